This is an optimization exercise on Yosys and OpenROAD, whose aim is small area, not a production implementation.
Where RTL was checked, it was by simulation tests only, not by an equivalence proof against the original.
Runs are listed by start time; runs that overlapped did not see each other's results, and the first one shown may already differ from the original design.
Not every run is shown, and edits may drop behaviour that the tests do not exercise.
Function not checked in runs 6 to 8: the RTL went through the layout flow alone.
No activity file was given, so power comes from the tool's default toggle rates.

==> run.sh <==
#!/bin/bash
# synth_recipe.tcl (not shown) runs the flow's synth.tcl, then flattens the netlist and writes it again
# the make line also repeats each setting of config.mk as NAME=value (left out here)
make -C /OpenROAD-flow-scripts/flow DESIGN_CONFIG=/design/flow/config.mk WORK_HOME=/design/flow/orfs CLKGATE_MAP_FILE= SYNTH_SCRIPT=/design/flow/synth_recipe.tcl finish
==> config.mk <==
export PLATFORM = sky130hd
export DESIGN_NAME = csr_unit
export DESIGN_NICKNAME = csr_unit
export VERILOG_FILES = /design/flow/design.v
export SDC_FILE = /design/flow/constraint.sdc
export NUM_CORES = 4
export LEC_CHECK = 0
export CAP_MARGIN = 20
export CORE_MARGIN = 2
export CORE_UTILIZATION = 40
export SLEW_MARGIN = 20
==> constraint.sdc <==
create_clock -name core_clock -period 4.0 [get_ports {clk_i}]
set_input_delay 0.8000 -clock core_clock [delete_from_list [all_inputs] [get_ports {clk_i}]]
set_output_delay 0.8000 -clock core_clock [all_outputs]
set_load 0.01 [all_outputs]
==> design.v <==
package secv_pkg;
    localparam int XLEN      = 64;                   
    localparam int HART_ID_W = 4;                    
    typedef enum logic [3:0] {
        EXC_INSTR_MISALIGN = 4'd0,                   
        EXC_ILLEGAL_INSTR  = 4'd2,                   
        EXC_BREAKPOINT     = 4'd3,                   
        EXC_LOAD_MISALIGN  = 4'd4,                   
        EXC_STORE_MISALIGN = 4'd6,                   
        EXC_ECALL_M        = 4'd11                   
    } exc_t;
endpackage
package csr_pkg;
    localparam logic [11:0] CSR_ADDR_MVENDORID = 12'hF11;
    localparam logic [11:0] CSR_ADDR_MARCHID   = 12'hF12;
    localparam logic [11:0] CSR_ADDR_MIMPID    = 12'hF13;
    localparam logic [11:0] CSR_ADDR_MHARTID   = 12'hF14;
    localparam logic [11:0] CSR_ADDR_MSTATUS   = 12'h300;
    localparam logic [11:0] CSR_ADDR_MISA      = 12'h301;
    localparam logic [11:0] CSR_ADDR_MIE       = 12'h304;
    localparam logic [11:0] CSR_ADDR_MTVEC     = 12'h305;
    localparam logic [11:0] CSR_ADDR_MSCRATCH  = 12'h340;
    localparam logic [11:0] CSR_ADDR_MEPC      = 12'h341;
    localparam logic [11:0] CSR_ADDR_MCAUSE    = 12'h342;
    localparam logic [11:0] CSR_ADDR_MTVAL     = 12'h343;
    localparam logic [11:0] CSR_ADDR_MIP       = 12'h344;
    localparam logic [11:0] CSR_ADDR_MCYCLE    = 12'hB00;
    localparam logic [11:0] CSR_ADDR_MINSTRET  = 12'hB02;
    typedef enum logic [1:0] {
        CSR_OP_WRITE = 2'd0,                         
        CSR_OP_SET   = 2'd1,                         
        CSR_OP_CLEAR = 2'd2                          
    } csr_op_t;
    localparam int MSTATUS_MIE  = 3;
    localparam int MSTATUS_MPIE = 7;
    localparam logic [63:0] MSTATUS_MASK =
        (64'd1 << MSTATUS_MIE) | (64'd1 << MSTATUS_MPIE);
    localparam logic [63:0] MISA_VALUE =
        (64'd2 << 62) | (64'd1 << 8) | (64'd1 << 20);
    localparam logic [63:0] MVENDORID = 64'h0;
    localparam logic [63:0] MARCHID   = 64'h0000_0000_0000_5EC5;
    localparam logic [63:0] MIMPID    = 64'h0000_0000_0001_0000;
endpackage
module csr_unit (
    input  logic                           clk_i,
    input  logic                           rst_i,
    input  logic                           wb_cyc_i,
    input  logic                           wb_stb_i,
    input  logic                           wb_we_i,
    input  logic [11:0]                    wb_adr_i,
    input  logic [secv_pkg::XLEN-1:0]      wb_dat_i,
    output logic [secv_pkg::XLEN-1:0]      wb_dat_o,
    output logic                           wb_ack_o,
    output logic                           wb_err_o,
    input  logic [1:0]                     csr_op_i,      
    input  logic [secv_pkg::HART_ID_W-1:0] hartid_i,
    input  logic                           exc_i,
    input  logic [3:0]                     exc_type_i,
    input  logic [secv_pkg::XLEN-1:0]      pc_i,
    input  logic [secv_pkg::XLEN-1:0]      tval_i,
    input  logic                           mret_i,
    input  logic                           retire_i,
    output logic                           trap_o,
    output logic [secv_pkg::XLEN-1:0]      redirect_pc_o
);
    localparam int XLEN = secv_pkg::XLEN;
    logic             mie_b;                         
    logic             mpie_b;                        
    logic [XLEN-1:0]  mie;
    logic [XLEN-1:0]  mtvec;
    logic [XLEN-1:0]  mscratch;
    logic [XLEN-1:1]  mepc;                          
    logic [XLEN-1:0]  mcause;
    logic [XLEN-1:0]  mtval;
    logic [XLEN-1:0]  mip;
    logic [XLEN-1:0]  mcycle;
    logic [XLEN-1:0]  minstret;
    logic             rd_wb_q;                       
    logic             rd_tv_q;                       
    logic             rd_ep_q;                       
    logic s_mstatus, s_misa, s_mie, s_mtvec, s_mscratch, s_mepc, s_mcause, s_mtval, s_mip;
    logic s_mcycle, s_minstret, s_mvendorid, s_marchid, s_mimpid, s_mhartid;
    logic hit, bad, req, wr, ev;
    assign s_mstatus   = wb_adr_i == csr_pkg::CSR_ADDR_MSTATUS;
    assign s_misa      = wb_adr_i == csr_pkg::CSR_ADDR_MISA;
    assign s_mie       = wb_adr_i == csr_pkg::CSR_ADDR_MIE;
    assign s_mtvec     = wb_adr_i == csr_pkg::CSR_ADDR_MTVEC;
    assign s_mscratch  = wb_adr_i == csr_pkg::CSR_ADDR_MSCRATCH;
    assign s_mepc      = wb_adr_i == csr_pkg::CSR_ADDR_MEPC;
    assign s_mcause    = wb_adr_i == csr_pkg::CSR_ADDR_MCAUSE;
    assign s_mtval     = wb_adr_i == csr_pkg::CSR_ADDR_MTVAL;
    assign s_mip       = wb_adr_i == csr_pkg::CSR_ADDR_MIP;
    assign s_mcycle    = wb_adr_i == csr_pkg::CSR_ADDR_MCYCLE;
    assign s_minstret  = wb_adr_i == csr_pkg::CSR_ADDR_MINSTRET;
    assign s_mvendorid = wb_adr_i == csr_pkg::CSR_ADDR_MVENDORID;
    assign s_marchid   = wb_adr_i == csr_pkg::CSR_ADDR_MARCHID;
    assign s_mimpid    = wb_adr_i == csr_pkg::CSR_ADDR_MIMPID;
    assign s_mhartid   = wb_adr_i == csr_pkg::CSR_ADDR_MHARTID;
    assign hit = s_mstatus | s_misa | s_mie | s_mtvec | s_mscratch | s_mepc | s_mcause |
                 s_mtval | s_mip | s_mcycle | s_minstret | s_mvendorid | s_marchid |
                 s_mimpid | s_mhartid;
    assign bad = ~hit | (wb_we_i & (wb_adr_i[11:10] == 2'b11));
    assign req = wb_cyc_i & wb_stb_i & ~wb_ack_o & ~wb_err_o;
    assign wr  = req & wb_we_i & ~bad & ~rst_i;      
    assign ev  = exc_i | mret_i;
    logic [XLEN-1:0] old_val;
    assign old_val =
        ({XLEN{s_mstatus}}  & {56'd0, mpie_b, 3'd0, mie_b, 3'd0}) |
        ({XLEN{s_misa}}     & csr_pkg::MISA_VALUE) |
        ({XLEN{s_mie}}      & mie) |
        ({XLEN{s_mtvec}}    & mtvec) |
        ({XLEN{s_mscratch}} & mscratch) |
        ({XLEN{s_mepc}}     & {mepc, 1'b0}) |
        ({XLEN{s_mcause}}   & mcause) |
        ({XLEN{s_mtval}}    & mtval) |
        ({XLEN{s_mip}}      & mip) |
        ({XLEN{s_mcycle}}   & mcycle) |
        ({XLEN{s_minstret}} & minstret) |
        ({XLEN{s_marchid}}  & csr_pkg::MARCHID) |
        ({XLEN{s_mimpid}}   & csr_pkg::MIMPID) |
        ({XLEN{s_mhartid}}  & {60'd0, hartid_i});
    logic [XLEN-1:0] wdata;
    always_comb begin
        case (csr_op_i)
            2'd1:    wdata = old_val | wb_dat_i;
            2'd2:    wdata = old_val & ~wb_dat_i;
            default: wdata = wb_dat_i;
        endcase
    end
    logic w_mie, w_mtvec, w_mscratch, w_mip, w_mepc, w_mcause, w_mtval, w_mcycle, w_minstret;
    logic h_mie, h_mtvec, h_mscratch, h_mip, h_mepc, h_mcause, h_mtval, h_mcycle, h_minstret;
    logic t_load;                                    
    logic i_minstret;                                
    assign w_mie      = wr & s_mie;
    assign w_mtvec    = wr & s_mtvec;
    assign w_mscratch = wr & s_mscratch;
    assign w_mip      = wr & s_mip;
    assign w_mepc     = wr & s_mepc & ~ev;
    assign w_mcause   = wr & s_mcause & ~ev;
    assign w_mtval    = wr & s_mtval & ~ev;
    assign w_mcycle   = wr & s_mcycle;
    assign w_minstret = wr & s_minstret;
    assign t_load     = exc_i & ~rst_i;
    assign h_mie      = ~rst_i & ~w_mie;
    assign h_mtvec    = ~rst_i & ~w_mtvec;
    assign h_mscratch = ~rst_i & ~w_mscratch;
    assign h_mip      = ~rst_i & ~w_mip;
    assign h_mepc     = ~rst_i & ~w_mepc & ~exc_i;
    assign h_mcause   = ~rst_i & ~w_mcause & ~exc_i;
    assign h_mtval    = ~rst_i & ~w_mtval & ~exc_i;
    assign h_mcycle   = ~rst_i & ~w_mcycle;
    assign h_minstret = ~rst_i & ~w_minstret;
    assign i_minstret = retire_i;
    logic [XLEN-1:0] mcycle_inc;
    logic [XLEN-1:0] minstret_inc;
    assign mcycle_inc   = mcycle + 1'b1;
    assign minstret_inc = minstret + {63'd0, i_minstret};
    always_ff @(posedge clk_i) begin
        mie      <= ({XLEN{w_mie}} & wdata) | ({XLEN{h_mie}} & mie);
        mtvec    <= ({XLEN{w_mtvec}} & wdata) | ({XLEN{h_mtvec}} & mtvec);
        mscratch <= ({XLEN{w_mscratch}} & wdata) | ({XLEN{h_mscratch}} & mscratch);
        mip      <= ({XLEN{w_mip}} & wdata) | ({XLEN{h_mip}} & mip);
        mepc     <= ({(XLEN-1){w_mepc}} & wdata[XLEN-1:1]) |
                    ({(XLEN-1){t_load}} & pc_i[XLEN-1:1]) |
                    ({(XLEN-1){h_mepc}} & mepc);
        mcause   <= ({XLEN{w_mcause}} & wdata) |
                    ({XLEN{t_load}} & {60'd0, exc_type_i}) |
                    ({XLEN{h_mcause}} & mcause);
        mtval    <= ({XLEN{w_mtval}} & wdata) |
                    ({XLEN{t_load}} & tval_i) |
                    ({XLEN{h_mtval}} & mtval);
        mcycle   <= ({XLEN{w_mcycle}} & wdata) | ({XLEN{h_mcycle}} & mcycle_inc);
        minstret <= ({XLEN{w_minstret}} & wdata) | ({XLEN{h_minstret}} & minstret_inc);
    end
    always_ff @(posedge clk_i) begin
        if (rst_i) begin
            mie_b  <= 1'b0;
            mpie_b <= 1'b0;
        end else if (exc_i) begin
            mie_b  <= 1'b0;
            mpie_b <= mie_b;
        end else if (mret_i) begin
            mie_b  <= mpie_b;
            mpie_b <= 1'b1;
        end else if (wr && s_mstatus) begin
            mie_b  <= wdata[csr_pkg::MSTATUS_MIE];
            mpie_b <= wdata[csr_pkg::MSTATUS_MPIE];
        end
    end
    always_ff @(posedge clk_i) begin
        wb_ack_o <= ~rst_i & req & ~bad;
        wb_err_o <= ~rst_i & req & bad;
        wb_dat_o <= old_val;
    end
    always_ff @(posedge clk_i) begin
        trap_o  <= ~rst_i & ev;
        rd_wb_q <= exc_i & s_mtvec;
        rd_tv_q <= exc_i & ~s_mtvec;
        rd_ep_q <= ~exc_i;
    end
    assign redirect_pc_o[XLEN-1:2] = ({(XLEN-2){rd_wb_q}} & wb_dat_o[XLEN-1:2]) |
                                     ({(XLEN-2){rd_tv_q}} & mtvec[XLEN-1:2]) |
                                     ({(XLEN-2){rd_ep_q}} & mepc[XLEN-1:2]);
    assign redirect_pc_o[1]        = rd_ep_q & mepc[1];
    assign redirect_pc_o[0]        = 1'b0;
endmodule
==> flow_metrics.env, run 1 <==
export IMPL_multi_input_area_mm2=0.0151
export IMPL_antenna_found_initial=3
export IMPL_p_per_area_mw_per_mm2=393
export IMPL_routed_wirelength_um=128000
export IMPL_fin_cells=4743
export IMPL_rows=99
export IMPL_drtIter0Drc=4090
export IMPL_io_pins=353
export IMPL_placed_cell_area_mm2=0.0355
export IMPL_grt_usage=0.326
export IMPL_ctsLongestPathBuffers=3
export IMPL_fin_area_mm2=0.0380
export IMPL_avgSynthCellArea_um2=8.68
export IMPL_die_x_um=276
export IMPL_period_minus_slack_ns=3.65
export IMPL_dieArea_mm2=0.0761
export IMPL_syn_cell_area_mm2=0.0296
export IMPL_dpl_cell_count=4611
export IMPL_io_buffers=350
export IMPL_worst_pin_slew_ns=1.09
export IMPL_grt_pass1_vias=28800
export IMPL_seqCellArea_mm2=0.0130
export IMPL_overflow=0
export IMPL_avgRoutedWirePerCell_um=27.0
export IMPL_fin_nets=3954
export IMPL_layout_drive_gt1_share=0.120
export IMPL_area_delta_synth_final_pct=28.5
export IMPL_hold_slack_ns=0.471
export IMPL_cts_hold_fix_buffers=0
export IMPL_path_class="input pin to flip-flop"
export IMPL_synth_top_area_frac=0.438
export IMPL_cap_violations=0
export IMPL_synth_cells=3405
export IMPL_yosysWarningCount=1
export IMPL_cp_end_kind="flip-flop"
export IMPL_coreArea_mm2=0.0731
export IMPL_irDropWorstVdd_uv=227
export IMPL_cts_resized=0
export IMPL_netlist_top_cells_count="647 x dfxtp_1, 448 x o21ai_0, 426 x nand3_1"
export IMPL_synth_area_leaders="dfxtp_1 44%, o21ai_0 7.6%, nand3_1 7.2%, a22oi_1 5.3%, a222oi_1 4.7%"
export IMPL_max_freq_mhz=274
export IMPL_finalMaxSlewViolations=0
export IMPL_cts_tree="built"
export IMPL_vias_per_cell=6.50
export IMPL_dieHeight_um=276
export IMPL_dpl_hpwl_um=87000
export IMPL_relSlewSlack=0.277
export IMPL_numCtsBuffers=73
export IMPL_fin_tns_setup_ns=0
export IMPL_clk_insertion_delay_late_ns=0.64
export IMPL_synth_most_common_cell="dfxtp_1"
export IMPL_cts_setup_buffers=0
export IMPL_synthArstFlopShare=0
export IMPL_fill_cells=6948
export IMPL_drc=0
export IMPL_critPathLaunchType="input pin"
export IMPL_finalSetupViolCount=0
export IMPL_leakage_nw=13.3
export IMPL_outcome="complete, no violations"
export IMPL_total_power_w=0.0149
export IMPL_clkTransAtPathRegs_ns=0.06
export IMPL_clock_sinks=647
export IMPL_hold_class="flip-flop to flip-flop"
export IMPL_rsz0062_at_grt="no"
export IMPL_critPathArrivalTime_ns=4.13
export IMPL_first_pass_iters=26
export IMPL_drtAntennaViolNets=0
export IMPL_root_buffer="clkbuf_16"
export IMPL_ys_types=72
export IMPL_htree_levels=3
export IMPL_final_hold_violation_count=0
export IMPL_fin_crit_sh=0.913
export IMPL_ys_flop_type="dfxtp_1"
export IMPL_crit_fanout=16
export IMPL_vias=30800
export IMPL_synth_enable_flop_cells=0
export IMPL_ys_ff_latch=647
export IMPL_place_gp_congestion=0.981
export IMPL_yosysSeqAreaShare=0.438
export IMPL_grt_max_degree=120
export IMPL_synth_top_area_cell="dfxtp_1"
export IMPL_cp_required_ns=4.48
export IMPL_grt_pass1_wl_um=188000
export IMPL_initial_core_util=0.405
export IMPL_worst_clock_skew_ns=0.0347
-- power by group --
part	total (W)	internal (W)	switching, W
sequential	0.00660	0.00652	0.0000738
clock	0.00699	0.00418	0.00280
combinational	0.00134	0.000535	0.000803
total	0.0149	0.0112	0.00368
-- registers in the layout, indices dropped and copies added, names as in the netlist --
| name | flops |
|---|---|
| minstret | 64 |
| wb_dat_o | 64 |
| mpie_b | 1 |
| mcause | 64 |
| mip | 64 |
| wb_ack_o | 1 |
| rd_tv_q | 1 |
| mie | 64 |
| mie_b | 1 |
| mtval | 64 |
| mcycle | 64 |
| mscratch | 64 |
| rd_wb_q | 1 |
| mtvec | 64 |
| mepc | 63 |
| rd_ep_q | 1 |
| trap_o | 1 |
| wb_err_o | 1 |
-- critical path, cell delays in order --
cell and delay [ns]:
clkdlybuf4s50_1 0.79, or4b_2 0.31, nor4_2 0.07, buf_4 0.18
buf_12 0.18, a222oi_1 0.68, a41oi_1 0.22, o21ai_1 0.70
o22ai_1 0.19
-- worst paths after layout --
check	startpoint	end	slack (ns)	cells after the start
setup / recovery	wb_adr_i[2]	mepc[30]$_DFF_P_	0.35	9
setup reg to reg	mcycle[1]$_DFF_P_	mcycle[44]$_DFF_P_	0.68	8
hold / removal	mcause[7]$_DFF_P_	mcause[7]$_DFF_P_	0.47	2
hold reg to reg	mcause[7]$_DFF_P_	mcause[7]$_DFF_P_	0.47	2
-- routing by layer --
layer  share of wire  up-vias  GRT usage  wire length (µm)
met5         0.00017        -          0                22
met4           0.040        4      0.136              5140
met3           0.094      292     0.0579             12000
met2            0.45     1614      0.515             57900
met1            0.41    15000      0.438             53100
li1                -    13900          -                 -
-- kinds of logic after synthesis --
family / synth area share
adder cells (fa/ha/maj): 0.00212
other: 0.000127
multiplexers: 0.0251
XOR/XNOR: 0.0196
AND/OR/NAND/NOR: 0.164
AO/OA/AOI/OAI: 0.294
buffers and inverters: 0.0563
flip-flops: 0.438
-- cells in the final DEF (no fill, tap or decap), drive strengths merged, types with 50 or more instances in the layout --
| cell | netlist | routed |
|---|---|---|
| clkdlybuf4s50 | 0 | 346 |
| inv | 91 | 97 |
| nand2 | 96 | 96 |
| buf | 59 | 245 |
| clkbuf | 285 | 111 |
| o21ai | 466 | 466 |
| mux2 | 50 | 50 |
| dfxtp | 647 | 647 |
| a22oi | 210 | 210 |
| a222oi | 138 | 138 |
| nand4 | 65 | 65 |
| nand3 | 426 | 426 |
| o211ai | 80 | 80 |
| o22ai | 176 | 176 |
-- cell type report --
type	instances	area share
multi-input combinational	2321	0.398
sequential	647	0.341
timing repair buffer	591	0.154
clock buffer	111	0.0590
tap	959	0.0316
inverter	93	0.00939
clock inverter	18	0.00606
antenna	3	0.000198
-- per-stage QoR --
step | utilization | setup WS (ns)
2_1_floorplan | - | 0.596
3_3_place_gp | 0.486 | -0.133
3_5_place_dp | 0.486 | -0.178
4_1_cts | 0.520 | 0.450
5_1_grt | 0.520 | 0.236
6_report | 0.520 | 0.350
==> run 2, diff against run 1 <==
==> flow/run.sh (new file) <==
#!/bin/bash
# Own layout flow: the standard ORFS flow, with
#  - an area-oriented ABC mapping script in synthesis (the rest of synthesis unchanged),
#  - minimum-size buffers on the ports,
#  - a clock tree built from smaller buffers.
# Each tool's output is logged in this folder (and ORFS keeps its own logs under orfs/logs).
set -euo pipefail
W=$PWD
F=$W/flow

# Synthesis script: synth_recipe.tcl, with ORFS's synth.tcl swapped for a copy whose abc call
# uses our own ABC script.
sed 's#^\(\s*\)log_cmd abc {\*}\$abc_args#\1set abc_args [lreplace $abc_args 1 1 '"$F"'/abc_area2.script]\n\1log_cmd abc {*}$abc_args#' \
    "$FLOW_HOME/scripts/synth.tcl" > "$W/synth_area.tcl"
grep -q "abc_area2.script" "$W/synth_area.tcl"
sed "s#\$::env(SCRIPTS_DIR)/synth.tcl#$W/synth_area.tcl#" "$W/synth_recipe.tcl" > "$W/synth_recipe_area.tcl"
grep -q "synth_area.tcl" "$W/synth_recipe_area.tcl"

export BUFFER_PORTS_ARGS="-buffer_cell sky130_fd_sc_hd__buf_1"
bash standard.sh synth SYNTH_SCRIPT="$W/synth_recipe_area.tcl" > "$W/flow_synth.log" 2>&1
bash standard.sh finish > "$W/flow_finish.log" 2>&1
==> flow/abc_area2.script (new file) <==
&get -n
&st
&dch
&nf -p -a
&put
==> standard.sh (new file) <==
#!/bin/bash
# synth_recipe.tcl (not shown) runs the flow's synth.tcl, then flattens the netlist and writes it again
# the make line also repeats each setting of config.mk as NAME=value (left out here)
make -C /OpenROAD-flow-scripts/flow DESIGN_CONFIG=/design/flow/config.mk WORK_HOME=/design/flow/orfs CLKGATE_MAP_FILE= SYNTH_SCRIPT=/design/flow/synth_recipe.tcl "${@:-finish}"
removed: run.sh
==> run 2 against run 1 <==
Compared with the run above: area after synthesis shrank 10%; sequential cell count is the same; via count is 7.3% lower; die area down 10%; core utilization decreased by 1.2 points; first-iteration DRC count increased by 2.4%; critical endpoint is now minstret[58]$_DFF_P_; highest routed layer is now met4.
==> flow_metrics.env, run 2 <==
export IMPL_synth_top_area_frac=0.488
export IMPL_grt_pass1_vias=27800
export IMPL_cpPeakStageDelay_ns=0.64
export IMPL_rrSetupSlack_ns=0.58
export IMPL_drtAntennaViolNets=0
export IMPL_fin_nets=3740
export IMPL_grt_usage=0.324
export IMPL_grt_max_degree=70
export IMPL_yosysSeqAreaShare=0.488
export IMPL_cts_hold_fix_buffers=0
export IMPL_area_delta_synth_final_pct=25.6
export IMPL_drtIter0Drc=4188
export IMPL_cts_setup_buffers=0
export IMPL_cp_required_ns=4.47
export IMPL_layout_drive_gt1_share=0.0893
export IMPL_worstHoldPathCells=3
export IMPL_place_gp_congestion=0.957
export IMPL_numCtsBuffers=71
export IMPL_layout_common_cells="644 x dfxtp_1, 500 x nand2_1, 391 x o21ai_0"
export IMPL_pre_cts_slack_ns=-0.0911
export IMPL_clk_insertion_delay_late_ns=0.63
export IMPL_worst_clock_skew_ns=0.0322
export IMPL_avgRoutedWirePerCell_um=25.8
export IMPL_dpl_hpwl_um=73500
export IMPL_leakage_nw=11.0
export IMPL_ys_types=56
export IMPL_vias=28600
export IMPL_final_hold_violation_count=0
export IMPL_htree_levels=3
export IMPL_slowest_stage="or4b_1"
export IMPL_synth_most_common_cell="dfxtp_1"
export IMPL_drc=0
export IMPL_rr_startpoint="minstret[0]$_DFF_P_"
export IMPL_outcome="complete, no violations"
export IMPL_fin_crit_sh=0.884
export IMPL_finalSetupViolCount=0
export IMPL_first_pass_iters=10
export IMPL_hold_class="input pin to flip-flop"
export IMPL_cp_end_kind="flip-flop"
export IMPL_path_delay_family="simple AND/OR/NAND/NOR gates"
export IMPL_critPathLaunchType="input pin"
export IMPL_grt_pass1_wl_um=170000
export IMPL_rsz0062_at_grt="no"
export IMPL_crit_fanout=5
export IMPL_cts_tree="built"
export IMPL_overflow=0
export IMPL_cts_resized=0
export IMPL_cap_violations=0
export IMPL_antenna_found_initial=1
export IMPL_finalMaxSlewViolations=0
export IMPL_relSlewSlack=0.233
export IMPL_vias_per_cell=6.44
export IMPL_synth_top_area_cell="dfxtp_1"
export IMPL_worst_pin_slew_ns=1.14
export IMPL_irDropWorstVdd_uv=241
export IMPL_crit_chain="buf_1 > ha_1 > ha_1 > nand3_1 > or4b_1 > or4b_1 > buf_4 > or2_0 > buf_4 > nor4_1 > buf_4 > nand3_1 > nand3_1 > o21ai_0"
export IMPL_fin_ws_ns=0.464
export IMPL_hold_path_end="mtval[48]$_DFF_P_"
export IMPL_dieHeight_um=262
export IMPL_synth_enable_flop_cells=0
export IMPL_hold_slack_ns=0.379
export IMPL_reg2regPathDepth=13
export IMPL_period_minus_slack_ns=3.54
export IMPL_netlist_top_cells_count="647 x dfxtp_1, 506 x nand2_1, 392 x o21ai_0"
export IMPL_die_x_um=262
export IMPL_max_freq_mhz=283
export IMPL_root_buffer="clkbuf_16"
export IMPL_clock_sinks=647
export IMPL_clkTransAtPathRegs_ns=0.06
export IMPL_synth_area_leaders="dfxtp_1 49%, a222oi_1 8.5%, o21ai_0 7.4%, nand2_1 7.2%, o221ai_1 4.1%"
export IMPL_synth_cells=2933
export IMPL_coreArea_mm2=0.0657
export IMPL_initial_core_util=0.404
export IMPL_routed_wirelength_um=114000
export IMPL_synthArstFlopShare=0
export IMPL_critPathArrivalTime_ns=4.00
export IMPL_ys_ff_latch=647
export IMPL_path_buf_inv=4
export IMPL_r2r_end="minstret[58]$_DFF_P_"
export IMPL_avgSynthCellArea_um2=9.06
export IMPL_io_buffers=350
export IMPL_dieArea_mm2=0.0685
export IMPL_layout_commonest_cell="dfxtp_1"
export IMPL_ctsLongestPathBuffers=3
export IMPL_syn_cell_area_mm2=0.0266
export IMPL_io_pins=353
export IMPL_path_class="input pin to flip-flop"
export IMPL_yosysWarningCount=1
export IMPL_ys_flop_type="dfxtp_1"
export IMPL_rows=94
export IMPL_min_from="tval_i[48]"
export IMPL_p_per_area_mw_per_mm2=443
run 2: cell type report:
type | instances | area [µm²]
diodes | 1 | 2.50
clock buffers | 103 | 2160
clock inverters | 29 | 412
fillers | 6168 | 32400
inverters | 209 | 785
multi-input cells | 2076 | 13100
flip-flops and latches | 647 | 13000
well taps | 864 | 1080
repair buffers | 508 | 2850
run 2: logic make-up after synthesis:
kind of cell    Yosys count  synth area share
xor+xnor                100            0.0330
other cells               1          0.000141
simple gates            907             0.160
mux                       1          0.000377
flops                   647             0.488
compound gates         1062             0.287
buf+inv                 210            0.0298
fa+ha+maj                 5           0.00236
run 2: report_power, final:
group	leakage, nW	internal, W	total, W	switching, W
Combinational	4.44	0.000293	0.000967	0.000673
Sequential	5.24	0.00653	0.00661	0.0000792
Clock	1.28	0.00441	0.00720	0.00279
run 2: worst register-to-register path, stage by stage (launching register included):
cell and delay, ns:
dfxtp_1 0.33, ha_1 0.16, ha_1 0.17, nand3_1 0.10
or4b_1 0.54, or4b_1 0.64, buf_4 0.21, or2_0 0.29
buf_4 0.18, nor4_1 0.21, buf_4 0.20, nand3_1 0.09
nand3_1 0.10, o21ai_0 0.07
run 2: worst max-delay path by stage:
stage          cells past startpoint  slack, ns                    to        start
2_1_floorplan                      8      -0.51     mcause[3]$_DFF_P_  wb_adr_i[9]
3_3_place_gp                      14      -0.11  minstret[54]$_DFF_P_     retire_i
3_5_place_dp                      13      -0.09  minstret[52]$_DFF_P_     retire_i
4_1_cts                           13       0.56  minstret[52]$_DFF_P_     retire_i
5_1_grt                           14       0.35  minstret[54]$_DFF_P_     retire_i
6_report                          14       0.46  minstret[58]$_DFF_P_     retire_i
run 2: metal layers:
metal,up-vias,routed length (µm),global-route usage
met5,-,0,0
met3,233,11900,0.0543
met1,13900,47600,0.446
met2,1741,51600,0.509
li1,12700,-,-
met4,0,3350,0.120
run 2: metrics by stage:
step / TNS (ns) / cell area (µm²) / instances / total power, W / utilization
2_1_floorplan: -197.85 / 26800 / 2933 / 0.00714 / -
3_3_place_gp: -0.308 / 30800 / 4303 / 0.00766 / 0.468
3_5_place_dp: -0.298 / 30800 / 4303 / 0.00769 / 0.468
4_1_cts: 0 / 33400 / 4435 / 0.0148 / 0.507
5_1_grt: 0 / 33400 / 4436 / 0.0152 / 0.507
6_report: 0 / 33400 / 4437 / 0.0148 / 0.508
==> run 3, diff against run 2 <==
--- a/design.v
+++ b/design.v
@@ -82,19 +82,33 @@
     logic s_mcycle, s_minstret, s_mvendorid, s_marchid, s_mimpid, s_mhartid;
     logic hit, bad, req, wr, ev;
-    assign s_mstatus   = wb_adr_i == csr_pkg::CSR_ADDR_MSTATUS;
-    assign s_misa      = wb_adr_i == csr_pkg::CSR_ADDR_MISA;
-    assign s_mie       = wb_adr_i == csr_pkg::CSR_ADDR_MIE;
-    assign s_mtvec     = wb_adr_i == csr_pkg::CSR_ADDR_MTVEC;
-    assign s_mscratch  = wb_adr_i == csr_pkg::CSR_ADDR_MSCRATCH;
-    assign s_mepc      = wb_adr_i == csr_pkg::CSR_ADDR_MEPC;
-    assign s_mcause    = wb_adr_i == csr_pkg::CSR_ADDR_MCAUSE;
-    assign s_mtval     = wb_adr_i == csr_pkg::CSR_ADDR_MTVAL;
-    assign s_mip       = wb_adr_i == csr_pkg::CSR_ADDR_MIP;
-    assign s_mcycle    = wb_adr_i == csr_pkg::CSR_ADDR_MCYCLE;
-    assign s_minstret  = wb_adr_i == csr_pkg::CSR_ADDR_MINSTRET;
-    assign s_mvendorid = wb_adr_i == csr_pkg::CSR_ADDR_MVENDORID;
-    assign s_marchid   = wb_adr_i == csr_pkg::CSR_ADDR_MARCHID;
-    assign s_mimpid    = wb_adr_i == csr_pkg::CSR_ADDR_MIMPID;
-    assign s_mhartid   = wb_adr_i == csr_pkg::CSR_ADDR_MHARTID;
+    logic a_hi3, a_hib, a_hif, a_m0, a_m1, a_m4;
+    logic a_l0, a_l1, a_l2, a_l3, a_l4, a_l5;
+    assign a_hi3 = wb_adr_i[11:8] == 4'h3;
+    assign a_hib = wb_adr_i[11:8] == 4'hB;
+    assign a_hif = wb_adr_i[11:8] == 4'hF;
+    assign a_m0  = wb_adr_i[7:4] == 4'h0;
+    assign a_m1  = wb_adr_i[7:4] == 4'h1;
+    assign a_m4  = wb_adr_i[7:4] == 4'h4;
+    assign a_l0  = wb_adr_i[3:0] == 4'h0;
+    assign a_l1  = wb_adr_i[3:0] == 4'h1;
+    assign a_l2  = wb_adr_i[3:0] == 4'h2;
+    assign a_l3  = wb_adr_i[3:0] == 4'h3;
+    assign a_l4  = wb_adr_i[3:0] == 4'h4;
+    assign a_l5  = wb_adr_i[3:0] == 4'h5;
+    assign s_mstatus   = a_hi3 & a_m0 & a_l0;
+    assign s_misa      = a_hi3 & a_m0 & a_l1;
+    assign s_mie       = a_hi3 & a_m0 & a_l4;
+    assign s_mtvec     = a_hi3 & a_m0 & a_l5;
+    assign s_mscratch  = a_hi3 & a_m4 & a_l0;
+    assign s_mepc      = a_hi3 & a_m4 & a_l1;
+    assign s_mcause    = a_hi3 & a_m4 & a_l2;
+    assign s_mtval     = a_hi3 & a_m4 & a_l3;
+    assign s_mip       = a_hi3 & a_m4 & a_l4;
+    assign s_mcycle    = a_hib & a_m0 & a_l0;
+    assign s_minstret  = a_hib & a_m0 & a_l2;
+    assign s_mvendorid = a_hif & a_m1 & a_l1;
+    assign s_marchid   = a_hif & a_m1 & a_l2;
+    assign s_mimpid    = a_hif & a_m1 & a_l3;
+    assign s_mhartid   = a_hif & a_m1 & a_l4;
     assign hit = s_mstatus | s_misa | s_mie | s_mtvec | s_mscratch | s_mepc | s_mcause |
                  s_mtval | s_mip | s_mcycle | s_minstret | s_mvendorid | s_marchid |
@@ -102,29 +116,26 @@
     assign bad = ~hit | (wb_we_i & (wb_adr_i[11:10] == 2'b11));
     assign req = wb_cyc_i & wb_stb_i & ~wb_ack_o & ~wb_err_o;
-    assign wr  = req & wb_we_i & ~bad & ~rst_i;      
+    assign wr  = req & wb_we_i & ~rst_i;
     assign ev  = exc_i | mret_i;
-    logic [XLEN-1:0] old_val;
-    assign old_val =
-        ({XLEN{s_mstatus}}  & {56'd0, mpie_b, 3'd0, mie_b, 3'd0}) |
-        ({XLEN{s_misa}}     & csr_pkg::MISA_VALUE) |
-        ({XLEN{s_mie}}      & mie) |
-        ({XLEN{s_mtvec}}    & mtvec) |
-        ({XLEN{s_mscratch}} & mscratch) |
-        ({XLEN{s_mepc}}     & {mepc, 1'b0}) |
-        ({XLEN{s_mcause}}   & mcause) |
-        ({XLEN{s_mtval}}    & mtval) |
-        ({XLEN{s_mip}}      & mip) |
-        ({XLEN{s_mcycle}}   & mcycle) |
-        ({XLEN{s_minstret}} & minstret) |
-        ({XLEN{s_marchid}}  & csr_pkg::MARCHID) |
-        ({XLEN{s_mimpid}}   & csr_pkg::MIMPID) |
-        ({XLEN{s_mhartid}}  & {60'd0, hartid_i});
-    logic [XLEN-1:0] wdata;
-    always_comb begin
-        case (csr_op_i)
-            2'd1:    wdata = old_val | wb_dat_i;
-            2'd2:    wdata = old_val & ~wb_dat_i;
-            default: wdata = wb_dat_i;
-        endcase
+    logic [XLEN-1:0] grp_a, grp_b, grp_c, grp_x, old_val;
+    assign grp_a = ({XLEN{s_mie}} & mie) | ({XLEN{s_mtvec}} & mtvec) |
+                   ({XLEN{s_mscratch}} & mscratch);
+    assign grp_b = ({XLEN{s_mepc}} & {mepc, 1'b0}) | ({XLEN{s_mcause}} & mcause) |
+                   ({XLEN{s_mtval}} & mtval);
+    assign grp_c = ({XLEN{s_mip}} & mip) | ({XLEN{s_mcycle}} & mcycle) |
+                   ({XLEN{s_minstret}} & minstret);
+    assign grp_x = ({XLEN{s_mstatus}} & {56'd0, mpie_b, 3'd0, mie_b, 3'd0}) |
+                   ({XLEN{s_misa}}    & csr_pkg::MISA_VALUE) |
+                   ({XLEN{s_marchid}} & csr_pkg::MARCHID) |
+                   ({XLEN{s_mimpid}}  & csr_pkg::MIMPID) |
+                   ({XLEN{s_mhartid}} & {60'd0, hartid_i});
+    assign old_val = grp_a | grp_b | grp_c | grp_x;
+    logic op_clr, op_keep;
+    logic [XLEN-1:0] wdata, old_kept;
+    assign op_clr   = csr_op_i == 2'd2;
+    assign op_keep  = csr_op_i == 2'd1 || csr_op_i == 2'd2;
+    assign old_kept = old_val & {XLEN{op_keep}};
+    for (genvar i = 0; i < XLEN; i++) begin : g_rmw
+        assign wdata[i] = wb_dat_i[i] ? ~op_clr : old_kept[i];
     end
     logic w_mie, w_mtvec, w_mscratch, w_mip, w_mepc, w_mcause, w_mtval, w_mcycle, w_minstret;
@@ -152,8 +163,28 @@
     assign h_minstret = ~rst_i & ~w_minstret;
     assign i_minstret = retire_i;
-    logic [XLEN-1:0] mcycle_inc;
-    logic [XLEN-1:0] minstret_inc;
-    assign mcycle_inc   = mcycle + 1'b1;
-    assign minstret_inc = minstret + {63'd0, i_minstret};
+    logic [XLEN-1:0] mcycle_cy, minstret_cy, mcycle_inc, minstret_inc;
+    logic [7:0]      mcycle_all, minstret_all, mcycle_gc, minstret_gc;
+    for (genvar k = 0; k < 8; k++) begin : g_cgrp
+        assign mcycle_all[k]   = &mcycle[8*k+7:8*k];
+        assign minstret_all[k] = &minstret[8*k+7:8*k];
+        if (k == 0) begin : g_first
+            assign mcycle_gc[k]   = 1'b1;
+            assign minstret_gc[k] = i_minstret;
+        end else begin : g_next
+            assign mcycle_gc[k]   = mcycle_gc[k-1] & mcycle_all[k-1];
+            assign minstret_gc[k] = minstret_gc[k-1] & minstret_all[k-1];
+        end
+        for (genvar i = 0; i < 8; i++) begin : g_cbit
+            if (i == 0) begin : g_lsb
+                assign mcycle_cy[8*k]   = mcycle_gc[k];
+                assign minstret_cy[8*k] = minstret_gc[k];
+            end else begin : g_up
+                assign mcycle_cy[8*k+i]   = mcycle_cy[8*k+i-1] & mcycle[8*k+i-1];
+                assign minstret_cy[8*k+i] = minstret_cy[8*k+i-1] & minstret[8*k+i-1];
+            end
+        end
+    end
+    assign mcycle_inc   = mcycle ^ mcycle_cy;
+    assign minstret_inc = minstret ^ minstret_cy;
     always_ff @(posedge clk_i) begin
         mie      <= ({XLEN{w_mie}} & wdata) | ({XLEN{h_mie}} & mie);
--- a/flow/run.sh
+++ b/flow/run.sh
@@ -17,4 +17,5 @@
 grep -q "synth_area.tcl" "$W/synth_recipe_area.tcl"
 
+export CTS_ARGS="-sink_clustering_enable -repair_clock_nets -dont_use_dummy_load -sink_clustering_size 16 -sink_clustering_max_diameter 60 -buf_list sky130_fd_sc_hd__clkbuf_8"
 export BUFFER_PORTS_ARGS="-buffer_cell sky130_fd_sc_hd__buf_1"
 bash standard.sh synth SYNTH_SCRIPT="$W/synth_recipe_area.tcl" > "$W/flow_synth.log" 2>&1
--- a/config.mk
+++ b/config.mk
@@ -9,3 +9,4 @@
 export CORE_MARGIN = 2
 export CORE_UTILIZATION = 40
+export GPL_TIMING_DRIVEN = 0
 export SLEW_MARGIN = 20
==> run 3 against run 2 <==
Compared with the run above: first-iteration DRC count is 21% lower; critical path type is now flip-flop to flip-flop; cell area decreased by 7.8%; area after synthesis decreased by 4.2%; die area is 4.2% lower; global-route usage decreased by 3.5 points; non-clock buffer count is 56 lower; sequential cell count did not move; sequential share of layout area rose by 3.3 points; via count down 14%; synthesized cell count shrank 19%; critical endpoint is now mcycle[62]$_DFF_P_; combinational power shrank 15%; power down 27%.
==> flow_metrics.env, run 3 <==
export IMPL_outcome="complete, no violations"
export IMPL_vias_per_cell=6.55
export IMPL_fill_cells=5900
export IMPL_grt_pass1_wl_um=149000
export IMPL_grt_usage=0.289
export IMPL_htree_levels=2
export IMPL_rsz0062_at_grt="no"
export IMPL_numCtsBuffers=54
export IMPL_yosysSeqAreaShare=0.509
export IMPL_synth_top_area_cell="dfxtp_1"
export IMPL_fin_nets=3219
export IMPL_busiest_layer="met2"
export IMPL_hold_class="input pin to flip-flop"
export IMPL_worst_pin_slew_ns=1.12
export IMPL_critPathLaunchType="flip-flop"
export IMPL_io_buffers=350
export IMPL_slowest_stage="dfxtp_1"
export IMPL_drtIter0Drc=3297
export IMPL_crit_chain="ha_1 > nand3_1 > nor2_2 > nand2_1 > nor3_4 > nand2_2 > nor3_2 > nor3b_4 > nor3b_2 > ha_1 > ha_1 > ha_1 > ha_1 > ha_1 > ha_1 > ha_1 > a22o_1"
export IMPL_grt_use_met2=0.460
export IMPL_avgRoutedWirePerCell_um=26.4
export IMPL_yosysWarningCount=1
export IMPL_fin_area_mm2=0.0308
export IMPL_clk_insertion_delay_late_ns=0.70
export IMPL_use_met3=0.0572
export IMPL_rows=92
export IMPL_ys_ff_latch=647
export IMPL_dieHeight_um=256
export IMPL_layout_common_cells="644 x dfxtp_1, 420 x a22o_1, 349 x buf_1"
export IMPL_layout_drive_gt1_share=0.0763
export IMPL_root_buffer="clkbuf_8"
export IMPL_pre_cts_slack_ns=-1.66
export IMPL_ys_flop_type="dfxtp_1"
export IMPL_synth_cells=2378
export IMPL_path_class="flip-flop to flip-flop"
export IMPL_avgSynthCellArea_um2=10.7
export IMPL_max_freq_mhz=263
export IMPL_synth_most_common_cell="dfxtp_1"
export IMPL_grt_max_degree=64
export IMPL_cp_end_kind="flip-flop"
export IMPL_total_power_w=0.0108
export IMPL_io_pins=353
export IMPL_clkTransAtPathRegs_ns=0.10
export IMPL_relSlewSlack=0.247
export IMPL_finalSetupViolCount=0
export IMPL_ctsLongestPathBuffers=3
export IMPL_dieArea_mm2=0.0656
export IMPL_irDropWorstVdd_uv=262
export IMPL_fin_crit_sh=0.949
export IMPL_finalMaxSlewViolations=0
export IMPL_cpMostUsedCell="ha_1"
export IMPL_clock_sinks=647
export IMPL_met1_usage=0.397
export IMPL_die_x_um=256
export IMPL_synthArstFlopShare=0
export IMPL_fin_tns_setup_ns=0
export IMPL_critPathArrivalTime_ns=4.38
export IMPL_p_per_area_mw_per_mm2=350
export IMPL_area_delta_synth_final_pct=21.0
export IMPL_syn_cell_area_mm2=0.0254
export IMPL_place_gp_congestion=0.844
export IMPL_drtAntennaViolNets=0
export IMPL_first_pass_iters=9
export IMPL_overflow=0
export IMPL_cts_tree="built"
export IMPL_cpPeakStageDelay_ns=0.38
export IMPL_crit_fanout=3
export IMPL_cp_required_ns=4.58
export IMPL_synth_enable_flop_cells=0
export IMPL_vias=24500
export IMPL_routed_wirelength_um=98700
export IMPL_initial_core_util=0.404
export IMPL_layout_commonest_cell="dfxtp_1"
export IMPL_final_core_util=0.489
export IMPL_antenna_found_initial=7
export IMPL_synth_top_area_frac=0.509
export IMPL_drc=0
export IMPL_coreArea_mm2=0.0630
export IMPL_fin_ws_ns=0.203
export IMPL_synth_area_leaders="dfxtp_1 51%, a22o_1 14%, a222oi_1 9.6%, ha_1 5.5%, nand2_1 4.7%"
export IMPL_grt_pass1_vias=24500
export IMPL_dpl_hpwl_um=68100
export IMPL_period_minus_slack_ns=3.80
export IMPL_leakage_nw=12.3
export IMPL_worst_clock_skew_ns=0.0825
export IMPL_final_hold_violation_count=0
export IMPL_netlist_top_cells_count="647 x dfxtp_1, 420 x a22o_1, 321 x nand2_1"
export IMPL_placed_cell_area_mm2=0.0298
export IMPL_cap_violations=0
export IMPL_ys_types=40
run 3: cell count changes after synthesis, sizes merged, moves of 35 or more:
cell	delta
a31oi	-51
o21ai	-344
nand4	-35
a22oi	+127
xnor2	-51
nand2	-185
o22ai	-94
nand3	-65
o2bb2ai	-60
ha	+107
o221ai	-125
a22o	+410
clkinv	-87
run 3: final cells by class:
| type | count | area [µm²] | area share |
|---|---|---|---|
| Tap cell | 846 | 1060 | 0.0344 |
| Sequential cell | 647 | 13000 | 0.421 |
| Buffer | 1 | 7.51 | 0.000244 |
| Inverter | 122 | 463 | 0.0150 |
| Antenna cell | 6 | 15.0 | 0.000488 |
| Clock buffer | 54 | 743 | 0.0242 |
| Timing Repair Buffer | 451 | 3030 | 0.0985 |
| Multi-Input combinational cell | 1608 | 12500 | 0.406 |
run 3: what timing repair did:
item | in CTS | in global routing
gates resized for setup | 14 | 7
endpoints found under the setup margin | 63 | 21
cloned | 0 | 0
pin swaps | 2 | 1
hold buffers | 0 | 0
setup buffers | 2 | 3
hold endpoints to repair | 0 | 0
run 3: final timing paths:
| check | startpoint | endpoint | slack, ns | cells past startpoint |
|---|---|---|---|---|
| setup reg to reg | mcycle[0]$_DFF_P_ | mcycle[62]$_DFF_P_ | 0.20 | 17 |
| hold reg to reg | mtval[34]$_DFF_P_ | mtval[34]$_DFF_P_ | 0.43 | 2 |
| hold / removal | pc_i[41] | mepc[41]$_DFF_P_ | 0.33 | 3 |
| setup / recovery | mcycle[0]$_DFF_P_ | mcycle[62]$_DFF_P_ | 0.20 | 17 |
run 3: logic make-up after synthesis:
family          Yosys count  share of synthesized area
other cells               1                   0.000147
fa+ha+maj               112                     0.0551
mux                       1                   0.000394
simple gates            561                      0.101
compound gates          917                      0.310
buf+inv                 123                     0.0183
xor+xnor                 16                    0.00551
flops                   647                      0.509
run 3: metal layers:
metal / part of all wire / up-vias
met4: 0.026 / 2
met2: 0.45 / 1390
met1: 0.42 / 12200
met3: 0.10 / 177
met5: 0.00014 / -
li1: - / 10700
run 3: stage by stage:
stage | hold slack [ns] | std cells
3_5_place_dp | 0.430 | 3670
5_1_grt | 0.283 | 3731
4_1_cts | 0.274 | 3726
2_1_floorplan | 0.415 | 2378
3_3_place_gp | 0.425 | 3574
6_report | 0.329 | 3735
run 3: report_power, final:
| group | leakage, nW | internal (W) | total (W) | switching (W) |
|---|---|---|---|---|
| registers | 5.24 | 0.00652 | 0.00659 | 0.0000730 |
| logic | 6.67 | 0.000269 | 0.000825 | 0.000556 |
| clock network | 0.388 | 0.00120 | 0.00335 | 0.00215 |
| total | 12.3 | 0.00799 | 0.0108 | 0.00277 |
run 3: worst max-delay path, delay by kind of cell, from the launching register on:
kind / cells / cell delay, ns
flip-flops: 1 / 0.38
adder cells (fa/ha/maj): 8 / 1.50
AND/OR/NAND/NOR: 8 / 1.61
AO/OA/AOI/OAI: 1 / 0.20
==> run 4, diff against run 3 <==
--- a/config.mk
+++ b/config.mk
@@ -9,4 +9,3 @@
 export CORE_MARGIN = 2
 export CORE_UTILIZATION = 40
-export GPL_TIMING_DRIVEN = 0
 export SLEW_MARGIN = 20
==> run 4 against run 3 <==
Compared with the run above: global-route usage about the same; core utilization decreased by 1.6 points; combinational power decreased by 9.9%; non-clock buffer count decreased by 17; critical path depth increased by 1; largest cell class unchanged; hold slack got worse by 0.027 ns; power decreased by 1.0%; area after synthesis unchanged; sequential power about the same; worst setup slack improved by 0.012 ns; cell area decreased by 3.3%; still clean.
==> flow_metrics.env, run 4 <==
export IMPL_outcome="complete, no violations"
export IMPL_avgSynthCellArea_um2=10.7
export IMPL_crit_chain="ha_1 > nand3_1 > nor2_2 > nand2_1 > nor3_2 > nand2_1 > nor3_2 > nor3b_1 > buf_4 > nor3b_2 > ha_1 > ha_1 > ha_1 > ha_1 > ha_1 > ha_1 > ha_1 > a22o_1"
export IMPL_numCtsBuffers=52
export IMPL_hold_slack_ns=0.302
export IMPL_worst_pin_slew_ns=1.13
export IMPL_synth_top_area_cell="dfxtp_1"
export IMPL_critPathArrivalTime_ns=4.40
export IMPL_relSlewSlack=0.245
export IMPL_dieHeight_um=256
export IMPL_final_core_util=0.472
export IMPL_vias_per_cell=6.47
export IMPL_avgRoutedWirePerCell_um=26.6
export IMPL_layout_drive_gt1_share=0.0649
export IMPL_rows=92
export IMPL_path_buf_inv=1
export IMPL_area_delta_synth_final_pct=16.9
export IMPL_clock_sinks=647
export IMPL_htree_levels=2
export IMPL_synthArstFlopShare=0
export IMPL_fin_ws_ns=0.215
export IMPL_root_buffer="clkbuf_8"
export IMPL_hold_class="input pin to flip-flop"
export IMPL_cts_setup_buffers=0
export IMPL_ctsLongestPathBuffers=3
export IMPL_first_pass_iters=10
export IMPL_rrSetupSlack_ns=0.22
export IMPL_synth_area_leaders="dfxtp_1 51%, a22o_1 14%, a222oi_1 9.6%, ha_1 5.5%, nand2_1 4.7%"
export IMPL_ys_types=40
export IMPL_grt_pass1_vias=24000
export IMPL_cts_tree="built"
export IMPL_grt_max_degree=89
export IMPL_drtAntennaViolNets=0
export IMPL_leakage_nw=11.8
export IMPL_cp_required_ns=4.61
export IMPL_irDropWorstVdd_uv=247
export IMPL_cpMostUsedCell="ha_1"
export IMPL_p_per_area_mw_per_mm2=358
export IMPL_period_minus_slack_ns=3.78
export IMPL_path_delay_family="simple AND/OR/NAND/NOR gates"
export IMPL_yosysWarningCount=1
export IMPL_finalSetupViolCount=0
export IMPL_dpl_hpwl_um=60500
export IMPL_dpl_cell_count=3658
export IMPL_worst_clock_skew_ns=0.0729
export IMPL_cp_end_kind="flip-flop"
export IMPL_yosysSeqAreaShare=0.509
export IMPL_synth_most_common_cell="dfxtp_1"
export IMPL_synth_enable_flop_cells=0
export IMPL_netlist_top_cells_count="647 x dfxtp_1, 420 x a22o_1, 321 x nand2_1"
export IMPL_io_pins=353
export IMPL_clk_insertion_delay_late_ns=0.70
export IMPL_crit_fanout=3
export IMPL_max_freq_mhz=264
export IMPL_layout_commonest_cell="dfxtp_1"
export IMPL_synth_cells=2378
export IMPL_fin_nets=3200
export IMPL_syn_cell_area_mm2=0.0254
export IMPL_dieArea_mm2=0.0656
export IMPL_cap_violations=0
export IMPL_coreArea_mm2=0.0630
export IMPL_vias=24000
export IMPL_fin_crit_sh=0.946
export IMPL_grt_pass1_wl_um=148000
export IMPL_drc=0
export IMPL_pre_cts_slack_ns=-0.450
export IMPL_slowest_stage="dfxtp_1"
export IMPL_layout_common_cells="644 x dfxtp_1, 420 x a22o_1, 350 x buf_1"
export IMPL_antenna_found_initial=7
export IMPL_critPathLaunchType="flip-flop"
export IMPL_ys_flop_type="dfxtp_1"
export IMPL_path_class="flip-flop to flip-flop"
export IMPL_total_power_w=0.0107
export IMPL_clkTransAtPathRegs_ns=0.10
export IMPL_final_hold_violation_count=0
export IMPL_grt_usage=0.289
export IMPL_synth_top_area_frac=0.509
export IMPL_cts_hold_fix_buffers=0
export IMPL_rsz0062_at_grt="no"
export IMPL_fin_cells=3716
export IMPL_place_gp_congestion=0.857
export IMPL_finalMaxSlewViolations=0
export IMPL_io_buffers=350
export IMPL_overflow=0
export IMPL_routed_wirelength_um=98900
export IMPL_die_x_um=256
export IMPL_cpPeakStageDelay_ns=0.37
export IMPL_drtIter0Drc=3197
export IMPL_initial_core_util=0.404
export IMPL_ys_ff_latch=647
-- run 4: cell counts after synthesis --
Identical to the previous run, type by type.
-- run 4: routing by layer --
layer | global-route usage | vias up | routed length, µm
met5 | 0 | - | 23
met4 | 0.0786 | 4 | 2040
met3 | 0.0670 | 152 | 9890
met2 | 0.464 | 1271 | 45200
met1 | 0.389 | 11900 | 41700
li1 | - | 10700 | -
-- run 4: logic make-up after synthesis --
family | synth area share
AOI/OAI and AO/OA | 0.310
DFF | 0.509
and+or+nand+nor | 0.101
buffers and inverters | 0.0183
adders and majority gates | 0.0551
xor gates and xnor gates | 0.00551
other | 0.000147
muxes | 0.000394
-- run 4: layout make-up --
| cell class | instances | area, µm² |
|---|---|---|
| antenna | 6 | 15.0 |
| fill | 5930 | 33200 |
| inverter | 122 | 458 |
| sequential | 647 | 13000 |
| multi-input combinational | 1608 | 12300 |
| tap | 846 | 1060 |
| clock buffer | 52 | 716 |
| timing repair buffer | 435 | 2200 |
-- run 4: through the flow --
stage / instance area, µm² / setup TNS [ns]
3_5_place_dp: 29000 / -1.38
5_1_grt: 29700 / 0
4_1_cts: 29700 / 0
3_3_place_gp: 29000 / -1.18
6_report: 29700 / 0
2_1_floorplan: 25700 / -208.57
-- run 4: what timing repair did --
item                                   in CTS  in global routing
gates resized for setup                     2                  4
setup endpoints to repair                   2                  5
endpoints found under the hold margin       0                  0
pin swaps                                   0                  1
-- run 4: tightest hold or removal path: cells and delay by family --
kind,cells,cell delay [ns]
simple gates,2,0.11
buf+inv,1,0.07
-- run 4: path summary, 6_finish.rpt --
path | cells past startpoint | endpoint | from
worst max-delay path | 18 | mcycle[62]$_DFF_P_ | mcycle[0]$_DFF_P_
worst min-delay path | 3 | mepc[3]$_DFF_P_ | pc_i[3]
worst max register to register | 18 | mcycle[62]$_DFF_P_ | mcycle[0]$_DFF_P_
worst min register to register | 2 | mtval[25]$_DFF_P_ | mtval[25]$_DFF_P_
-- run 4: power breakdown --
group / total (W) / switching [W] / internal (W)
clock: 0.00330 / 0.00214 / 0.00116
sequential: 0.00661 / 0.0000925 / 0.00652
combinational: 0.000743 / 0.000526 / 0.000217
total: 0.0107 / 0.00275 / 0.00790
==> run 5, diff against run 4 <==
--- a/flow/run.sh
+++ b/flow/run.sh
@@ -3,5 +3,6 @@
 #  - an area-oriented ABC mapping script in synthesis (the rest of synthesis unchanged),
 #  - minimum-size buffers on the ports,
-#  - a clock tree built from smaller buffers.
+#  - a clock tree built from smaller buffers,
+#  - no timing repair before placement (it sizes gates up against unbuffered fanouts).
 # Each tool's output is logged in this folder (and ORFS keeps its own logs under orfs/logs).
 set -euo pipefail
@@ -18,4 +19,5 @@
 
 export CTS_ARGS="-sink_clustering_enable -repair_clock_nets -dont_use_dummy_load -sink_clustering_size 16 -sink_clustering_max_diameter 60 -buf_list sky130_fd_sc_hd__clkbuf_8"
+export REMOVE_ABC_BUFFERS=1
 export BUFFER_PORTS_ARGS="-buffer_cell sky130_fd_sc_hd__buf_1"
 bash standard.sh synth SYNTH_SCRIPT="$W/synth_recipe_area.tcl" > "$W/flow_synth.log" 2>&1
==> run 5 against run 4 <==
Compared with the run above: largest cell class unchanged; global-route usage is 0.47 points lower; die area stayed put; still clean; core utilization hardly changed; combinational power is 0.8% higher.
==> flow_metrics.env, run 5 <==
export IMPL_p_comb_frac=0.070
export IMPL_clock_sinks=647
export IMPL_avgSynthCellArea_um2=10.7
export IMPL_vias=23800
export IMPL_crit_fanout=3
export IMPL_layout_commonest_cell="dfxtp_1"
export IMPL_yosysSeqAreaShare=0.509
export IMPL_ctsLongestPathBuffers=3
export IMPL_reg2regPathDepth=18
export IMPL_synth_most_common_cell="dfxtp_1"
export IMPL_irDropWorstVdd_uv=241
export IMPL_outcome="complete, no violations"
export IMPL_dieHeight_um=256
export IMPL_cts_hold_fix_buffers=0
export IMPL_multi_input_area_mm2=0.0122
export IMPL_synth_top_area_frac=0.509
export IMPL_cpMostUsedCell="ha_1"
export IMPL_worst_pin_slew_ns=1.21
export IMPL_clkPwrFrac=0.309
export IMPL_worst_clock_skew_ns=0.0700
export IMPL_switching_power_w=0.00274
export IMPL_p_per_area_mw_per_mm2=358
export IMPL_hold_slack_ns=0.302
export IMPL_drtIter0Drc=3415
export IMPL_synth_area_leaders="dfxtp_1 51%, a22o_1 14%, a222oi_1 9.6%, ha_1 5.5%, nand2_1 4.7%"
export IMPL_coreArea_mm2=0.0630
export IMPL_place_gp_congestion=0.888
export IMPL_max_freq_mhz=271
export IMPL_overflow=0
export IMPL_synth_cells=2378
export IMPL_hold_class="input pin to flip-flop"
export IMPL_grt_usage=0.284
export IMPL_layout_drive_gt1_share=0.0648
export IMPL_cp_required_ns=4.59
export IMPL_fin_cells=3721
export IMPL_p_sw_frac=0.257
export IMPL_initial_core_util=0.404
export IMPL_relSlewSlack=0.195
export IMPL_vias_per_cell=6.40
export IMPL_avgRoutedWirePerCell_um=26.0
export IMPL_io_pins=353
export IMPL_crit_chain="nand3_1 > nor3_2 > nand2_1 > nor3_2 > nand2_2 > nor3_2 > nor3b_2 > buf_4 > nor3b_1 > ha_1 > ha_1 > ha_1 > ha_1 > ha_1 > ha_1 > ha_1 > xor2_1 > a22o_1"
export IMPL_path_delay_family="simple AND/OR/NAND/NOR gates"
export IMPL_htree_levels=2
export IMPL_period_minus_slack_ns=3.69
export IMPL_leakage_nw=11.8
export IMPL_p_int_w=0.00790
export IMPL_netlist_top_cells_count="647 x dfxtp_1, 420 x a22o_1, 321 x nand2_1"
export IMPL_drc=0
export IMPL_drtAntennaViolNets=0
export IMPL_grt_max_degree=76
export IMPL_critPathLaunchType="flip-flop"
export IMPL_finalSetupViolCount=0
export IMPL_layout_common_cells="644 x dfxtp_1, 420 x a22o_1, 350 x buf_1"
export IMPL_cts_tree="built"
export IMPL_fin_crit_sh=0.923
export IMPL_fill_cells=5958
export IMPL_worstHoldPathCells=3
export IMPL_finalMaxSlewViolations=0
export IMPL_slowest_stage="dfxtp_1"
export IMPL_cpPeakStageDelay_ns=0.42
export IMPL_clk_insertion_delay_late_ns=0.72
export IMPL_path_class="flip-flop to flip-flop"
export IMPL_first_pass_iters=9
export IMPL_final_hold_violation_count=0
export IMPL_power_frac_seq=0.620
export IMPL_cp_depth=18
export IMPL_io_buffers=350
export IMPL_cap_violations=0
export IMPL_dieArea_mm2=0.0656
export IMPL_ys_flop_type="dfxtp_1"
export IMPL_dpl_cell_count=3666
export IMPL_ys_types=40
export IMPL_synthArstFlopShare=0
export IMPL_root_buffer="clkbuf_8"
export IMPL_clkTransAtPathRegs_ns=0.10
export IMPL_die_x_um=256
export IMPL_synth_enable_flop_cells=0
export IMPL_grt_pass1_wl_um=146000
export IMPL_area_delta_synth_final_pct=16.9
export IMPL_cp_end_kind="flip-flop"
export IMPL_ys_ff_latch=647
export IMPL_fin_nets=3208
export IMPL_dpl_hpwl_um=60800
export IMPL_path_buf_inv=1
export IMPL_routed_wirelength_um=96600
export IMPL_seqCellArea_mm2=0.0130
export IMPL_syn_cell_area_mm2=0.0254
export IMPL_antenna_found_initial=3
export IMPL_synth_top_area_cell="dfxtp_1"
export IMPL_numCtsBuffers=52
export IMPL_yosysWarningCount=1
export IMPL_grt_pass1_vias=23800
export IMPL_rows=92
export IMPL_critPathArrivalTime_ns=4.29
[run 5: logic make-up (layout without fill, tap and decap cells)]
group,count (synthesis),after routing,share of synthesized area
xor+xnor,16,16,0.00551
compound gates,917,917,0.310
simple gates,561,561,0.101
flops,647,647,0.509
fa+ha+maj,112,112,0.0551
other cells,1,4,0.000147
mux,1,1,0.000394
buf+inv,123,617,0.0183
[run 5: final timing paths]
kind / start / end / slack, ns
max: minstret[7]$_DFF_P_ / minstret[63]$_DFF_P_ / 0.31
min: tval_i[24] / mtval[24]$_DFF_P_ / 0.30
max reg2reg: minstret[7]$_DFF_P_ / minstret[63]$_DFF_P_ / 0.31
min reg2reg: mtval[25]$_DFF_P_ / mtval[25]$_DFF_P_ / 0.44
[run 5: worst register-to-register path, delay by kind of cell, from the launching register on]
kind / cells / cell delay (ns)
compound gates: 1 / 0.19
xor+xnor: 1 / 0.06
fa+ha+maj: 7 / 1.18
buf+inv: 1 / 0.15
flops: 1 / 0.42
simple gates: 8 / 1.62
[run 5: layer usage]
metal,routed length (µm),track usage,share of wire,vias up
met5,0,0,0,-
met4,3250,0.0978,0.034,0
met3,7870,0.0431,0.081,194
met2,45300,0.472,0.47,1168
met1,40200,0.377,0.42,11800
li1,-,-,-,10700
[run 5: layout make-up]
class	instances	area share
sequential	647	0.436
antenna	3	0.000252
multi-input combinational	1608	0.410
inverter	122	0.0154
clock buffer	52	0.0241
timing repair buffer	443	0.0793
tap	846	0.0356
[run 5: power by group through the flow]
stage / Sequential [W] / Combinational (W) / Clock [W]
after floorplan: 0.00672 / 0.000348 / 0
after global placement: 0.00674 / 0.000729 / 0
after detailed placement: 0.00675 / 0.000743 / 0
after CTS: 0.00660 / 0.000745 / 0.00336
after global routing: 0.00661 / 0.000806 / 0.00359
final: 0.00660 / 0.000749 / 0.00329
[run 5: metrics by stage]
| stage | power [W] | area, µm² | setup slack, ns | TNS [ns] | utilization |
|---|---|---|---|---|---|
| floorplan | 0.00707 | 25400 | -5.88 | -2580.20 | - |
| global placement | 0.00747 | 29000 | -0.489 | -1.67 | 0.460 |
| detailed placement | 0.00749 | 29000 | -0.602 | -2.75 | 0.460 |
| CTS | 0.0107 | 29700 | 0.00425 | 0 | 0.472 |
| global route | 0.0110 | 29700 | -0.0639 | -0.130 | 0.472 |
| finish | 0.0106 | 29700 | 0.306 | 0 | 0.472 |
[run 5: what timing repair did]
| item | in CTS | in global routing |
|---|---|---|
| setup buffers | 0 | 0 |
| resized for setup | 0 | 8 |
| endpoints found under the setup margin | 0 | 7 |
==> run 6, diff against run 5 <==
--- a/design.v
+++ b/design.v
@@ -172,6 +172,6 @@
             assign minstret_gc[k] = i_minstret;
         end else begin : g_next
-            assign mcycle_gc[k]   = mcycle_gc[k-1] & mcycle_all[k-1];
-            assign minstret_gc[k] = minstret_gc[k-1] & minstret_all[k-1];
+            assign mcycle_gc[k]   = &mcycle_all[k-1:0];
+            assign minstret_gc[k] = i_minstret & (&minstret_all[k-1:0]);
         end
         for (genvar i = 0; i < 8; i++) begin : g_cbit
==> run 6 against run 5 <==
Compared with the run above: critical path depth stayed put; power about the same; fmax is 5.5% lower; first-iteration DRC count up 8.5%; core utilization rose by 0.47 points; sequential cell count did not move; register-to-register slack lost 0.21 ns; critical endpoint is now mcycle[62]$_DFF_P_.
==> flow_metrics.env, run 6 <==
export IMPL_worst_pin_slew_ns=1.03
export IMPL_area_delta_synth_final_pct=18.3
export IMPL_hold_path_end="mtval[41]$_DFF_P_"
export IMPL_ys_ff_latch=647
export IMPL_worst_clock_skew_ns=0.0682
export IMPL_rr_startpoint="mcycle[1]$_DFF_P_"
export IMPL_coreArea_mm2=0.0630
export IMPL_fin_area_mm2=0.0300
export IMPL_period_minus_slack_ns=3.91
export IMPL_path_class="flip-flop to flip-flop"
export IMPL_grt_pass1_vias=24300
export IMPL_avgRoutedWirePerCell_um=25.5
export IMPL_clock_sinks=647
export IMPL_vias_per_cell=6.42
export IMPL_irDropWorstVdd_uv=218
export IMPL_dieHeight_um=256
export IMPL_yosysWarningCount=1
export IMPL_critPathLaunchType="flip-flop"
export IMPL_avgSynthCellArea_um2=10.7
export IMPL_cp_required_ns=4.58
export IMPL_rrSetupSlack_ns=0.09
export IMPL_dieArea_mm2=0.0655
export IMPL_synth_area_leaders="dfxtp_1 51%, a22o_1 13%, a222oi_1 9.7%, ha_1 5.5%, nand2_1 4.7%"
export IMPL_critPathArrivalTime_ns=4.49
export IMPL_layout_drive_gt1_share=0.0880
export IMPL_synth_most_common_cell="dfxtp_1"
export IMPL_fin_cells=3779
export IMPL_hold_class="input pin to flip-flop"
export IMPL_synth_top_area_cell="dfxtp_1"
export IMPL_p_per_area_mw_per_mm2=355
export IMPL_initial_core_util=0.403
export IMPL_min_from="tval_i[41]"
export IMPL_r2r_end="mcycle[62]$_DFF_P_"
export IMPL_htree_levels=2
export IMPL_ys_flop_type="dfxtp_1"
export IMPL_relSlewSlack=0.313
export IMPL_dpl_cell_count=3723
export IMPL_die_x_um=256
export IMPL_ctsLongestPathBuffers=3
export IMPL_cap_violations=0
export IMPL_drtAntennaViolNets=0
export IMPL_layout_common_cells="641 x dfxtp_1, 388 x a22o_1, 350 x buf_1"
export IMPL_vias=24300
export IMPL_syn_cell_area_mm2=0.0254
export IMPL_cp_end_kind="flip-flop"
export IMPL_finalSetupViolCount=0
export IMPL_final_hold_violation_count=0
export IMPL_fin_nets=3267
export IMPL_drc=0
export IMPL_grt_max_degree=71
export IMPL_fin_crit_sh=0.977
export IMPL_placed_cell_area_mm2=0.0292
export IMPL_pre_cts_slack_ns=-0.403
export IMPL_yosysSeqAreaShare=0.510
export IMPL_drtIter0Drc=3705
export IMPL_antenna_found_initial=8
export IMPL_first_pass_iters=8
export IMPL_clkTransAtPathRegs_ns=0.11
export IMPL_fill_cells=5937
export IMPL_outcome="complete, no violations"
export IMPL_place_gp_congestion=0.859
export IMPL_synth_enable_flop_cells=0
export IMPL_io_pins=353
export IMPL_synthArstFlopShare=0
export IMPL_routed_wirelength_um=96400
export IMPL_netlist_top_cells_count="647 x dfxtp_1, 388 x a22o_1, 317 x nand2_1"
export IMPL_fin_ws_ns=0.0917
export IMPL_leakage_nw=11.8
export IMPL_synth_top_area_frac=0.510
export IMPL_io_buffers=350
export IMPL_dpl_hpwl_um=63900
export IMPL_reg2regPathDepth=18
export IMPL_crit_fanout=2
export IMPL_cts_hold_fix_buffers=0
export IMPL_grt_usage=0.282
export IMPL_layout_commonest_cell="dfxtp_1"
export IMPL_rsz0062_at_grt="yes"
export IMPL_rows=92
export IMPL_worstHoldPathCells=3
export IMPL_synth_cells=2380
export IMPL_total_power_w=0.0107
export IMPL_root_buffer="clkbuf_8"
export IMPL_numCtsBuffers=51
export IMPL_max_freq_mhz=256
export IMPL_grt_pass1_wl_um=147000
export IMPL_ys_types=45
export IMPL_overflow=0
export IMPL_cts_tree="built"
export IMPL_finalMaxSlewViolations=0
export IMPL_clk_insertion_delay_late_ns=0.71
## run 6: cell count changes after synthesis, moves of 5 or more
cell	before	now
xor2_1	8	0
a22o_1	420	388
o31ai_1	12	53
clkinv_1	122	132
nand4_1	30	46
o21ai_0	48	84
nor2_1	35	30
nor3_1	59	14
a22oi_1	141	118
xnor2_1	8	16
a21o_1	36	14
o22ai_1	5	12
and3_1	49	62
## run 6: where the power goes
group          switching, W  internal, W  total, W
Sequential        0.0000756      0.00652   0.00660
Clock               0.00213      0.00114   0.00326
Combinational      0.000541     0.000248  0.000788
## run 6: worst max-delay path by stage
stage / cells after the start / start / end / slack, ns
floorplan: 5 / wb_adr_i[11] / mip[0]$_DFF_P_ / -3.28
global placement: 19 / mcycle[0]$_DFF_P_ / mcycle[63]$_DFF_P_ / -0.28
detailed placement: 18 / mcycle[0]$_DFF_P_ / mcycle[62]$_DFF_P_ / -0.40
CTS: 18 / mcycle[1]$_DFF_P_ / mcycle[62]$_DFF_P_ / 0.02
global route: 18 / mcycle[1]$_DFF_P_ / mcycle[62]$_DFF_P_ / -0.009
finish: 18 / mcycle[1]$_DFF_P_ / mcycle[62]$_DFF_P_ / 0.09
## run 6: cells by family after synthesis
logic type               synth area share
XOR/XNOR                          0.00552
other                            0.000148
adder cells (fa/ha/maj)            0.0552
AND/OR/NAND/NOR                    0.0968
AO/OA/AOI/OAI                       0.312
multiplexers                     0.000394
flip-flops                          0.510
buffers and inverters              0.0198
## run 6: metal layers
layer	share of wire	vias to the layer above	track usage
li1	-	10800	-
met1	0.42	12000	0.377
met2	0.46	1262	0.464
met3	0.091	164	0.0518
met4	0.026	8	0.0861
met5	0.00052	-	0
## run 6: area by class of cell
class	instances	area (µm²)	share of cell area
diodes	2	5.00	0.000167
flip-flops and latches	647	13000	0.431
inverters	132	495	0.0165
well taps	846	1060	0.0352
repair buffers	501	2590	0.0862
clock buffers	51	702	0.0234
multi-input cells	1600	12200	0.407
## run 6: timing repair
action	4_1_cts	5_1_grt
gates resized for setup	9	18
setup endpoints to repair	8	5
pin swaps	2	6
setup buffers	1	2
## run 6: metrics by stage
| stage | TNS, ns | util | hold WS [ns] |
|---|---|---|---|
| finish | 0 | 0.477 | 0.306 |
| global route | -0.0199 | 0.477 | 0.296 |
| CTS | 0 | 0.475 | 0.267 |
| detailed placement | -1.48 | 0.463 | 0.429 |
| global placement | -0.908 | 0.463 | 0.424 |
| floorplan | -1502.75 | - | 0.415 |
## run 6: critical path, cell delays in order, from the launching register on
cell	delay (ns)
dfxtp_2	0.37
ha_4	0.15
nand4_1	0.12
nor4_2	0.31
buf_4	0.18
nand2_4	0.05
or3_4	0.35
or3_4	0.39
nor3_4	0.20
buf_6	0.13
nor3b_4	0.19
ha_2	0.23
ha_4	0.12
ha_2	0.18
ha_4	0.14
ha_4	0.13
ha_4	0.12
ha_1	0.22
a22o_1	0.19
==> run 7, diff against run 6 <==
--- a/flow/run.sh
+++ b/flow/run.sh
@@ -3,6 +3,5 @@
 #  - an area-oriented ABC mapping script in synthesis (the rest of synthesis unchanged),
 #  - minimum-size buffers on the ports,
-#  - a clock tree built from smaller buffers,
-#  - no timing repair before placement (it sizes gates up against unbuffered fanouts).
+#  - a clock tree built from smaller buffers.
 # Each tool's output is logged in this folder (and ORFS keeps its own logs under orfs/logs).
 set -euo pipefail
@@ -19,5 +18,4 @@
 
 export CTS_ARGS="-sink_clustering_enable -repair_clock_nets -dont_use_dummy_load -sink_clustering_size 16 -sink_clustering_max_diameter 60 -buf_list sky130_fd_sc_hd__clkbuf_8"
-export REMOVE_ABC_BUFFERS=1
 export BUFFER_PORTS_ARGS="-buffer_cell sky130_fd_sc_hd__buf_1"
 bash standard.sh synth SYNTH_SCRIPT="$W/synth_recipe_area.tcl" > "$W/flow_synth.log" 2>&1
==> run 7 against run 6 <==
Compared with the run above: hold slack gained 0.0013 ns; fmax rose by 2.2%; still clean on timing, DRC and antenna; cell area barely moved; count of clock-buffer cells in the layout shrank 1; synthesized cell count unchanged; register-to-register slack improved by 0.08 ns; worst setup slack improved by 0.085 ns; critical path type unchanged; sequential power is essentially flat; wire length increased by 3.2%.
==> flow_metrics.env, run 7 <==
export IMPL_drtIter0Drc=3752
export IMPL_coreArea_mm2=0.0630
export IMPL_root_buffer="clkbuf_8"
export IMPL_io_pins=353
export IMPL_ys_flop_type="dfxtp_1"
export IMPL_clock_sinks=647
export IMPL_avgRoutedWirePerCell_um=26.3
export IMPL_busiest_layer="met2"
export IMPL_dieArea_mm2=0.0655
export IMPL_grt_use_met2=0.456
export IMPL_area_delta_synth_final_pct=18.3
export IMPL_seqCellArea_mm2=0.0130
export IMPL_synthArstFlopShare=0
export IMPL_cts_hold_fix_buffers=0
export IMPL_vias_per_cell=6.53
export IMPL_grt_pass1_vias=24500
export IMPL_drc=0
export IMPL_period_minus_slack_ns=3.82
export IMPL_pre_cts_slack_ns=-0.471
export IMPL_cp_end_kind="flip-flop"
export IMPL_cp_required_ns=4.57
export IMPL_antenna_found_initial=8
export IMPL_synth_cells=2380
export IMPL_crit_chain="ha_4 > nand4_1 > nor4_2 > buf_4 > nand2_1 > or3_4 > or3_4 > nor3_4 > buf_6 > nor3b_4 > ha_2 > ha_2 > ha_1 > ha_1 > ha_1 > ha_1 > ha_1 > a22o_1"
export IMPL_met1_usage=0.395
export IMPL_clk_insertion_delay_late_ns=0.71
export IMPL_finalSetupViolCount=0
export IMPL_leakage_nw=11.8
export IMPL_path_class="flip-flop to flip-flop"
export IMPL_cap_violations=0
export IMPL_ys_types=45
export IMPL_max_freq_mhz=262
export IMPL_critPathArrivalTime_ns=4.40
export IMPL_routed_wirelength_um=99500
export IMPL_grt_max_degree=62
export IMPL_multi_input_area_mm2=0.0122
export IMPL_total_power_w=0.0106
export IMPL_syn_cell_area_mm2=0.0254
export IMPL_fin_nets=3265
export IMPL_crit_fanout=2
export IMPL_first_pass_iters=9
export IMPL_initial_core_util=0.403
export IMPL_die_x_um=256
export IMPL_relSlewSlack=0.373
export IMPL_layout_commonest_cell="dfxtp_1"
export IMPL_dieHeight_um=256
export IMPL_hold_class="input pin to flip-flop"
export IMPL_fill_cells=5947
export IMPL_layout_drive_gt1_share=0.0860
export IMPL_overflow=0
export IMPL_rows=92
export IMPL_fin_crit_sh=0.956
export IMPL_dpl_hpwl_um=65100
export IMPL_synth_area_leaders="dfxtp_1 51%, a22o_1 13%, a222oi_1 9.7%, ha_1 5.5%, nand2_1 4.7%"
export IMPL_final_hold_violation_count=0
export IMPL_slowest_stage="or3_4"
export IMPL_irDropWorstVdd_uv=272
export IMPL_place_gp_congestion=0.884
export IMPL_ys_ff_latch=647
export IMPL_fin_ws_ns=0.176
export IMPL_finalMaxSlewViolations=0
export IMPL_yosysSeqAreaShare=0.510
export IMPL_synth_top_area_frac=0.510
export IMPL_cpPeakStageDelay_ns=0.42
export IMPL_p_per_area_mw_per_mm2=354
export IMPL_drtAntennaViolNets=0
export IMPL_synth_enable_flop_cells=0
export IMPL_grt_usage=0.294
export IMPL_synth_most_common_cell="dfxtp_1"
export IMPL_io_buffers=350
export IMPL_cpMostUsedCell="ha_1"
export IMPL_htree_levels=2
export IMPL_grt_pass1_wl_um=151000
export IMPL_ctsLongestPathBuffers=3
export IMPL_cts_tree="built"
export IMPL_clkTransAtPathRegs_ns=0.11
export IMPL_synth_top_area_cell="dfxtp_1"
export IMPL_outcome="complete, no violations"
export IMPL_use_met3=0.0714
export IMPL_avgSynthCellArea_um2=10.7
export IMPL_critPathLaunchType="flip-flop"
export IMPL_yosysWarningCount=1
export IMPL_worst_clock_skew_ns=0.0634
export IMPL_netlist_top_cells_count="647 x dfxtp_1, 388 x a22o_1, 317 x nand2_1"
export IMPL_vias=24700
export IMPL_worst_pin_slew_ns=0.938
export IMPL_numCtsBuffers=50
export IMPL_layout_common_cells="642 x dfxtp_1, 388 x a22o_1, 350 x buf_1"
[run 7: worst paths after layout]
| kind | start | endpoint | slack, ns | cells after the start |
|---|---|---|---|---|
| worst max-delay path | mcycle[1]$_DFF_P_ | mcycle[62]$_DFF_P_ | 0.18 | 18 |
| worst min-delay path | tval_i[35] | mtval[35]$_DFF_P_ | 0.31 | 3 |
| worst max register to register | mcycle[1]$_DFF_P_ | mcycle[62]$_DFF_P_ | 0.18 | 18 |
| worst min register to register | mtval[5]$_DFF_P_ | mtval[5]$_DFF_P_ | 0.44 | 2 |
[run 7: critical path, delay by kind of cell (launching register included)]
family	cells	cell delay, ns
AND/OR/NAND/NOR	7	1.47
adder cells (fa/ha/maj)	8	1.33
flip-flops	1	0.37
buffers and inverters	2	0.29
AO/OA/AOI/OAI	1	0.20
[run 7: through the flow]
stage          std cells  utilization  setup TNS, ns  area, µm²  hold slack [ns]
2_1_floorplan       2380            -          -9.20      25500            0.415
3_3_place_gp        3724        0.464          -1.94      29200            0.425
3_5_place_dp        3724        0.464          -2.02      29200            0.428
4_1_cts             3774        0.476              0      30000            0.274
5_1_grt             3777        0.477       -0.00899      30000            0.291
6_report            3779        0.477              0      30000            0.307
[run 7: final cells by class]
cell class	count	area share
repair buffers	500	0.0876
flip-flops and latches	647	0.431
well taps	846	0.0352
multi-input cells	1600	0.406
diodes	4	0.000333
clock buffers	50	0.0229
inverters	132	0.0165
[run 7: routing by layer]
| layer | wire [µm] | part of all wire |
|---|---|---|
| met5 | 27 | 0.00027 |
| met3 | 10500 | 0.11 |
| met4 | 3660 | 0.037 |
| met2 | 43600 | 0.44 |
| met1 | 41700 | 0.42 |
[run 7: kinds of logic (layout without fill, tap and decap cells)]
| group | Yosys count | after routing | share of synthesized area |
|---|---|---|---|
| compound gates | 938 | 938 | 0.312 |
| flops | 647 | 647 | 0.510 |
| simple gates | 532 | 532 | 0.0968 |
| buf+inv | 133 | 682 | 0.0198 |
| fa+ha+maj | 112 | 112 | 0.0552 |
| xor+xnor | 16 | 16 | 0.00552 |
| other cells | 1 | 5 | 0.000148 |
| mux | 1 | 1 | 0.000394 |
[run 7: what timing repair did]
action                                  4_1_cts  5_1_grt
endpoints found under the setup margin        3        6
resized for setup                            10        9
pin swaps                                     3        3
setup buffers                                 0        1
[run 7: power by group]
part | internal, W | total (W) | switching (W)
clock | 0.00112 | 0.00325 | 0.00213
sequential | 0.00652 | 0.00660 | 0.0000718
combinational | 0.000248 | 0.000801 | 0.000553
==> run 8, diff against run 7 <==
==> flow/abc_area2.script (replaced) <==
&get -n
&st
&dch
&nf
&put
==> run 8 against run 7 <==
Compared with the run above: die area up 0.32%; sequential cell count unchanged; hold slack better by 0.022 ns; cell area up 0.72%; fmax up 0.83%; worst setup slack better by 0.032 ns; wire length down 0.38%; register-to-register slack better by 0.03 ns; critical path type unchanged.
==> flow_metrics.env, run 8 <==
export IMPL_outcome="complete, no violations"
export IMPL_worst_pin_slew_ns=1.11
export IMPL_dr_wl_met2_um=45500
export IMPL_place_gp_congestion=0.879
export IMPL_drc=0
export IMPL_synth_enable_flop_cells=0
export IMPL_worst_clock_skew_ns=0.0528
export IMPL_synth_area_leaders="dfxtp_1 51%, a22o_1 13%, a222oi_1 9.6%, ha_1 5.5%, nand2_1 4.5%"
export IMPL_avgSynthCellArea_um2=10.6
export IMPL_hold_class="input pin to flip-flop"
export IMPL_initial_core_util=0.404
export IMPL_overflow=0
export IMPL_path_delay_family="simple AND/OR/NAND/NOR gates"
export IMPL_ys_ff_latch=647
export IMPL_yosysSeqAreaShare=0.508
export IMPL_root_buffer="clkbuf_8"
export IMPL_cp_end_kind="flip-flop"
export IMPL_seqCellArea_mm2=0.0130
export IMPL_p_per_area_mw_per_mm2=350
export IMPL_critPathArrivalTime_ns=4.36
export IMPL_io_buffers=350
export IMPL_area_delta_synth_final_pct=18.7
export IMPL_final_hold_violation_count=0
export IMPL_critPathLaunchType="flip-flop"
export IMPL_cap_violations=0
export IMPL_grt_pass1_vias=24400
export IMPL_syn_cell_area_mm2=0.0255
export IMPL_min_from="tval_i[11]"
export IMPL_crit_start="mcycle[0]$_DFF_P_"
export IMPL_rsz0062_at_grt="no"
export IMPL_first_pass_iters=13
export IMPL_synth_cells=2394
export IMPL_slowest_stage="or3_4"
export IMPL_path_class="flip-flop to flip-flop"
export IMPL_finalMaxSlewViolations=0
export IMPL_placed_cell_area_mm2=0.0294
export IMPL_fin_tns_setup_ns=0
export IMPL_finalSetupViolCount=0
export IMPL_vias_per_cell=6.46
export IMPL_coreArea_mm2=0.0631
export IMPL_drtIter0Drc=3405
export IMPL_synthArstFlopShare=0
export IMPL_dieArea_mm2=0.0657
export IMPL_fin_nets=3280
export IMPL_clock_sinks=647
export IMPL_antenna_found_initial=4
export IMPL_grt_max_degree=92
export IMPL_yosysWarningCount=1
export IMPL_period_minus_slack_ns=3.79
export IMPL_multi_input_area_mm2=0.0123
export IMPL_avgRoutedWirePerCell_um=26.1
export IMPL_fin_area_mm2=0.0303
export IMPL_fill_cells=6017
export IMPL_top_layer="met4"
export IMPL_netlist_top_cells_count="647 x dfxtp_1, 386 x a22o_1, 304 x nand2_1"
export IMPL_layout_drive_gt1_share=0.0876
export IMPL_ys_flop_type="dfxtp_1"
export IMPL_final_core_util=0.480
export IMPL_ys_types=42
export IMPL_synth_top_area_frac=0.508
export IMPL_cts_tree="built"
export IMPL_dpl_hpwl_um=66100
export IMPL_numCtsBuffers=49
export IMPL_synth_top_area_cell="dfxtp_1"
export IMPL_synth_most_common_cell="dfxtp_1"
export IMPL_cpMostUsedCell="ha_1"
export IMPL_vias=24500
export IMPL_crit_chain="ha_4 > nand4_1 > nor4_4 > buf_4 > nand2_1 > or3_4 > or3_4 > nor3_4 > and2_4 > ha_1 > ha_1 > ha_2 > ha_2 > ha_1 > ha_1 > ha_1 > a22o_1"
export IMPL_rows=92
export IMPL_grt_pass1_wl_um=150000
export IMPL_clkTransAtPathRegs_ns=0.11
export IMPL_max_freq_mhz=264
export IMPL_crit_fanout=2
export IMPL_leakage_nw=11.9
export IMPL_layout_common_cells="642 x dfxtp_1, 386 x a22o_1, 350 x buf_1"
export IMPL_drtAntennaViolNets=0
export IMPL_ctsLongestPathBuffers=3
export IMPL_layout_commonest_cell="dfxtp_1"
export IMPL_relSlewSlack=0.253
export IMPL_io_pins=353
export IMPL_rr_startpoint="mcycle[0]$_DFF_P_"
export IMPL_grt_usage=0.289
export IMPL_cpPeakStageDelay_ns=0.38
export IMPL_die_x_um=256
export IMPL_path_buf_inv=1
export IMPL_dr_wl_met3_um=8470
export IMPL_htree_levels=2
export IMPL_dieHeight_um=256
export IMPL_fin_crit_sh=0.948
export IMPL_irDropWorstVdd_uv=251
export IMPL_clk_insertion_delay_late_ns=0.68
export IMPL_cp_required_ns=4.57
export IMPL_wl_met1_um=41800
export IMPL_routed_wirelength_um=99100
-- run 8: per-stage QoR --
stage	hold WS (ns)	cells	setup slack [ns]	total power, W
after global placement	0.424	3738	-0.156	0.00751
final	0.329	3794	0.208	0.0106
after floorplan	0.415	2394	-0.0420	0.00708
after CTS	0.286	3787	0.00445	0.0106
after detailed placement	0.429	3738	-0.253	0.00752
after global routing	0.317	3793	0.0429	0.0109
-- run 8: logic make-up after synthesis --
family / count (synthesis) / synth area share
AO/OA/AOI/OAI: 938 / 0.310
other: 1 / 0.000147
multiplexers: 1 / 0.000393
flip-flops: 647 / 0.508
XOR/XNOR: 16 / 0.00550
adder cells (fa/ha/maj): 112 / 0.0550
buffers and inverters: 139 / 0.0206
AND/OR/NAND/NOR: 540 / 0.0995
-- run 8: metal layers --
layer / vias up / global-route usage
met3: 201 / 0.0484
li1: 10800 / -
met2: 1242 / 0.473
met5: - / 0
met1: 12200 / 0.388
met4: 0 / 0.0975
-- run 8: worst paths after layout --
kind	to	slack, ns	cells after the start
hold / removal	mtval[11]$_DFF_P_	0.33	3
setup / recovery	mcycle[62]$_DFF_P_	0.21	17
hold reg to reg	mtval[59]$_DFF_P_	0.44	2
setup reg to reg	mcycle[62]$_DFF_P_	0.21	17
-- run 8: power breakdown --
part	switching [W]	leakage, nW	total, W	internal (W)
Clock	0.00210	0.352	0.00320	0.00110
Combinational	0.000546	6.26	0.000795	0.000249
Sequential	0.0000799	5.24	0.00660	0.00652
Total	0.00273	11.9	0.0106	0.00787
-- run 8: tightest hold or removal path: cells and delay by family --
kind	cells	cell delay, ns
and+or+nand+nor	1	0.06
AOI/OAI and AO/OA	1	0.07
buffers and inverters	1	0.08
-- run 8: repair_timing --
item / in CTS / in global routing
hold buffers: 0 / 0
resized for setup: 3 / 11
setup buffers: 0 / 2
setup endpoints to repair: 8 / 6
pin swaps: 1 / 4
-- run 8: area by class of cell --
type,count,area share
Antenna cell,4,0.000331
Clock buffer,49,0.0223
Inverter,138,0.0171
Multi-Input combinational cell,1608,0.406
Sequential cell,647,0.429
Tap cell,846,0.0350
Timing Repair Buffer,502,0.0908
==> run 9, diff against run 8 <==
--- a/design.v
+++ b/design.v
@@ -172,6 +172,6 @@
             assign minstret_gc[k] = i_minstret;
         end else begin : g_next
-            assign mcycle_gc[k]   = &mcycle_all[k-1:0];
-            assign minstret_gc[k] = i_minstret & (&minstret_all[k-1:0]);
+            assign mcycle_gc[k]   = mcycle_gc[k-1] & mcycle_all[k-1];
+            assign minstret_gc[k] = minstret_gc[k-1] & minstret_all[k-1];
         end
         for (genvar i = 0; i < 8; i++) begin : g_cbit
==> flow/abc_area2.script (replaced) <==
&get -n
&st
&dch
&nf -p -a
&put
--- a/config.mk
+++ b/config.mk
@@ -6,6 +6,6 @@
 export NUM_CORES = 4
 export LEC_CHECK = 0
-export CAP_MARGIN = 20
+export CAP_MARGIN = 10
 export CORE_MARGIN = 2
 export CORE_UTILIZATION = 40
-export SLEW_MARGIN = 20
+export SLEW_MARGIN = 10
==> run 9 against run 8 <==
Compared with the run above: combinational power down 6.5%; area after synthesis decreased by 0.19%; cell area fell by 1.7%; sequential cell count is the same; critical endpoint unchanged; sequential share of layout area is 0.73 points higher; worst setup slack improved by 0.0073 ns; largest power group unchanged; first-iteration DRC count shrank 6.1%; synthesized cell count fell by 0.67%; count of clock-buffer cells in the layout rose by 3; highest routed layer is now met5; clock skew grew 0.020 ns; still clean on timing, DRC and antenna; core utilization fell by 0.73 points.
==> flow_metrics.env, run 9 <==
export IMPL_cp_required_ns=4.61
export IMPL_outcome="complete, no violations"
export IMPL_synth_top_area_cell="dfxtp_1"
export IMPL_yosysWarningCount=1
export IMPL_synth_most_common_cell="dfxtp_1"
export IMPL_irDropWorstVdd_uv=247
export IMPL_crit_fanout=3
export IMPL_ctsLongestPathBuffers=3
export IMPL_worst_clock_skew_ns=0.0729
export IMPL_clkPwrFrac=0.309
export IMPL_crit_chain="ha_1 > nand3_1 > nor2_2 > nand2_1 > nor3_2 > nand2_1 > nor3_2 > nor3b_1 > buf_4 > nor3b_2 > ha_1 > ha_1 > ha_1 > ha_1 > ha_1 > ha_1 > ha_1 > a22o_1"
export IMPL_period_minus_slack_ns=3.78
export IMPL_coreArea_mm2=0.0630
export IMPL_cpMostUsedCell="ha_1"
export IMPL_synth_enable_flop_cells=0
export IMPL_p_per_area_mw_per_mm2=358
export IMPL_overflow=0
export IMPL_grt_usage=0.289
export IMPL_vias_per_cell=6.47
export IMPL_layout_drive_gt1_share=0.0649
export IMPL_antenna_found_initial=7
export IMPL_switching_power_w=0.00275
export IMPL_synth_comb_area_leader="compound AO/OA/AOI/OAI gates"
export IMPL_cap_violations=0
export IMPL_hold_slack_ns=0.302
export IMPL_pre_cts_slack_ns=-0.450
export IMPL_place_gp_congestion=0.857
export IMPL_die_x_um=256
export IMPL_fill_cells=5930
export IMPL_initial_core_util=0.404
export IMPL_routed_wirelength_um=98900
export IMPL_rsz0062_at_grt="no"
export IMPL_leakage_nw=11.8
export IMPL_cpPeakStageDelay_ns=0.37
export IMPL_clk_insertion_delay_late_ns=0.70
export IMPL_grt_max_degree=89
export IMPL_htree_levels=2
export IMPL_max_freq_mhz=264
export IMPL_syn_cell_area_mm2=0.0254
export IMPL_numCtsBuffers=52
export IMPL_synth_simple_gate_area_share=0.101
export IMPL_synthAdderAreaFrac=0.0551
export IMPL_synthMuxAreaShare=0.000394
export IMPL_synth_xor_area_share=0.00551
export IMPL_layout_commonest_cell="dfxtp_1"
export IMPL_root_buffer="clkbuf_8"
export IMPL_ys_ff_latch=647
export IMPL_p_comb_frac=0.070
export IMPL_fin_nets=3200
export IMPL_critPathLaunchType="flip-flop"
export IMPL_ys_types=40
export IMPL_area_delta_synth_final_pct=16.9
export IMPL_synth_compound_area_frac=0.310
export IMPL_ys_flop_type="dfxtp_1"
export IMPL_layout_common_cells="644 x dfxtp_1, 420 x a22o_1, 350 x buf_1"
export IMPL_relSlewSlack=0.245
export IMPL_fin_ws_ns=0.215
export IMPL_cts_hold_fix_buffers=0
export IMPL_first_pass_iters=10
export IMPL_hold_class="input pin to flip-flop"
export IMPL_worst_pin_slew_ns=1.13
export IMPL_drtAntennaViolNets=0
export IMPL_clkTransAtPathRegs_ns=0.10
export IMPL_io_buffers=350
export IMPL_power_frac_seq=0.621
export IMPL_grt_pass1_vias=24000
export IMPL_avgSynthCellArea_um2=10.7
export IMPL_fin_crit_sh=0.946
export IMPL_synth_area_leaders="dfxtp_1 51%, a22o_1 14%, a222oi_1 9.6%, ha_1 5.5%, nand2_1 4.7%"
export IMPL_finalMaxSlewViolations=0
export IMPL_rrSetupSlack_ns=0.22
export IMPL_drc=0
export IMPL_slowest_stage="dfxtp_1"
export IMPL_cts_setup_buffers=0
export IMPL_final_core_util=0.472
export IMPL_finalSetupViolCount=0
export IMPL_final_hold_violation_count=0
export IMPL_p_int_w=0.00790
export IMPL_rows=92
export IMPL_avgRoutedWirePerCell_um=26.6
export IMPL_io_pins=353
export IMPL_drtIter0Drc=3197
export IMPL_dpl_hpwl_um=60500
export IMPL_synth_top_area_frac=0.509
export IMPL_synthArstFlopShare=0
export IMPL_netlist_top_cells_count="647 x dfxtp_1, 420 x a22o_1, 321 x nand2_1"
export IMPL_clock_sinks=647
export IMPL_p_sw_frac=0.259
export IMPL_dieArea_mm2=0.0656
export IMPL_synth_cells=2378
export IMPL_vias=24000
export IMPL_grt_pass1_wl_um=148000
export IMPL_cts_tree="built"
export IMPL_path_class="flip-flop to flip-flop"
export IMPL_critPathArrivalTime_ns=4.40
export IMPL_cp_end_kind="flip-flop"
export IMPL_dieHeight_um=256
export IMPL_yosysSeqAreaShare=0.509
==> run 9: cell type report <==
cell class / count / area [µm²] / share of cell area
flip-flops and latches: 647 / 13000 / 0.436
well taps: 846 / 1060 / 0.0356
repair buffers: 435 / 2200 / 0.0740
inverters: 122 / 458 / 0.0154
diodes: 6 / 15.0 / 0.000505
clock buffers: 52 / 716 / 0.0241
multi-input cells: 1608 / 12300 / 0.415
==> run 9: worst max-delay path: cells and delay by family (launching register included) <==
family | cells | cell delay (ns)
AO/OA/AOI/OAI | 1 | 0.19
adder cells (fa/ha/maj) | 8 | 1.47
buffers and inverters | 1 | 0.16
flip-flops | 1 | 0.37
AND/OR/NAND/NOR | 8 | 1.49
==> run 9: per-stage QoR <==
stage,setup TNS [ns],power [W],instance area [µm²],instances
after detailed placement,-1.38,0.00749,29000,3658
after global placement,-1.18,0.00748,29000,3658
after floorplan,-208.57,0.00708,25700,2378
after global routing,0,0.0110,29700,3715
final,0,0.0107,29700,3716
after CTS,0,0.0107,29700,3710
==> run 9: cells by family (layout without fill, tap and decap cells) <==
group / Yosys count / in the layout
AO/OA/AOI/OAI: 917 / 917
XOR/XNOR: 16 / 16
adder cells (fa/ha/maj): 112 / 112
buffers and inverters: 123 / 609
flip-flops: 647 / 647
multiplexers: 1 / 1
other: 1 / 7
AND/OR/NAND/NOR: 561 / 561
==> run 9: what timing repair did <==
action,4_1_cts,5_1_grt
pin swaps,0,1
endpoints found under the setup margin,2,5
resized for setup,2,4
==> run 9: path summary, 6_finish.rpt <==
path,endpoint,cells past startpoint,from
max reg2reg,mcycle[62]$_DFF_P_,18,mcycle[0]$_DFF_P_
max,mcycle[62]$_DFF_P_,18,mcycle[0]$_DFF_P_
min reg2reg,mtval[25]$_DFF_P_,2,mtval[25]$_DFF_P_
min,mepc[3]$_DFF_P_,3,pc_i[3]
==> run 9: routing by layer <==
| metal | up-vias | track usage | share of wire |
|---|---|---|---|
| li1 | 10700 | - | - |
| met2 | 1271 | 0.464 | 0.46 |
| met3 | 152 | 0.0670 | 0.10 |
| met1 | 11900 | 0.389 | 0.42 |
| met5 | - | 0 | 0.00023 |
| met4 | 4 | 0.0786 | 0.021 |
==> run 9: power by group through the flow <==
stage | Clock (W) | Combinational [W] | Sequential [W]
final | 0.00330 | 0.000743 | 0.00661
after global routing | 0.00361 | 0.000795 | 0.00663
after CTS | 0.00337 | 0.000736 | 0.00661
after detailed placement | 0 | 0.000734 | 0.00676
after global placement | 0 | 0.000723 | 0.00676
after floorplan | 0 | 0.000357 | 0.00672
==> run 10, diff against run 9 <==
==> flow/abc_area2.script (replaced) <==
&get -n
&st
&dch -f
&nf -a
&put
--- a/config.mk
+++ b/config.mk
@@ -6,6 +6,6 @@
 export NUM_CORES = 4
 export LEC_CHECK = 0
-export CAP_MARGIN = 10
+export CAP_MARGIN = 20
 export CORE_MARGIN = 2
 export CORE_UTILIZATION = 40
-export SLEW_MARGIN = 10
+export SLEW_MARGIN = 20
==> run 10 against run 9 <==
Compared with the run above: power grew 0.19%; register-to-register slack better by 0.08 ns; clock skew fell by 0.016 ns; still clean; via count is essentially flat; sequential power is essentially flat; clock power about the same; worst setup slack better by 0.083 ns; cell area shrank 0.19%; first-iteration DRC count rose by 13%; sequential cell count unchanged; fmax up 2.3%; non-clock buffer count is 4 higher.
==> flow_metrics.env, run 10 <==
export IMPL_outcome="complete, no violations"
export IMPL_initial_core_util=0.403
export IMPL_htree_levels=2
export IMPL_cts_resized=0
export IMPL_critPathArrivalTime_ns=4.28
export IMPL_clock_sinks=647
export IMPL_grt_pass1_vias=23900
export IMPL_synth_area_leaders="dfxtp_1 51%, a22o_1 14%, a222oi_1 9.8%, ha_1 5.5%, nand2_1 4.6%"
export IMPL_cp_required_ns=4.58
export IMPL_synth_top_area_frac=0.511
export IMPL_cp_end_kind="flip-flop"
export IMPL_clk_insertion_delay_late_ns=0.68
export IMPL_reg2regPathDepth=18
export IMPL_fill_cells=5967
export IMPL_ys_flop_type="dfxtp_1"
export IMPL_yosysSeqAreaShare=0.511
export IMPL_io_buffers=350
export IMPL_avgSynthCellArea_um2=10.7
export IMPL_synth_cells=2376
export IMPL_hold_class="input pin to flip-flop"
export IMPL_path_class="flip-flop to flip-flop"
export IMPL_cts_hold_fix_buffers=0
export IMPL_die_x_um=256
export IMPL_layout_common_cells="644 x dfxtp_1, 394 x a22o_1, 350 x buf_1"
export IMPL_ys_types=37
export IMPL_first_pass_iters=9
export IMPL_yosysWarningCount=1
export IMPL_worst_clock_skew_ns=0.0572
export IMPL_fin_crit_sh=0.925
export IMPL_drc=0
export IMPL_r2r_end="mcycle[62]$_DFF_P_"
export IMPL_synthArstFlopShare=0
export IMPL_placed_cell_area_mm2=0.0290
export IMPL_numCtsBuffers=52
export IMPL_place_gp_congestion=0.901
export IMPL_syn_cell_area_mm2=0.0254
export IMPL_clkTransAtPathRegs_ns=0.11
export IMPL_grt_usage=0.288
export IMPL_worst_pin_slew_ns=0.999
export IMPL_synth_enable_flop_cells=0
export IMPL_cts_setup_buffers=0
export IMPL_critPathLaunchType="flip-flop"
export IMPL_final_hold_violation_count=0
export IMPL_netlist_top_cells_count="647 x dfxtp_1, 394 x a22o_1, 308 x nand2_1"
export IMPL_leakage_nw=11.7
export IMPL_dpl_hpwl_um=63200
export IMPL_max_freq_mhz=270
export IMPL_drtAntennaViolNets=0
export IMPL_root_buffer="clkbuf_8"
export IMPL_finalMaxSlewViolations=0
export IMPL_irDropWorstVdd_uv=219
export IMPL_vias_per_cell=6.48
export IMPL_relSlewSlack=0.332
export IMPL_fin_nets=3202
export IMPL_area_delta_synth_final_pct=17.1
export IMPL_period_minus_slack_ns=3.70
export IMPL_p_per_area_mw_per_mm2=360
export IMPL_rrSetupSlack_ns=0.30
export IMPL_rr_startpoint="mcycle[0]$_DFF_P_"
export IMPL_coreArea_mm2=0.0629
export IMPL_grt_max_degree=72
export IMPL_drtIter0Drc=3613
export IMPL_overflow=0
export IMPL_layout_commonest_cell="dfxtp_1"
export IMPL_cap_violations=0
export IMPL_dieHeight_um=256
export IMPL_vias=24100
export IMPL_crit_fanout=3
export IMPL_finalSetupViolCount=0
export IMPL_rows=92
export IMPL_synth_most_common_cell="dfxtp_1"
export IMPL_fin_area_mm2=0.0297
export IMPL_avgRoutedWirePerCell_um=26.5
export IMPL_seqCellArea_mm2=0.0130
export IMPL_multi_input_area_mm2=0.0122
export IMPL_crit_end="mcycle[62]$_DFF_P_"
export IMPL_cts_tree="built"
export IMPL_ys_ff_latch=647
export IMPL_hold_slack_ns=0.326
export IMPL_antenna_found_initial=5
export IMPL_crit_start="mcycle[0]$_DFF_P_"
export IMPL_layout_drive_gt1_share=0.0659
export IMPL_dieArea_mm2=0.0654
export IMPL_synth_top_area_cell="dfxtp_1"
export IMPL_routed_wirelength_um=98600
export IMPL_rsz0062_at_grt="no"
export IMPL_total_power_w=0.0107
export IMPL_io_pins=353
export IMPL_ctsLongestPathBuffers=3
export IMPL_grt_pass1_wl_um=148000
[run 10: cell count changes after synthesis, sizes merged, moves of 9 or more]
cell    before  now
nand2      321  308
nor3        59   70
a21o        36   46
a22o       420  394
clkinv     122  138
o21ai       48   57
and3        49   59
[run 10: kinds of logic after synthesis]
| group | count (synthesis) | share of synthesized area |
|---|---|---|
| flops | 647 | 0.511 |
| compound gates | 926 | 0.311 |
| other cells | 1 | 0.000148 |
| buf+inv | 139 | 0.0207 |
| simple gates | 535 | 0.0962 |
| fa+ha+maj | 112 | 0.0553 |
| xor+xnor | 16 | 0.00553 |
[run 10: worst max-delay path, stage by stage, from the launching register on]
cell and delay, ns:
dfxtp_1 0.39, ha_1 0.21, nand3_1 0.10, nor2_2 0.20, nand2_1 0.16, nor3_2 0.32
nand2_1 0.16, nor3_1 0.21, buf_4 0.16, nand2_1 0.07, nor3_1 0.25, ha_1 0.20
ha_1 0.15, ha_1 0.14, ha_1 0.14, ha_1 0.17, ha_1 0.16, ha_1 0.22
a22o_1 0.19
[run 10: how the worst min path moves through the flow]
stage,startpoint,to,cells after the start
after floorplan,mtval[13]$_DFF_P_,mtval[13]$_DFF_P_,2
after global placement,mtval[21]$_DFF_P_,mtval[21]$_DFF_P_,2
after detailed placement,mtval[4]$_DFF_P_,mtval[4]$_DFF_P_,2
after CTS,tval_i[48],mtval[48]$_DFF_P_,3
after global routing,pc_i[41],mepc[41]$_DFF_P_,3
final,tval_i[59],mtval[59]$_DFF_P_,3
[run 10: stage by stage]
| stage | worst slack, ns | instances | setup TNS (ns) | util |
|---|---|---|---|---|
| after floorplan | -0.739 | 2376 | -170.96 | - |
| after global placement | -0.111 | 3660 | -0.219 | 0.461 |
| after detailed placement | -0.0907 | 3660 | -0.158 | 0.461 |
| after CTS | 0.0956 | 3712 | 0 | 0.472 |
| after global routing | 0.0938 | 3715 | 0 | 0.472 |
| final | 0.299 | 3715 | 0 | 0.472 |
[run 10: where the power goes]
group	leakage [nW]	internal, W	switching, W	total [W]
registers	5.24	0.00652	0.0000687	0.00659
clock network	0.374	0.00116	0.00215	0.00331
logic	6.12	0.000216	0.000553	0.000769
total	11.7	0.00790	0.00278	0.0107
[run 10: area by class of cell]
cell class | count | area share
antenna | 3 | 0.000253
clock buffer | 52 | 0.0241
inverter | 138 | 0.0175
multi-input combinational | 1590 | 0.410
sequential | 647 | 0.436
tap | 846 | 0.0357
timing repair buffer | 439 | 0.0756
[run 10: metal layers]
metal | track usage | part of all wire
met4 | 0.0910 | 0.029
met3 | 0.0493 | 0.093
met2 | 0.462 | 0.45
met1 | 0.395 | 0.42
met5 | 0 | 0.00020
==> run 11, diff against run 10 <==
--- a/config.mk
+++ b/config.mk
@@ -8,4 +8,4 @@
 export CAP_MARGIN = 20
 export CORE_MARGIN = 2
-export CORE_UTILIZATION = 40
+export CORE_UTILIZATION = 55
 export SLEW_MARGIN = 20
==> run 11 against run 10 <==
Compared with the run above: synthesized cell count unchanged; die area fell by 27%; clock power shrank 4%; count of clock-buffer cells in the layout decreased by 3; core utilization increased by 18 points; sequential share of layout area rose by 0.34 points; cell area is 0.76% lower; first-iteration DRC count up 12%; area after synthesis stayed put; fmax decreased by 2.4%.
==> flow_metrics.env, run 11 <==
export IMPL_root_buffer="clkbuf_8"
export IMPL_routed_wirelength_um=95000
export IMPL_drc=0
export IMPL_dieHeight_um=219
export IMPL_synth_comb_area_leader="compound AO/OA/AOI/OAI gates"
export IMPL_overflow=0
export IMPL_clkTransAtPathRegs_ns=0.10
export IMPL_die_x_um=219
export IMPL_ys_flop_type="dfxtp_1"
export IMPL_synth_cells=2376
export IMPL_relSlewSlack=0.279
export IMPL_numCtsBuffers=49
export IMPL_placed_cell_area_mm2=0.0287
export IMPL_synthMuxAreaShare=0
export IMPL_period_minus_slack_ns=3.79
export IMPL_crit_end="minstret[62]$_DFF_P_"
export IMPL_synth_compound_area_frac=0.311
export IMPL_ys_types=37
export IMPL_cp_required_ns=4.58
export IMPL_cts_setup_buffers=0
export IMPL_rrSetupSlack_ns=0.21
export IMPL_synthAdderAreaFrac=0.0553
export IMPL_cpPeakStageDelay_ns=0.43
export IMPL_dieArea_mm2=0.0478
export IMPL_first_pass_iters=10
export IMPL_leakage_nw=11.8
export IMPL_grt_pass1_vias=23600
export IMPL_ctsLongestPathBuffers=3
export IMPL_grt_pass1_wl_um=143000
export IMPL_pre_cts_slack_ns=-0.431
export IMPL_slowest_stage="dfxtp_1"
export IMPL_worst_clock_skew_ns=0.0473
export IMPL_cap_violations=0
export IMPL_fin_nets=3207
export IMPL_grt_usage=0.387
export IMPL_clock_sinks=647
export IMPL_ys_ff_latch=647
export IMPL_hold_slack_ns=0.323
export IMPL_path_class="flip-flop to flip-flop"
export IMPL_cpMostUsedCell="ha_1"
export IMPL_yosysSeqAreaShare=0.511
export IMPL_drtIter0Drc=4049
export IMPL_syn_cell_area_mm2=0.0254
export IMPL_outcome="complete, no violations"
export IMPL_finalMaxSlewViolations=0
export IMPL_r2r_end="minstret[62]$_DFF_P_"
export IMPL_dpl_hpwl_um=58900
export IMPL_synth_top_area_cell="dfxtp_1"
export IMPL_rr_startpoint="minstret[7]$_DFF_P_"
export IMPL_place_gp_congestion=0.900
export IMPL_synthArstFlopShare=0
export IMPL_critPathArrivalTime_ns=4.37
export IMPL_grt_max_degree=79
export IMPL_synth_xor_area_share=0.00553
export IMPL_initial_core_util=0.558
export IMPL_layout_common_cells="644 x dfxtp_1, 394 x a22o_1, 350 x buf_1"
export IMPL_coreArea_mm2=0.0455
export IMPL_worst_pin_slew_ns=1.08
export IMPL_finalSetupViolCount=0
export IMPL_antenna_found_initial=3
export IMPL_netlist_top_cells_count="647 x dfxtp_1, 394 x a22o_1, 308 x nand2_1"
export IMPL_area_delta_synth_final_pct=16.2
export IMPL_final_core_util=0.648
export IMPL_synth_enable_flop_cells=0
export IMPL_crit_chain="nand3_1 > nor3_1 > buf_4 > nand2_1 > nor3_1 > buf_4 > nand2_1 > nor3_1 > buf_4 > nand2_1 > nor3_2 > ha_1 > ha_1 > ha_1 > ha_1 > ha_1 > ha_1 > ha_1 > a22o_1"
export IMPL_synth_area_leaders="dfxtp_1 51%, a22o_1 14%, a222oi_1 9.8%, ha_1 5.5%, nand2_1 4.6%"
export IMPL_io_buffers=350
export IMPL_avgRoutedWirePerCell_um=27.4
export IMPL_p_per_area_mw_per_mm2=358
export IMPL_yosysWarningCount=1
export IMPL_avgSynthCellArea_um2=10.7
export IMPL_synth_top_area_frac=0.511
export IMPL_vias_per_cell=7.06
export IMPL_drtAntennaViolNets=0
export IMPL_total_power_w=0.0106
export IMPL_irDropWorstVdd_uv=290
export IMPL_layout_commonest_cell="dfxtp_1"
export IMPL_max_freq_mhz=264
export IMPL_synth_most_common_cell="dfxtp_1"
export IMPL_hold_class="input pin to flip-flop"
export IMPL_rsz0062_at_grt="no"
export IMPL_final_hold_violation_count=0
export IMPL_io_pins=353
export IMPL_cts_tree="built"
export IMPL_fin_ws_ns=0.206
export IMPL_fin_crit_sh=0.949
export IMPL_cts_hold_fix_buffers=0
export IMPL_htree_levels=2
export IMPL_fin_area_mm2=0.0295
export IMPL_cp_end_kind="flip-flop"
export IMPL_crit_start="minstret[7]$_DFF_P_"
export IMPL_synth_simple_gate_area_share=0.0962
export IMPL_rows=78
export IMPL_reg2regPathDepth=19
export IMPL_layout_drive_gt1_share=0.0676
export IMPL_crit_fanout=3
export IMPL_clk_insertion_delay_late_ns=0.66
export IMPL_critPathLaunchType="flip-flop"
export IMPL_vias=24500
## run 11: cell counts after synthesis
No cell type changed its count.
## run 11: through the flow
| step | setup TNS, ns | instances |
|---|---|---|
| 6_report | 0 | 3474 |
| 5_1_grt | 0 | 3473 |
| 4_1_cts | 0 | 3470 |
| 3_5_place_dp | -1.56 | 3421 |
| 3_3_place_gp | -1.30 | 3421 |
| 2_1_floorplan | -170.96 | 2376 |
## run 11: layout make-up
cell class,instances,area [µm²]
Fill cell,3907,16000
Sequential cell,647,13000
Antenna cell,3,7.51
Inverter,138,518
Tap cell,600,751
Multi-Input combinational cell,1590,12200
Timing Repair Buffer,447,2360
Clock buffer,49,674
## run 11: cell families (layout without fill, tap and decap cells)
group | count (synthesis) | in the layout
adders and majority gates | 112 | 112
xor gates and xnor gates | 16 | 16
and+or+nand+nor | 535 | 535
buffers and inverters | 139 | 634
AOI/OAI and AO/OA | 926 | 926
other | 1 | 4
DFF | 647 | 647
## run 11: worst max-delay path: cells and delay by family (launching register included)
family / cells / cell delay (ns)
adder cells (fa/ha/maj): 7 / 1.18
buffers and inverters: 3 / 0.50
AO/OA/AOI/OAI: 1 / 0.20
AND/OR/NAND/NOR: 8 / 1.39
flip-flops: 1 / 0.43
## run 11: worst min path at each step
stage	from	cells after the start	end	slack, ns
6_report	tval_i[36]	3	mtval[36]$_DFF_P_	0.32
5_1_grt	tval_i[9]	3	mtval[9]$_DFF_P_	0.31
4_1_cts	tval_i[36]	3	mtval[36]$_DFF_P_	0.28
3_5_place_dp	mtval[27]$_DFF_P_	2	mtval[27]$_DFF_P_	0.43
3_3_place_gp	mtval[28]$_DFF_P_	2	mtval[28]$_DFF_P_	0.42
2_1_floorplan	mtval[13]$_DFF_P_	2	mtval[13]$_DFF_P_	0.41
## run 11: routing by layer
layer | part of all wire | track usage | wire length [µm] | vias up
met4 | 0.033 | 0.145 | 3120 | 0
met2 | 0.45 | 0.612 | 43200 | 1655
met3 | 0.12 | 0.0738 | 11300 | 222
met5 | 0 | 0 | 0 | -
met1 | 0.39 | 0.528 | 37400 | 12000
li1 | - | - | - | 10600
## run 11: report_power, final
| group | internal, W | switching, W | total [W] | leakage (nW) |
|---|---|---|---|---|
| Sequential | 0.00652 | 0.0000679 | 0.00659 | 5.24 |
| Combinational | 0.000225 | 0.000557 | 0.000782 | 6.17 |
| Clock | 0.00110 | 0.00208 | 0.00318 | 0.352 |
| Total | 0.00785 | 0.00271 | 0.0106 | 11.8 |
## run 11: timing repair
item | in CTS | in global routing
setup endpoints to repair | 0 | 4
endpoints found under the hold margin | 0 | 0
resized for setup | 0 | 2
==> run 12, diff against run 11 <==
--- a/config.mk
+++ b/config.mk
@@ -8,4 +8,5 @@
 export CAP_MARGIN = 20
 export CORE_MARGIN = 2
-export CORE_UTILIZATION = 55
+export CORE_UTILIZATION = 40
+export PLACE_DENSITY = 0.8
 export SLEW_MARGIN = 20
==> run 12 against run 11 <==
Compared with the run above: cell area is 1.1% higher; critical endpoint is now mcycle[62]$_DFF_P_; clock skew is 0.027 ns higher; global-route usage is 11 points lower; non-clock buffer count is 4 lower; highest routed layer is now met5.
==> flow_metrics.env, run 12 <==
export IMPL_outcome="complete, no violations"
export IMPL_period_minus_slack_ns=3.71
export IMPL_yosysSeqAreaShare=0.511
export IMPL_drc=0
export IMPL_htree_levels=2
export IMPL_path_class="flip-flop to flip-flop"
export IMPL_synth_top_area_frac=0.511
export IMPL_power_frac_seq=0.622
export IMPL_clock_sinks=647
export IMPL_netlist_top_cells_count="647 x dfxtp_1, 394 x a22o_1, 308 x nand2_1"
export IMPL_clkTransAtPathRegs_ns=0.10
export IMPL_max_freq_mhz=269
export IMPL_layout_drive_gt1_share=0.0676
export IMPL_synth_top_area_cell="dfxtp_1"
export IMPL_place_gp_congestion=0.913
export IMPL_synth_most_common_cell="dfxtp_1"
export IMPL_vias_per_cell=6.46
export IMPL_cpPeakStageDelay_ns=0.37
export IMPL_crit_fanout=3
export IMPL_p_comb_frac=0.072
export IMPL_worst_clock_skew_ns=0.0742
export IMPL_routed_wirelength_um=94300
export IMPL_drtAntennaViolNets=0
export IMPL_root_buffer="clkbuf_8"
export IMPL_cpMostUsedCell="ha_1"
export IMPL_p_int_w=0.00788
export IMPL_ys_ff_latch=647
export IMPL_grt_pass1_vias=23400
export IMPL_irDropWorstVdd_uv=268
export IMPL_ys_types=37
export IMPL_cts_tree="built"
export IMPL_total_power_w=0.0106
export IMPL_critPathArrivalTime_ns=4.28
export IMPL_critPathLaunchType="flip-flop"
export IMPL_worst_pin_slew_ns=1.09
export IMPL_rows=92
export IMPL_first_pass_iters=9
export IMPL_switching_power_w=0.00271
export IMPL_ys_flop_type="dfxtp_1"
export IMPL_grt_pass1_wl_um=143000
export IMPL_layout_commonest_cell="dfxtp_1"
export IMPL_synthArstFlopShare=0
export IMPL_leakage_nw=11.8
export IMPL_cap_violations=0
export IMPL_area_delta_synth_final_pct=17.4
export IMPL_path_delay_family="simple AND/OR/NAND/NOR gates"
export IMPL_die_x_um=256
export IMPL_drtIter0Drc=3867
export IMPL_synth_area_leaders="dfxtp_1 51%, a22o_1 14%, a222oi_1 9.8%, ha_1 5.5%, nand2_1 4.6%"
export IMPL_fin_crit_sh=0.928
export IMPL_grt_usage=0.277
export IMPL_cp_end_kind="flip-flop"
export IMPL_cts_setup_buffers=0
export IMPL_crit_chain="ha_1 > nand3_1 > nor2_1 > nand2_1 > nor3_2 > nand2_1 > nor3_1 > buf_4 > nand2_1 > nor3_1 > ha_1 > ha_1 > ha_1 > ha_1 > ha_1 > ha_1 > ha_1 > a22o_1"
export IMPL_numCtsBuffers=51
export IMPL_dpl_hpwl_um=61300
export IMPL_synth_cells=2376
export IMPL_clk_insertion_delay_late_ns=0.70
export IMPL_io_buffers=350
export IMPL_io_pins=353
export IMPL_final_hold_violation_count=0
export IMPL_fin_nets=3205
export IMPL_finalSetupViolCount=0
export IMPL_relSlewSlack=0.274
export IMPL_cp_required_ns=4.56
export IMPL_coreArea_mm2=0.0629
export IMPL_dieArea_mm2=0.0654
export IMPL_antenna_found_initial=6
export IMPL_grt_max_degree=81
export IMPL_avgSynthCellArea_um2=10.7
export IMPL_syn_cell_area_mm2=0.0254
export IMPL_yosysWarningCount=1
export IMPL_clkPwrFrac=0.306
export IMPL_overflow=0
export IMPL_path_buf_inv=1
export IMPL_hold_class="input pin to flip-flop"
export IMPL_p_per_area_mw_per_mm2=356
export IMPL_ctsLongestPathBuffers=3
export IMPL_hold_slack_ns=0.315
export IMPL_fill_cells=5904
export IMPL_finalMaxSlewViolations=0
export IMPL_layout_common_cells="643 x dfxtp_1, 394 x a22o_1, 350 x buf_1"
export IMPL_p_sw_frac=0.256
export IMPL_rrSetupSlack_ns=0.29
export IMPL_initial_core_util=0.403
export IMPL_avgRoutedWirePerCell_um=25.4
export IMPL_dieHeight_um=256
export IMPL_synth_enable_flop_cells=0
export IMPL_vias=24000
export IMPL_final_core_util=0.474
export IMPL_slowest_stage="dfxtp_1"
run 12: cell count changes in the layout (fill, tap and decap cells not counted):
cell      previous run  this run
diode_2              3         1
buf_16               1         0
dfxtp_1            644       643
buf_12              24        26
buf_4               72        67
clkbuf_8            49        51
dfxtp_2              2         4
dfxtp_4              1         0
nor3_1              58        57
nor3_4              10        11
run 12: layout make-up:
| cell class | count | area, µm² | share of cell area |
|---|---|---|---|
| diodes | 1 | 2.50 | 0.0000841 |
| well taps | 846 | 1060 | 0.0356 |
| repair buffers | 443 | 2340 | 0.0785 |
| flip-flops and latches | 647 | 13000 | 0.435 |
| inverters | 138 | 518 | 0.0174 |
| multi-input cells | 1590 | 12200 | 0.410 |
| clock buffers | 51 | 702 | 0.0236 |
run 12: path summary, 6_finish.rpt:
check / from / depth (start not counted) / end
max: mcycle[0]$_DFF_P_ / 18 / mcycle[62]$_DFF_P_
min: tval_i[13] / 3 / mtval[13]$_DFF_P_
max reg2reg: mcycle[0]$_DFF_P_ / 18 / mcycle[62]$_DFF_P_
min reg2reg: mtval[57]$_DFF_P_ / 2 / mtval[57]$_DFF_P_
run 12: cells by family after synthesis:
logic type / share of synthesized area
AO/OA/AOI/OAI: 0.311
XOR/XNOR: 0.00553
adder cells (fa/ha/maj): 0.0553
buffers and inverters: 0.0207
flip-flops: 0.511
other: 0.000148
AND/OR/NAND/NOR: 0.0962
run 12: stage by stage:
step	worst slack [ns]	std cells	instance area, µm²	setup TNS, ns
2_1_floorplan	-0.739	2376	25600	-170.96
3_3_place_gp	-0.461	3664	29000	-1.77
3_5_place_dp	-0.503	3664	29000	-2.19
4_1_cts	0.0803	3715	29800	0
5_1_grt	-0.00615	3715	29800	-0.00615
6_report	0.286	3716	29800	0
run 12: power groups by stage:
stage / combinational (W) / clock [W] / sequential, W
detailed placement: 0.000751 / 0 / 0.00673
global route: 0.000818 / 0.00352 / 0.00660
CTS: 0.000754 / 0.00330 / 0.00659
global placement: 0.000743 / 0 / 0.00673
floorplan: 0.000354 / 0 / 0.00672
finish: 0.000764 / 0.00324 / 0.00659
run 12: worst min-delay path, stage by stage:
cell and delay [ns]:
buf_1 0.07, a22oi_1 0.06, nand2_1 0.06
run 12: routing by layer:
metal / vias to the layer above / global-route usage / wire [µm]
li1: 10700 / - / -
met1: 11800 / 0.371 / 39000
met2: 1382 / 0.452 / 42800
met3: 179 / 0.0525 / 9730
met4: 6 / 0.0890 / 2760
met5: - / 0 / 33
run 12: what timing repair did:
action,in CTS,in global routing
setup endpoints to repair,2,4
endpoints found under the hold margin,0,0
gates resized for setup,1,4
hold buffers,0,0
==> run 13, diff against run 12 <==
--- a/config.mk
+++ b/config.mk
@@ -9,4 +9,4 @@
 export CORE_MARGIN = 2
 export CORE_UTILIZATION = 40
-export PLACE_DENSITY = 0.8
+export PLACE_DENSITY = 0.45
 export SLEW_MARGIN = 20
==> run 13 against run 12 <==
Compared with the run above: via count is 0.70% higher; largest cell class unchanged; fmax is 1.5% lower; sequential cell count stayed put; clock power is 5% higher.
==> flow_metrics.env, run 13 <==
export IMPL_outcome="complete, no violations"
export IMPL_netlist_top_cells_count="647 x dfxtp_1, 394 x a22o_1, 308 x nand2_1"
export IMPL_vias_per_cell=6.39
export IMPL_ctsLongestPathBuffers=3
export IMPL_final_core_util=0.489
export IMPL_finalSetupViolCount=0
export IMPL_cts_setup_buffers=0
export IMPL_dieArea_mm2=0.0654
export IMPL_routed_wirelength_um=104000
export IMPL_cp_required_ns=4.60
export IMPL_fin_cells=3783
export IMPL_crit_fanout=3
export IMPL_antenna_found_initial=2
export IMPL_ys_flop_type="dfxtp_1"
export IMPL_hold_path_end="mtval[37]$_DFF_P_"
export IMPL_clk_insertion_delay_late_ns=0.71
export IMPL_fin_crit_sh=0.943
export IMPL_vias=24200
export IMPL_area_delta_synth_final_pct=21.3
export IMPL_worstHoldPathCells=3
export IMPL_period_minus_slack_ns=3.77
export IMPL_p_per_area_mw_per_mm2=354
export IMPL_avgSynthCellArea_um2=10.7
export IMPL_cpMostUsedCell="ha_1"
export IMPL_cp_end_kind="flip-flop"
export IMPL_worst_pin_slew_ns=1.06
export IMPL_dieHeight_um=256
export IMPL_syn_cell_area_mm2=0.0254
export IMPL_wl_met1_um=44800
export IMPL_path_delay_family="simple AND/OR/NAND/NOR gates"
export IMPL_fin_area_mm2=0.0308
export IMPL_worst_clock_skew_ns=0.0549
export IMPL_drc=0
export IMPL_grt_usage=0.308
export IMPL_numCtsBuffers=54
export IMPL_critPathLaunchType="flip-flop"
export IMPL_finalMaxSlewViolations=0
export IMPL_dr_wl_met3_um=8140
export IMPL_rr_startpoint="minstret[7]$_DFF_P_"
export IMPL_yosysSeqAreaShare=0.511
export IMPL_pre_cts_slack_ns=-0.596
export IMPL_synth_cells=2376
export IMPL_initial_core_util=0.403
export IMPL_die_x_um=256
export IMPL_rrSetupSlack_ns=0.23
export IMPL_avgRoutedWirePerCell_um=27.5
export IMPL_rows=92
export IMPL_leakage_nw=12.3
export IMPL_top_layer="met4"
export IMPL_drtIter0Drc=2960
export IMPL_cts_tree="built"
export IMPL_fill_cells=5960
export IMPL_irDropWorstVdd_uv=263
export IMPL_io_pins=353
export IMPL_dr_wl_met2_um=48500
export IMPL_dpl_hpwl_um=66300
export IMPL_fin_nets=3271
export IMPL_ys_types=37
export IMPL_fin_ws_ns=0.228
export IMPL_synth_area_leaders="dfxtp_1 51%, a22o_1 14%, a222oi_1 9.8%, ha_1 5.5%, nand2_1 4.6%"
export IMPL_layout_drive_gt1_share=0.0886
export IMPL_grt_pass1_wl_um=156000
export IMPL_cts_resized=0
export IMPL_synth_top_area_frac=0.511
export IMPL_synth_most_common_cell="dfxtp_1"
export IMPL_clock_sinks=647
export IMPL_layout_common_cells="644 x dfxtp_1, 394 x a22o_1, 350 x buf_1"
export IMPL_first_pass_iters=9
export IMPL_place_gp_congestion=0.856
export IMPL_final_hold_violation_count=0
export IMPL_relSlewSlack=0.292
export IMPL_synthArstFlopShare=0
export IMPL_layout_commonest_cell="dfxtp_1"
export IMPL_max_freq_mhz=265
export IMPL_r2r_end="minstret[62]$_DFF_P_"
export IMPL_synth_top_area_cell="dfxtp_1"
export IMPL_synth_enable_flop_cells=0
export IMPL_clkTransAtPathRegs_ns=0.11
export IMPL_ys_ff_latch=647
export IMPL_path_buf_inv=3
export IMPL_placed_cell_area_mm2=0.0300
export IMPL_slowest_stage="dfxtp_1"
export IMPL_cts_hold_fix_buffers=0
export IMPL_io_buffers=350
export IMPL_yosysWarningCount=1
export IMPL_path_class="flip-flop to flip-flop"
export IMPL_cpPeakStageDelay_ns=0.42
export IMPL_crit_chain="nand3_1 > nor3_4 > buf_4 > nand2_1 > nor3_1 > buf_4 > nand2_1 > nor3_1 > buf_4 > nand2_1 > nor3_1 > ha_1 > ha_1 > ha_1 > ha_1 > ha_1 > ha_1 > ha_1 > a22o_1"
export IMPL_htree_levels=2
export IMPL_dpl_cell_count=3726
export IMPL_reg2regPathDepth=19
export IMPL_drtAntennaViolNets=0
export IMPL_root_buffer="clkbuf_8"
export IMPL_cap_violations=0
export IMPL_coreArea_mm2=0.0629
export IMPL_overflow=0
export IMPL_min_from="tval_i[37]"
export IMPL_critPathArrivalTime_ns=4.37
export IMPL_hold_class="input pin to flip-flop"
export IMPL_grt_max_degree=74
export IMPL_grt_pass1_vias=24300
-- run 13: metal layers --
layer | global-route usage | vias up
li1 | - | 10800
met1 | 0.417 | 12000
met2 | 0.514 | 1172
met3 | 0.0434 | 174
met4 | 0.0838 | 0
met5 | 0 | -
-- run 13: logic make-up (layout without fill, tap and decap cells) --
logic type                 after synthesis  count (layout)  synth area share
AOI/OAI and AO/OA                      926             926             0.311
DFF                                    647             647             0.511
and+or+nand+nor                        535             535            0.0962
buffers and inverters                  139             698            0.0207
adders and majority gates              112             112            0.0553
xor gates and xnor gates                16              16           0.00553
other                                    1               3          0.000148
-- run 13: where the power goes --
group	leakage (nW)	internal, W	switching (W)
Combinational	6.64	0.000318	0.000578
Sequential	5.24	0.00652	0.0000736
Clock	0.388	0.00120	0.00219
-- run 13: tightest hold or removal path: cells and delay by family --
kind	cells	cell delay [ns]
buf+inv	1	0.07
compound gates	1	0.06
simple gates	1	0.06
-- run 13: cell type report --
cell class | instances | area, µm² | area share
flip-flops and latches | 647 | 13000 | 0.421
inverters | 138 | 518 | 0.0168
multi-input cells | 1590 | 12200 | 0.397
diodes | 2 | 5.00 | 0.000163
repair buffers | 506 | 3270 | 0.106
well taps | 846 | 1060 | 0.0344
clock buffers | 54 | 743 | 0.0242
-- run 13: through the flow --
step	hold WS [ns]	power [W]	TNS [ns]
final	0.312	0.0109	0
after global routing	0.299	0.0113	-0.0129
after CTS	0.265	0.0110	0
after detailed placement	0.430	0.00763	-2.73
after global placement	0.427	0.00761	-3.02
after floorplan	0.414	0.00708	-170.96
-- run 13: worst max path at each step --
stage / start / endpoint / cells past startpoint
floorplan: wb_adr_i[5] / mtval[16]$_DFF_P_ / 6
global placement: retire_i / minstret[62]$_DFF_P_ / 20
detailed placement: retire_i / minstret[62]$_DFF_P_ / 20
CTS: minstret[7]$_DFF_P_ / minstret[62]$_DFF_P_ / 19
global route: minstret[7]$_DFF_P_ / minstret[62]$_DFF_P_ / 19
finish: minstret[7]$_DFF_P_ / minstret[62]$_DFF_P_ / 19

[afterwards: timing with drivers on the ports]
No port has a modelled driver above. Below, the same layouts with a new extraction and two added sets of constraints.
Step 1, drivers: a clkbuf_16 drives clk_i and a buf_2 each remaining input, both assumed.
Step 2 moves the port delays by t, midway between the first and last clock arrival at a register: inputs arrive t later, outputs are due t later. That takes back most of the time a late clock gives input paths.
Slacks: no drivers / after step 1 / after step 2; pairs: no drivers / after step 1.
| run | shift t [ns] | setup WS [ns] | worst setup path after step 2 | latest minus earliest clock arrival (ns) |
|---|---|---|---|---|
| run 1 | 0.686 | 0.350 / 0.385 / -0.296 | input to register | 0.039 / 0.039 |
| run 2 | 0.674 | 0.464 / 0.495 / -0.172 | input to register | 0.033 / 0.033 |
| run 3 | 0.715 | 0.203 / 0.203 / -0.430 | input to register | 0.084 / 0.083 |
| run 4 | 0.732 | 0.215 / 0.215 / -0.293 | input to register | 0.078 / 0.078 |
| run 5 | 0.742 | 0.306 / 0.306 / -0.316 | input to register | 0.070 / 0.071 |
| run 6 | 0.738 | 0.092 / 0.092 / -0.066 | input to register | 0.079 / 0.079 |
| run 7 | 0.742 | 0.176 / 0.176 / -0.267 | input to register | 0.070 / 0.070 |
| run 8 | 0.724 | 0.208 / 0.208 / -0.027 | input to register | 0.065 / 0.065 |
| run 9 | 0.732 | 0.215 / 0.215 / -0.293 | input to register | 0.078 / 0.078 |
| run 10 | 0.714 | 0.299 / 0.299 / -0.151 | input to register | 0.069 / 0.069 |
| run 11 | 0.708 | 0.206 / 0.206 / -0.376 | input to register | 0.069 / 0.069 |
| run 12 | 0.714 | 0.286 / 0.286 / -0.204 | input to register | 0.093 / 0.094 |
| run 13 | 0.744 | 0.228 / 0.228 / -0.345 | input to register | 0.061 / 0.060 |
With both steps, setup timing fails in every run listed, where it was met with ideal ports. For run 1, which loses most, drivers alone change the setup slack by +0.035 ns; drivers and shift together by -0.646 ns.
